This is an optimization exercise on Yosys and OpenROAD, whose aim is a short achievable clock period and few clock cycles per item, not a production implementation.
Only simulation tests tie the RTL to the original design; equivalence was not proved.
The runs stand in the order in which they began. Some may have run side by side, so a run need not build on the results above it, and the first need not be the original design.
Some runs may be left out. An edit can pass the tests and still lose a function that they never use.
Power is estimated from default activity; no workload was simulated.

$ cat flow/design.v
package vlsd_pkg;
    localparam int CMD_W    = 3;
    localparam int VALUE_W  = 32;
    localparam int STATUS_W = 2;
    localparam int COUNT_W  = 7;
    localparam int IN_W     = 40;   
    localparam int OUT_W    = 16;   
    localparam int RES_W    = STATUS_W + 1 + COUNT_W;
    typedef enum logic [CMD_W-1:0] {
        CMD_PUSH_FRONT = 3'd0,
        CMD_PUSH_BACK  = 3'd1,
        CMD_POP_FRONT  = 3'd2,
        CMD_POP_BACK   = 3'd3,
        CMD_SEARCH     = 3'd4,
        CMD_SEARCH_DEL = 3'd5,
        CMD_CLEAR      = 3'd6
    } cmd_t;
    typedef enum logic [STATUS_W-1:0] {
        ST_OK       = 2'd0,
        ST_EMPTY    = 2'd1,
        ST_NOTFOUND = 2'd2,
        ST_FULL     = 2'd3
    } status_t;
    typedef struct packed {
        logic push_front;
        logic push_back;
        logic pop_front;
        logic pop_back;
        logic search;
        logic search_del;
        logic clear;
        logic nop;
    } op_t;
endpackage
module vlsd_ctrl
#(
    parameter int QD = 4    
)
(
    input  logic                          clk,
    input  logic                          rst_n,
    input  logic                          in_valid,
    output logic                          in_ready,
    input  logic [vlsd_pkg::IN_W-1:0]     in_data,
    output logic                          out_valid,
    input  logic                          out_ready,
    output logic [vlsd_pkg::RES_W-1:0]    out_data,
    output vlsd_pkg::op_t                 op,
    output logic [vlsd_pkg::VALUE_W-1:0]  op_value,
    output logic [vlsd_pkg::VALUE_W-1:0]  nx_value,
    input  logic [vlsd_pkg::RES_W-1:0]    res
);
    localparam int OW = $clog2(QD + 1);
    logic                         ready_reg;
    logic                         in_v, ex_v;
    logic [vlsd_pkg::CMD_W-1:0]   in_cmd;
    logic [vlsd_pkg::VALUE_W-1:0] in_val, ex_val;
    vlsd_pkg::op_t                op_reg, op_dec;
    logic [OW-1:0]                occ, occ_next;    
    logic [QD-1:0]                qv, qv_next;
    logic [vlsd_pkg::RES_W-1:0]   q      [QD];
    logic [vlsd_pkg::RES_W-1:0]   q_next [QD];
    logic                         acc, take;
    assign acc  = in_valid && ready_reg;
    assign take = qv[0] && out_ready;
    always_comb
    begin
        op_dec = '0;
        if (in_v)
            case (in_cmd)
                vlsd_pkg::CMD_PUSH_FRONT: op_dec.push_front = 1'b1;
                vlsd_pkg::CMD_PUSH_BACK:  op_dec.push_back  = 1'b1;
                vlsd_pkg::CMD_POP_FRONT:  op_dec.pop_front  = 1'b1;
                vlsd_pkg::CMD_POP_BACK:   op_dec.pop_back   = 1'b1;
                vlsd_pkg::CMD_SEARCH:     op_dec.search     = 1'b1;
                vlsd_pkg::CMD_SEARCH_DEL: op_dec.search_del = 1'b1;
                vlsd_pkg::CMD_CLEAR:      op_dec.clear      = 1'b1;
                default:                  op_dec.nop        = 1'b1;
            endcase
    end
    always_comb
    begin
        logic [QD-1:0]              sv;
        logic [vlsd_pkg::RES_W-1:0] sd [QD];
        for (int i = 0; i < QD; i++)
        begin
            sv[i] = take ? ((i == QD-1) ? 1'b0 : qv[(i == QD-1) ? i : i+1]) : qv[i];
            sd[i] = take ? q[(i == QD-1) ? i : i+1] : q[i];
        end
        for (int i = 0; i < QD; i++)
        begin
            if (ex_v && !sv[i] && ((i == 0) ? 1'b1 : sv[(i == 0) ? 0 : i-1]))
            begin
                qv_next[i] = 1'b1;
                q_next[i]  = res;
            end
            else
            begin
                qv_next[i] = sv[i];
                q_next[i]  = sd[i];
            end
        end
    end
    always_comb
    begin
        occ_next = occ;
        if (acc && !take)
            occ_next = occ + 1'b1;
        else if (!acc && take)
            occ_next = occ - 1'b1;
    end
    always_ff @(posedge clk or negedge rst_n)
    begin
        if (!rst_n)
        begin
            ready_reg <= 1'b1;
            in_v      <= 1'b0;
            ex_v      <= 1'b0;
            op_reg    <= '0;
            occ       <= '0;
            qv        <= '0;
        end
        else
        begin
            ready_reg <= (occ_next < OW'(QD));
            in_v      <= acc;
            ex_v      <= in_v;
            op_reg    <= op_dec;
            occ       <= occ_next;
            qv        <= qv_next;
        end
    end
    always_ff @(posedge clk)
    begin
        in_cmd <= in_data[vlsd_pkg::CMD_W-1:0];
        in_val <= in_data[vlsd_pkg::CMD_W+vlsd_pkg::VALUE_W-1:vlsd_pkg::CMD_W];
        ex_val <= in_val;
        for (int i = 0; i < QD; i++)
            q[i] <= q_next[i];
    end
    assign in_ready  = ready_reg;
    assign out_valid = qv[0];
    assign out_data  = q[0];
    assign op        = op_reg;
    assign op_value  = ex_val;
    assign nx_value  = in_val;
endmodule
module vlsd_dp
#(
    parameter int DEPTH = 64
)
(
    input  logic                          clk,
    input  logic                          rst_n,
    input  vlsd_pkg::op_t                 op,
    input  logic [vlsd_pkg::VALUE_W-1:0]  op_value,
    input  logic [vlsd_pkg::VALUE_W-1:0]  nx_value,
    output logic [vlsd_pkg::STATUS_W-1:0] res_status,
    output logic                          res_found,
    output logic [vlsd_pkg::COUNT_W-1:0]  res_count
);
    localparam int LG = $clog2(DEPTH);
    logic [vlsd_pkg::VALUE_W-1:0] ent     [DEPTH];
    logic [vlsd_pkg::VALUE_W-1:0] ent_next[DEPTH];
    logic [DEPTH-1:0]             vld, vld_next;     
    logic [DEPTH-1:0]             eq, eq_next;       
    logic [DEPTH-1:0]             eqr;               
    logic [vlsd_pkg::COUNT_W-1:0] cnt, cnt_next;
    logic [DEPTH-1:0]             pre;               
    logic [DEPTH-1:0]             shl;               
    logic [DEPTH-1:0]             at_end;            
    logic [DEPTH-1:0]             at_last;           
    logic                         full, empty, found;
    logic                         do_pf, do_pb, do_popf, do_popb, do_del;
    logic                         vv;
    assign full  = vld[DEPTH-1];
    assign empty = !vld[0];
    assign found = |eq;
    assign do_pf   = op.push_front && !full;
    assign do_pb   = op.push_back  && !full;
    assign do_popf = op.pop_front  && !empty;
    assign do_popb = op.pop_back   && !empty;
    assign do_del  = op.search_del && found;
    always_comb
    begin
        logic [DEPTH-1:0] p;
        p = eq;
        for (int s = 0; s < LG; s++)
            for (int i = 0; i < DEPTH; i++)
                if (((i >> s) & 1) == 1)
                    p[i] = p[i] | p[((i >> s) << s) - 1];
        pre = p;
    end
    always_comb
    begin
        for (int i = 0; i < DEPTH; i++)
        begin
            shl[i]     = op.pop_front || (op.search_del && pre[i]);
            at_end[i]  = !vld[i] && ((i == 0) ? 1'b1 : vld[(i == 0) ? 0 : i-1]);
            at_last[i] = vld[i] && ((i == DEPTH-1) ? 1'b1 : !vld[(i == DEPTH-1) ? i : i+1]);
        end
    end
    assign vv = (op_value == nx_value);
    always_comb
        for (int i = 0; i < DEPTH; i++)
            eqr[i] = vld[i] && (ent[i] == nx_value);
    always_comb
    begin
        for (int i = 0; i < DEPTH; i++)
        begin
            if (op.clear)
                eq_next[i] = 1'b0;
            else if (shl[i])
                eq_next[i] = (i == DEPTH-1) ? 1'b0 : eqr[(i == DEPTH-1) ? i : i+1];
            else if (do_pf)
                eq_next[i] = (i == 0) ? vv : eqr[(i == 0) ? 0 : i-1];
            else if (do_pb && at_end[i])
                eq_next[i] = vv;
            else if (do_popb && at_last[i])
                eq_next[i] = 1'b0;
            else
                eq_next[i] = eqr[i];
        end
    end
    always_comb
    begin
        for (int i = 0; i < DEPTH; i++)
        begin
            if (shl[i])
                ent_next[i] = ent[(i == DEPTH-1) ? i : i+1];
            else if (do_pf)
                ent_next[i] = (i == 0) ? op_value : ent[(i == 0) ? 0 : i-1];
            else if (do_pb && at_end[i])
                ent_next[i] = op_value;
            else
                ent_next[i] = ent[i];
        end
    end
    always_comb
    begin
        vld_next = vld;
        cnt_next = cnt;
        if (op.clear)
        begin
            vld_next = '0;
            cnt_next = '0;
        end
        else if (do_pf || do_pb)
        begin
            vld_next = {vld[DEPTH-2:0], 1'b1};
            cnt_next = cnt + 1'b1;
        end
        else if (do_popf || do_popb || do_del)
        begin
            vld_next = {1'b0, vld[DEPTH-1:1]};
            cnt_next = cnt - 1'b1;
        end
    end
    always_comb
    begin
        res_status = vlsd_pkg::ST_OK;
        res_found  = 1'b0;
        if ((op.push_front || op.push_back) && full)
            res_status = vlsd_pkg::ST_FULL;
        else if ((op.pop_front || op.pop_back || op.search || op.search_del) && empty)
            res_status = vlsd_pkg::ST_EMPTY;
        else if (op.search || op.search_del)
        begin
            if (found)
                res_found = 1'b1;
            else
                res_status = vlsd_pkg::ST_NOTFOUND;
        end
    end
    assign res_count = cnt_next;
    always_ff @(posedge clk or negedge rst_n)
    begin
        if (!rst_n)
        begin
            vld <= '0;
            cnt <= '0;
        end
        else
        begin
            vld <= vld_next;
            cnt <= cnt_next;
        end
    end
    always_ff @(posedge clk)
    begin
        eq <= eq_next;
        for (int i = 0; i < DEPTH; i++)
            ent[i] <= ent_next[i];
    end
endmodule
module value_list_with_search_delete
#(
    parameter int DEPTH = 64
)
(
    input  logic             clk,
    input  logic             rst_n,
    input  logic             s_tvalid,
    output logic             s_tready,
    input  logic [vlsd_pkg::IN_W-1:0]  s_tdata,    
    output logic             m_tvalid,
    input  logic             m_tready,
    output logic [vlsd_pkg::OUT_W-1:0] m_tdata     
);
    vlsd_pkg::op_t                 op;
    logic [vlsd_pkg::VALUE_W-1:0]  op_value;
    logic [vlsd_pkg::VALUE_W-1:0]  nx_value;
    logic [vlsd_pkg::STATUS_W-1:0] res_status;
    logic                          res_found;
    logic [vlsd_pkg::COUNT_W-1:0]  res_count;
    logic [vlsd_pkg::RES_W-1:0]    out_data;
    vlsd_ctrl u_ctrl
    (
        .clk       (clk),
        .rst_n     (rst_n),
        .in_valid  (s_tvalid),
        .in_ready  (s_tready),
        .in_data   (s_tdata),
        .out_valid (m_tvalid),
        .out_ready (m_tready),
        .out_data  (out_data),
        .op        (op),
        .op_value  (op_value),
        .nx_value  (nx_value),
        .res       ({res_count, res_found, res_status})
    );
    vlsd_dp #(
        .DEPTH (DEPTH)
    ) u_dp
    (
        .clk        (clk),
        .rst_n      (rst_n),
        .op         (op),
        .op_value   (op_value),
        .nx_value   (nx_value),
        .res_status (res_status),
        .res_found  (res_found),
        .res_count  (res_count)
    );
    assign m_tdata = {{(vlsd_pkg::OUT_W - vlsd_pkg::RES_W){1'b0}}, out_data};
endmodule
$ cat flow/run.sh
#!/bin/bash
# synth_recipe.tcl (not shown) runs the flow's synth.tcl, then flattens the netlist and writes it again
# the make line also repeats each setting of config.mk as NAME=value (left out here)
make -C /OpenROAD-flow-scripts/flow DESIGN_CONFIG=/design/flow/config.mk WORK_HOME=/design/flow/orfs CLKGATE_MAP_FILE= SYNTH_SCRIPT=/design/flow/synth_recipe.tcl finish
$ cat flow/config.mk
export PLATFORM = sky130hd
export DESIGN_NAME = value_list_with_search_delete
export DESIGN_NICKNAME = value_list_with_search_delete
export VERILOG_FILES = /design/flow/design.v
export SDC_FILE = /design/flow/constraint.sdc
export NUM_CORES = 4
export LEC_CHECK = 0
export CAP_MARGIN = 20
export CORE_MARGIN = 2
export CORE_UTILIZATION = 40
export SLEW_MARGIN = 20
$ cat flow/constraint.sdc
create_clock -name core_clock -period 6.0 [get_ports {clk}]
set_input_delay 1.2000 -clock core_clock [delete_from_list [all_inputs] [get_ports {clk}]]
set_output_delay 1.2000 -clock core_clock [all_outputs]
set_load 0.01 [all_outputs]
==> flow_metrics.py, run 1 <==
metrics = {
    "logic_synthesis": {
        "combinational_family_with_the_most_area_after_synthesis": "compound AO/OA/AOI/OAI gates",
        "synth.cell_area_sq_um": 130000,
        "post_synth_main_area_contributors": "edfxtp_1 48%, a21oi_1 11%, xor2_1 7.2%",
        "post_synth_top_area_share_pct": 48.3,
        "postSynth.topFlopCell": "edfxtp_1",
        "synthAdderAreaFrac_pct": 0.0579,
        "synth-compound-area-share_pct": 17.9,
        "synth.yosys.warnings": 7,
        "flop_and_latch_count_out_of_synthesis": 2307,
        "yosys.area_share.xor_xnor_pct": 14.0,
        "synth.mux.area_fraction_pct": 0.756,
        "synth.largest_area_cell": "edfxtp_1",
        "synth_cell_type_count": 76,
        "synth-simple-area-share_pct": 11.5,
        "synth_enable_flop_cells": 2088,
        "syn_area_per_cell_sq_um": 9.57,
        "postSynth.asyncResetShare_pct": 3.81,
        "syn-instance-count": 13500,
        "seq_area_frac_synth_pct": 52.1,
    },
    "clocking": {
        "cts_resized": 0,
        "cts_h_tree_depth": 5,
        "path_clk_slew_ns": 0.06,
        "cts_made_buffers": 272,
        "cts.sinks": 2307,
        "cts.root.buffer_cell": "clkbuf_16",
        "max-clock-path-buffers": 4,
        "post_cts.repair.setup_buffers": 0,
        "clkLatencyLatePin_ns": 0.94,
        "cts_hold_repair.buffers": 0,
        "tritoncts": "built",
    },
    "finish": {
        "final_util_pct": 44.4,
        "final_cell_area_sq_um": 144000,
        "final.fill_count": 31300,
        "mostFrequentLayoutCell": "a21oi_1",
        "finish.net_count": 13100,
        "largest_register_ffs": 2048,
        "layout-drive-gt1-share_pct": 7.14,
        "layout_overhead_on_the_synthesized_area_pct": 10.8,
        "register_ranked_first_by_flip_flop_count": "u_dp.ent",
        "reg_top3": "u_dp.ent x2048, u_dp.eq x64, u_dp.vld x64",
        "layout_common_cells": "2955 x a21oi_1, 2088 x edfxtp_1, 1225 x nand2_1",
    },
    "detailed_routing": {
        "remaining_drc_errors": 0,
        "num_vias": 112000,
        "iteration_0_drc_count_of_the_detailed_router": 19000,
        "route.detailed.vias_per_inst": 6.38,
        "finalWirelength_mm": 554,
        "drtAntennaViolNets": 0,
        "route.detailed.wl_per_inst_um": 31.5,
        "drtPass1Iterations": 7,
    },
    "grt": {
        "grt_pass1_vias": 104000,
        "antenna_violations_before_repair": 9,
        "grt_max_degree": 225,
        "grt.overflow.total": 0,
        "first_pass_grt_wire_length_mm": 774,
        "grtUsageTotal_pct": 32.1,
    },
    "setup_path": {
        "crit_path_start_kind": "flip-flop",
        "critPathLaunch": "u_dp.eq[8]",
        "r2r-start": "u_dp.eq[8]",
        "critical_path.n_buffers_inverters": 3,
        "worstRegToRegCells": 10,
        "ordered_cell_list_for_the_critical_path": "or4_1 -> or4_1 -> nor4_4 -> o21ai_4 -> buf_4 -> nor2_1 -> buf_4 -> o21ai_0 -> a211o_1 -> buf_4",
        "worst-r2r-setup-slack_ns": 1.06,
        "critPathRequiredTime_ns": 6.60,
        "delay_of_the_slowest_cell_on_the_worst_path_ns": 1.01,
        "timing.setup.critical_path_class": "reg -> reg",
        "worst_r2r_endpoint": "u_dp.ent[61][25]",
        "crit_path_frequent_cell": "buf_4",
        "crit_fanout": 67,
        "setup.worst_path.end_class": "flip-flop",
        "timing.critical_path.arrival_ns": 5.54,
        "timing.critical_path.max_delay_family": "simple AND/OR/NAND/NOR gates",
        "timing.critical_path.slowest_stage_cell": "nor4_4",
    },
    "flow_run": {
        "max-cap-violations": 0,
    },
    "timing": {
        "grt_setup_unrepaired": "no",
        "maximum_clock_rate_mhz": 203,
        "final.setup_skew_ns": 0.0679,
        "hold_viol_final": 0,
        "finalSetupTns_ns": 0,
        "drv_slew": 0,
        "period_share_pct": 82.3,
        "hold_ws_ns": 0.297,
        "setup_viol": 0,
        "max_slew_margin_pct": 17.0,
        "timing_worst_slew_pin_value_ns": 1.24,
        "layout_min_cycle_time_ns": 4.94,
    },
    "place": {
        "gpl.final_weighted_congestion": 0.999,
        "postPlaceCellArea_sq_um": 135000,
        "detailedPlacementHpwl_mm": 379,
        "portBuffers": 50,
    },
    "die": {
        "die_height_um": 573,
        "rows": 209,
        "die_width_um": 573,
        "initial_utilization_pct": 40.1,
        "core_region_area_sq_um": 323000,
        "design.die.area_sq_um": 329000,
        "floorplan.io_pins": 62,
    },
    "outcome": {
        "status": "no timing/DRC/antenna violations",
    },
    "power_and_ir_drop": {
        "worst_ir_drop_vdd_mv": 0.237,
        "net-switching-power_mw": 17.1,
        "swShare_pct": 34.1,
        "power_density_nw_per_um2": 350,
        "seqPwrFrac_pct": 47.8,
        "share_comb_of_total_power_pct": 19.4,
        "cellInternalPower_mw": 33.1,
        "power.static_leakage_nw": 46.9,
        "clockPowerShare_pct": 32.8,
    },
    "worst_hold_path": {
        "worstHoldPathType": "in -> async",
    },
}
[cells in the mapped netlist (33+ instances only)]
cell type / instances
a21oi_1: 2968
edfxtp_1: 2088
nand2_1: 1251
o21ai_0: 1192
xor2_1: 1060
nor2_1: 1059
xnor2_1: 1012
clkbuf_1: 958
nor4_1: 287
nand4_1: 262
buf_1: 173
nand3_1: 154
dfxtp_1: 131
nor3_1: 106
a211oi_1: 93
dfrtp_1: 87
buf_2: 71
mux2i_1: 62
nor2b_1: 60
a21o_1: 41
inv_1: 40
nand2b_1: 38
and3_1: 33
[final cells by class]
type | instances | area (sq um) | share of cell area (%)
Tap cell | 4325 | 5410 | 3.76
Clock buffer | 347 | 7340 | 5.10
Antenna cell | 9 | 22.5 | 0.0157
Multi-Input combinational cell | 9991 | 58200 | 40.5
Inverter | 40 | 150 | 0.104
Timing Repair Buffer | 418 | 3890 | 2.70
Sequential cell | 2307 | 67700 | 47.1
Clock inverter | 139 | 1130 | 0.787
[per-layer routing]
| layer | share of wire, % | vias to the layer above | track usage (%) | wire length [um] |
|---|---|---|---|---|
| li1 | - | 47300 | - | - |
| met1 | 39 | 55000 | 43.8 | 214000 |
| met2 | 43 | 8377 | 47.4 | 236000 |
| met3 | 13 | 1497 | 7.62 | 70100 |
| met4 | 5.9 | 6 | 16.6 | 32800 |
| met5 | 0.0083 | - | 0.0581 | 46 |
[kinds of logic (layout without fill, tap and decap cells)]
logic type	Yosys count	after routing
muxes	94	94
xor gates and xnor gates	2072	2072
and+or+nand+nor	3351	3351
adders and majority gates	6	6
other	1	15
buffers and inverters	1255	944
DFF	2307	2307
AOI/OAI and AO/OA	4462	4462
[power groups by stage]
stage                     combinational [mW]  clock, mW  sequential, mW
after detailed placement                9.45          0            24.1
final                                   9.76       16.5            24.0
after global placement                  9.28          0            24.1
after global routing                    10.5       17.1            24.0
after floorplan                         6.54          0            22.4
after CTS                               9.49       16.5            23.8
[through the flow]
step / power, mW / instances / setup slack (ns)
global placement: 33.4 / 17100 / 1.23
floorplan: 29.0 / 13600 / 1.58
CTS: 49.8 / 17600 / 1.23
detailed placement: 33.5 / 17100 / 1.22
finish: 50.3 / 17600 / 1.06
global route: 51.6 / 17600 / 0.996
[worst reg2reg max path, cell delays in order (launching register included)]
cell     delay, ns
dfxtp_1       0.37
or4_1         0.72
or4_1         0.75
nor4_4        1.02
o21ai_4       0.04
buf_4         0.35
nor2_1        0.19
buf_4         0.25
o21ai_0       0.29
a211o_1       0.35
buf_4         0.29
[worst max-delay path by stage]
stage / to / slack [ns] / cells after the start
6_report: u_dp.ent[61][25] / 1.06 / 10
5_1_grt: u_dp.ent[61][8] / 1.0 / 10
4_1_cts: u_dp.ent[61][5] / 1.23 / 10
3_5_place_dp: u_dp.ent[61][11] / 1.22 / 10
3_3_place_gp: u_dp.ent[61][8] / 1.23 / 10
2_1_floorplan: u_dp.ent[47][0] / 1.58 / 9
Testbench counts, summed over its fixed seeds: cycles 5,624, items 5,600.
==> inputs of run 2 (changes only) <==
==> flow/design.v (replaced) <==
package vlsd_pkg;
    localparam int CMD_W    = 3;
    localparam int VALUE_W  = 32;
    localparam int STATUS_W = 2;
    localparam int COUNT_W  = 7;
    localparam int IN_W     = 40;   
    localparam int OUT_W    = 16;   
    localparam int RES_W    = STATUS_W + 1 + COUNT_W;
    typedef enum logic [CMD_W-1:0] {
        CMD_PUSH_FRONT = 3'd0,
        CMD_PUSH_BACK  = 3'd1,
        CMD_POP_FRONT  = 3'd2,
        CMD_POP_BACK   = 3'd3,
        CMD_SEARCH     = 3'd4,
        CMD_SEARCH_DEL = 3'd5,
        CMD_CLEAR      = 3'd6
    } cmd_t;
    typedef enum logic [STATUS_W-1:0] {
        ST_OK       = 2'd0,
        ST_EMPTY    = 2'd1,
        ST_NOTFOUND = 2'd2,
        ST_FULL     = 2'd3
    } status_t;
    typedef struct packed {
        logic push_front;
        logic push_back;
        logic pop_front;
        logic pop_back;
        logic search;
        logic search_del;
        logic clear;
        logic nop;
    } op_t;
endpackage
module vlsd_ctrl
#(
    parameter int QD = 5    
)
(
    input  logic                          clk,
    input  logic                          rst_n,
    input  logic                          in_valid,
    output logic                          in_ready,
    input  logic [vlsd_pkg::IN_W-1:0]     in_data,
    output logic                          out_valid,
    input  logic                          out_ready,
    output logic [vlsd_pkg::RES_W-1:0]    out_data,
    output vlsd_pkg::op_t                 op,
    output logic [vlsd_pkg::VALUE_W-1:0]  op_value,
    output vlsd_pkg::op_t                 nx_op,
    output logic [vlsd_pkg::VALUE_W-1:0]  nx_value,
    output logic [vlsd_pkg::VALUE_W-1:0]  n2_value,
    input  logic [vlsd_pkg::RES_W-1:0]    res
);
    localparam int OW = $clog2(QD + 1);
    logic                         ready_reg;
    logic                         in_v, nx_v, ex_v;
    logic [vlsd_pkg::CMD_W-1:0]   in_cmd, nx_cmd;
    logic [vlsd_pkg::VALUE_W-1:0] in_val, nx_val, ex_val;
    vlsd_pkg::op_t                op_reg, op_dec;
    logic [OW-1:0]                occ, occ_next;    
    logic [QD-1:0]                qv, qv_next;
    logic [vlsd_pkg::RES_W-1:0]   q      [QD];
    logic [vlsd_pkg::RES_W-1:0]   q_next [QD];
    logic                         acc, take;
    logic                         ready_next;
    assign acc  = in_valid && ready_reg;
    assign take = qv[0] && out_ready;
    always_comb
    begin
        op_dec = '0;
        if (nx_v)
            case (nx_cmd)
                vlsd_pkg::CMD_PUSH_FRONT: op_dec.push_front = 1'b1;
                vlsd_pkg::CMD_PUSH_BACK:  op_dec.push_back  = 1'b1;
                vlsd_pkg::CMD_POP_FRONT:  op_dec.pop_front  = 1'b1;
                vlsd_pkg::CMD_POP_BACK:   op_dec.pop_back   = 1'b1;
                vlsd_pkg::CMD_SEARCH:     op_dec.search     = 1'b1;
                vlsd_pkg::CMD_SEARCH_DEL: op_dec.search_del = 1'b1;
                vlsd_pkg::CMD_CLEAR:      op_dec.clear      = 1'b1;
                default:                  op_dec.nop        = 1'b1;
            endcase
    end
    always_comb
    begin
        logic [QD-1:0]              qs;
        logic [QD-1:0]              wr_keep, wr_take;
        logic [QD-1:0]              v_keep, v_take;
        logic [vlsd_pkg::RES_W-1:0] d_keep [QD];
        logic [vlsd_pkg::RES_W-1:0] d_take [QD];
        qs = {1'b0, qv[QD-1:1]};
        for (int i = 0; i < QD; i++)
        begin
            wr_keep[i] = ex_v && !qv[i] && ((i == 0) ? 1'b1 : qv[(i == 0) ? 0 : i-1]);
            wr_take[i] = ex_v && !qs[i] && ((i == 0) ? 1'b1 : qs[(i == 0) ? 0 : i-1]);
            v_keep[i]  = qv[i] || wr_keep[i];
            v_take[i]  = qs[i] || wr_take[i];
            d_keep[i]  = wr_keep[i] ? res : q[i];
            d_take[i]  = wr_take[i] ? res : q[(i == QD-1) ? i : i+1];
        end
        qv_next = take ? v_take : v_keep;
        for (int i = 0; i < QD; i++)
            q_next[i] = take ? d_take[i] : d_keep[i];
    end
    always_comb
    begin
        occ_next = occ;
        if (acc && !take)
            occ_next = occ + 1'b1;
        else if (!acc && take)
            occ_next = occ - 1'b1;
    end
    always_comb
    begin
        logic r_same, r_up, r_down;
        r_same = (occ < OW'(QD));
        r_up   = (occ < OW'(QD - 1));
        r_down = (occ < OW'(QD + 1));
        if (acc == take)
            ready_next = r_same;
        else if (acc)
            ready_next = r_up;
        else
            ready_next = r_down;
    end
    always_ff @(posedge clk or negedge rst_n)
    begin
        if (!rst_n)
        begin
            ready_reg <= 1'b1;
            in_v      <= 1'b0;
            nx_v      <= 1'b0;
            ex_v      <= 1'b0;
            op_reg    <= '0;
            occ       <= '0;
            qv        <= '0;
        end
        else
        begin
            ready_reg <= ready_next;
            in_v      <= acc;
            nx_v      <= in_v;
            ex_v      <= nx_v;
            op_reg    <= op_dec;
            occ       <= occ_next;
            qv        <= qv_next;
        end
    end
    always_ff @(posedge clk)
    begin
        in_cmd <= in_data[vlsd_pkg::CMD_W-1:0];
        in_val <= in_data[vlsd_pkg::CMD_W+vlsd_pkg::VALUE_W-1:vlsd_pkg::CMD_W];
        nx_cmd <= in_cmd;
        nx_val <= in_val;
        ex_val <= nx_val;
        for (int i = 0; i < QD; i++)
            q[i] <= q_next[i];
    end
    assign in_ready  = ready_reg;
    assign out_valid = qv[0];
    assign out_data  = q[0];
    assign op        = op_reg;
    assign op_value  = ex_val;
    assign nx_op     = op_dec;
    assign nx_value  = nx_val;
    assign n2_value  = in_val;
endmodule
module vlsd_dp
#(
    parameter int DEPTH = 64
)
(
    input  logic                          clk,
    input  logic                          rst_n,
    input  vlsd_pkg::op_t                 op,
    input  logic [vlsd_pkg::VALUE_W-1:0]  op_value,
    input  vlsd_pkg::op_t                 nx_op,
    input  logic [vlsd_pkg::VALUE_W-1:0]  nx_value,
    input  logic [vlsd_pkg::VALUE_W-1:0]  n2_value,
    output logic [vlsd_pkg::STATUS_W-1:0] res_status,
    output logic                          res_found,
    output logic [vlsd_pkg::COUNT_W-1:0]  res_count
);
    localparam int LG = $clog2(DEPTH);
    logic [vlsd_pkg::VALUE_W-1:0] ent     [DEPTH];
    logic [vlsd_pkg::VALUE_W-1:0] ent_next[DEPTH];
    logic [DEPTH-1:0]             vld, vld_next;     
    logic [DEPTH-1:0]             pre, pre_next;     
    logic [vlsd_pkg::COUNT_W-1:0] cnt, cnt_next;
    logic [DEPTH-1:0]             mv_l,  mv_l_next;   
    logic [DEPTH-1:0]             mv_n,  mv_n_next;   
    logic [DEPTH-1:0]             mv_p,  mv_p_next;   
    logic [DEPTH-1:0]             mv_d,  mv_d_next;   
    logic [DEPTH-1:0]             dr,    dr_next;     
    logic [DEPTH-1:0]             shl;                
    logic [DEPTH-1:0]             shu;                
    logic [DEPTH-1:0]             eq1, eq1_adj;       
    logic [DEPTH-1:0]             eq2, eq2_adj;       
    logic                         full, empty, found;
    logic                         grow, shrink;
    logic                         nx_full, nx_empty;
    logic                         vv1, vv2;
    assign full   = vld[DEPTH-1];
    assign empty  = !vld[0];
    assign found  = pre[DEPTH-1];
    assign grow   = (op.push_front || op.push_back) && !full;
    assign shrink = ((op.pop_front || op.pop_back) && !empty) || (op.search_del && found);
    always_comb
        for (int i = 0; i < DEPTH; i++)
        begin
            shl[i] = mv_p[i] || (mv_d[i] && pre[i]);
            shu[i] = op.pop_front || (op.search_del && pre[i]);
        end
    assign vv1 = (op_value == nx_value);
    assign vv2 = (op_value == n2_value);
    always_comb
        for (int i = 0; i < DEPTH; i++)
            eq2[i] = vld[i] && (ent[i] == n2_value);
    function automatic logic [DEPTH-1:0] adjust(input logic [DEPTH-1:0] e, input logic vv,
                                                input logic clr,
                                                input logic [DEPTH-1:0] su,
                                                input logic [DEPTH-1:0] ml,
                                                input logic [DEPTH-1:0] mn,
                                                input logic [DEPTH-1:0] d);
        logic [DEPTH-1:0] r;
        for (int i = 0; i < DEPTH; i++)
        begin
            if (clr)
                r[i] = 1'b0;
            else if (su[i])
                r[i] = (i == DEPTH-1) ? 1'b0 : e[(i == DEPTH-1) ? i : i+1];
            else if (ml[i])
                r[i] = (i == 0) ? vv : e[(i == 0) ? 0 : i-1];
            else if (mn[i])
                r[i] = vv;
            else if (d[i])
                r[i] = 1'b0;
            else
                r[i] = e[i];
        end
        adjust = r;
    endfunction
    assign eq1_adj = adjust(eq1, vv1, op.clear, shu, mv_l, mv_n, dr);
    assign eq2_adj = adjust(eq2, vv2, op.clear, shu, mv_l, mv_n, dr);
    always_comb
    begin
        logic [DEPTH-1:0] p;
        p = eq1_adj;
        for (int s = 0; s < LG; s++)
            for (int i = 0; i < DEPTH; i++)
                if (((i >> s) & 1) == 1)
                    p[i] = p[i] | p[((i >> s) << s) - 1];
        pre_next = p;
    end
    always_comb
    begin
        for (int i = 0; i < DEPTH; i++)
        begin
            if (shl[i])
                ent_next[i] = ent[(i == DEPTH-1) ? i : i+1];
            else if (mv_l[i] && i != 0)
                ent_next[i] = ent[(i == 0) ? 0 : i-1];
            else if (mv_n[i])
                ent_next[i] = op_value;
            else
                ent_next[i] = ent[i];
        end
    end
    always_comb
    begin
        if (op.clear)
        begin
            vld_next = '0;
            cnt_next = '0;
        end
        else if (grow)
        begin
            vld_next = {vld[DEPTH-2:0], 1'b1};
            cnt_next = cnt + 1'b1;
        end
        else if (shrink)
        begin
            vld_next = {1'b0, vld[DEPTH-1:1]};
            cnt_next = cnt - 1'b1;
        end
        else
        begin
            vld_next = vld;
            cnt_next = cnt;
        end
    end
    assign nx_full  = vld_next[DEPTH-1];
    assign nx_empty = !vld_next[0];
    always_comb
    begin
        for (int i = 0; i < DEPTH; i++)
        begin
            logic below, above;
            below = (i == 0) ? 1'b1 : vld_next[(i == 0) ? 0 : i-1];
            above = (i == DEPTH-1) ? 1'b0 : vld_next[(i == DEPTH-1) ? i : i+1];
            mv_l_next[i] = nx_op.push_front && !nx_full && below;
            mv_n_next[i] = ((i == 0) && nx_op.push_front && !nx_full)
                        || (nx_op.push_back && !nx_full && below && !vld_next[i]);
            mv_p_next[i] = nx_op.pop_front && above;
            mv_d_next[i] = nx_op.search_del && above;
            dr_next[i]   = ((i == 0) && nx_op.pop_front && !nx_empty)
                        || (nx_op.pop_back && vld_next[i] && !above);
        end
    end
    always_comb
    begin
        res_status = vlsd_pkg::ST_OK;
        res_found  = 1'b0;
        if ((op.push_front || op.push_back) && full)
            res_status = vlsd_pkg::ST_FULL;
        else if ((op.pop_front || op.pop_back || op.search || op.search_del) && empty)
            res_status = vlsd_pkg::ST_EMPTY;
        else if (op.search || op.search_del)
        begin
            if (found)
                res_found = 1'b1;
            else
                res_status = vlsd_pkg::ST_NOTFOUND;
        end
    end
    assign res_count = cnt_next;
    always_ff @(posedge clk or negedge rst_n)
    begin
        if (!rst_n)
        begin
            vld  <= '0;
            cnt  <= '0;
            mv_l <= '0;
            mv_n <= '0;
            mv_p <= '0;
            mv_d <= '0;
            dr   <= '0;
        end
        else
        begin
            vld  <= vld_next;
            cnt  <= cnt_next;
            mv_l <= mv_l_next;
            mv_n <= mv_n_next;
            mv_p <= mv_p_next;
            mv_d <= mv_d_next;
            dr   <= dr_next;
        end
    end
    always_ff @(posedge clk)
    begin
        pre <= pre_next;
        eq1 <= eq2_adj;
        for (int i = 0; i < DEPTH; i++)
            ent[i] <= ent_next[i];
    end
endmodule
module value_list_with_search_delete
#(
    parameter int DEPTH = 64
)
(
    input  logic             clk,
    input  logic             rst_n,
    input  logic             s_tvalid,
    output logic             s_tready,
    input  logic [vlsd_pkg::IN_W-1:0]  s_tdata,    
    output logic             m_tvalid,
    input  logic             m_tready,
    output logic [vlsd_pkg::OUT_W-1:0] m_tdata     
);
    vlsd_pkg::op_t                 op;
    vlsd_pkg::op_t                 nx_op;
    logic [vlsd_pkg::VALUE_W-1:0]  op_value;
    logic [vlsd_pkg::VALUE_W-1:0]  nx_value;
    logic [vlsd_pkg::VALUE_W-1:0]  n2_value;
    logic [vlsd_pkg::STATUS_W-1:0] res_status;
    logic                          res_found;
    logic [vlsd_pkg::COUNT_W-1:0]  res_count;
    logic [vlsd_pkg::RES_W-1:0]    out_data;
    vlsd_ctrl u_ctrl
    (
        .clk       (clk),
        .rst_n     (rst_n),
        .in_valid  (s_tvalid),
        .in_ready  (s_tready),
        .in_data   (s_tdata),
        .out_valid (m_tvalid),
        .out_ready (m_tready),
        .out_data  (out_data),
        .op        (op),
        .op_value  (op_value),
        .nx_op     (nx_op),
        .nx_value  (nx_value),
        .n2_value  (n2_value),
        .res       ({res_count, res_found, res_status})
    );
    vlsd_dp #(
        .DEPTH (DEPTH)
    ) u_dp
    (
        .clk        (clk),
        .rst_n      (rst_n),
        .op         (op),
        .op_value   (op_value),
        .nx_op      (nx_op),
        .nx_value   (nx_value),
        .n2_value   (n2_value),
        .res_status (res_status),
        .res_found  (res_found),
        .res_count  (res_count)
    );
    assign m_tdata = {{(vlsd_pkg::OUT_W - vlsd_pkg::RES_W){1'b0}}, out_data};
endmodule
--- a/flow/config.mk
+++ b/flow/config.mk
@@ -8,4 +8,6 @@
 export CAP_MARGIN = 20
 export CORE_MARGIN = 2
 export CORE_UTILIZATION = 40
+export SETUP_SLACK_MARGIN = 3.4
 export SLEW_MARGIN = 20
+export TNS_END_PERCENT = 100
==> flow_metrics.py, run 2 <==
metrics = {
    "timing": {
        "hold_viol_final": 0,
        "period_share_pct": 55.6,
        "timing_worst_slew_pin_value_ns": 1.27,
        "final.setup_skew_ns": 0.0514,
        "drv_slew": 0,
        "max_slew_margin_pct": 15.6,
        "finalSetupTns_ns": 0,
        "grt_setup_unrepaired": "yes",
        "setup_viol": 0,
        "layout_min_cycle_time_ns": 3.34,
        "maximum_clock_rate_mhz": 300,
    },
    "logic_synthesis": {
        "postSynth.asyncResetShare_pct": 14.9,
        "synth_cell_type_count": 91,
        "synth_enable_flop_cells": 2078,
        "synth.yosys.warnings": 8,
        "library_cell_with_the_highest_instance_count_after_synthesis": "nor2_1",
        "synth.cell_area_sq_um": 155000,
        "synth.largest_area_cell": "edfxtp_1",
        "syn-instance-count": 15100,
        "post_synth_main_area_contributors": "edfxtp_1 40%, mux2i_1 14%, xnor2_1 9.6%",
        "seq_area_frac_synth_pct": 50.1,
        "flop_and_latch_count_out_of_synthesis": 2736,
        "post_synth_top_area_share_pct": 40.3,
        "syn_area_per_cell_sq_um": 10.2,
        "synth_commonest_cells": "2602 x nor2_1, 2384 x a21oi_1, 2110 x mux2i_1",
        "postSynth.topFlopCell": "edfxtp_1",
    },
    "finish": {
        "final_cell_area_sq_um": 183000,
        "finish.net_count": 15300,
        "largest_register_ffs": 2048,
        "final_util_pct": 47.6,
        "layout_overhead_on_the_synthesized_area_pct": 18.4,
        "layout_common_cells": "2559 x nor2_1, 2261 x a21oi_1, 2104 x mux2i_1",
        "register_ranked_first_by_flip_flop_count": "u_dp.ent",
        "mostFrequentLayoutCell": "nor2_1",
        "layout-drive-gt1-share_pct": 15.4,
    },
    "detailed_routing": {
        "route.detailed.vias_per_inst": 6.14,
        "iteration_0_drc_count_of_the_detailed_router": 19300,
        "drtAntennaViolNets": 0,
        "finalWirelength_mm": 651,
        "num_vias": 127000,
        "drtPass1Iterations": 7,
        "route.detailed.wl_per_inst_um": 31.5,
        "remaining_drc_errors": 0,
    },
    "setup_path": {
        "ordered_cell_list_for_the_critical_path": "buf_12 -> a21o_1 -> a221oi_4 -> o21ai_1 -> a222oi_1 -> inv_2 -> nor2_4 -> and3_4 -> clkinv_4 -> or3b_4 -> and4bb_4 -> nand4_1",
        "instance_count_on_the_critical_path": 12,
        "timing.setup.critical_path_class": "reg -> reg",
        "worstRegToRegCells": 12,
        "crit_fanout": 9,
        "setup.worst_path.end_class": "flip-flop",
        "worst-r2r-setup-slack_ns": 2.66,
        "timing.critical_path.max_delay_family": "simple AND/OR/NAND/NOR gates",
        "timing.critical_path.slowest_stage_cell": "dfrtp_4",
        "delay_of_the_slowest_cell_on_the_worst_path_ns": 0.54,
        "crit_path_start_kind": "flip-flop",
        "critPathRequiredTime_ns": 6.82,
        "critical_path.n_buffers_inverters": 3,
        "timing.critical_path.arrival_ns": 4.16,
    },
    "grt": {
        "first_pass_grt_wire_length_mm": 885,
        "antenna_violations_before_repair": 21,
        "grtUsageTotal_pct": 31.1,
        "grt_max_degree": 160,
        "grt_pass1_vias": 117000,
        "grt.overflow.total": 0,
    },
    "place": {
        "portBuffers": 50,
        "postPlaceCellArea_sq_um": 161000,
        "detailedPlacementHpwl_mm": 397,
        "gpl.final_weighted_congestion": 0.912,
    },
    "clocking": {
        "clkLatencyLatePin_ns": 0.98,
        "path_clk_slew_ns": 0.06,
        "tritoncts": "built",
        "cts_h_tree_depth": 5,
        "cts.root.buffer_cell": "clkbuf_16",
        "cts.sinks": 2736,
        "cts_made_buffers": 314,
        "max-clock-path-buffers": 4,
    },
    "die": {
        "design.die.area_sq_um": 392000,
        "die_height_um": 626,
        "rows": 228,
        "floorplan.io_pins": 62,
        "initial_utilization_pct": 40.2,
        "die_width_um": 626,
        "core_region_area_sq_um": 386000,
    },
    "worst_hold_path": {
        "worstHoldPathType": "in -> async",
    },
    "power_and_ir_drop": {
        "power.static_leakage_nw": 61.4,
        "power_density_nw_per_um2": 314,
        "worst_ir_drop_vdd_mv": 0.215,
    },
    "outcome": {
        "status": "no timing/DRC/antenna violations",
    },
    "flow_run": {
        "max-cap-violations": 0,
    },
}
[run 2: cell count changes in the layout (fill, tap and decap cells not counted), sizes merged, moves of 125 or more]
cell / delta
buf: +619
nor2: +1544
mux2i: +2048
xnor2: +681
nand2: -934
o21ai: -1087
a21oi: -584
inv: +138
nand4: +127
xor2: -655
dfrtp: +320
nor4: -125
[run 2: worst register-to-register path: stages (launching register included)]
cell      delay, ns
dfrtp_4        0.54
buf_12         0.17
a21o_1         0.20
a221oi_4       0.22
o21ai_1        0.14
a222oi_1       0.36
inv_2          0.10
nor2_4         0.10
and3_4         0.22
clkinv_4       0.07
or3b_4         0.47
and4bb_4       0.49
nand4_1        0.11
[run 2: cell families (layout without fill, tap and decap cells)]
| group | count (synthesis) | in the layout | share of synthesized area (%) |
|---|---|---|---|
| xor gates and xnor gates | 2098 | 2098 | 11.9 |
| and+or+nand+nor | 3964 | 3969 | 11.2 |
| DFF | 2736 | 2736 | 50.1 |
| other | 1 | 23 | 0.00242 |
| adders and majority gates | 4 | 4 | 0.0371 |
| AOI/OAI and AO/OA | 2693 | 2693 | 9.11 |
| muxes | 2178 | 2178 | 14.1 |
| buffers and inverters | 1466 | 1797 | 3.63 |
[run 2: cell type report]
cell class,instances,area [sq um]
Antenna cell,17,42.5
Clock inverter,138,1120
Inverter,186,729
Sequential cell,2736,78000
Tap cell,5175,6470
Multi-Input combinational cell,10900,76300
Fill cell,35800,202000
Timing Repair Buffer,1043,12100
Clock buffer,430,8760
[run 2: power breakdown]
group / switching, mW / total [mW] / internal [mW]
clock network: 8.48 / 19.3 / 10.8
logic: 7.60 / 12.3 / 4.66
registers: 2.85 / 26.1 / 23.3
[run 2: layer usage]
metal  track usage [%]  routed length, um  vias to the layer above
li1                  -                  -                    53800
met1              42.1             251000                    62900
met2              45.9             278000                     8634
met3              6.48              76700                     1612
met4              18.0              45400                       12
met5                 0                 76                        -
[run 2: final timing paths]
| kind | start | endpoint |
|---|---|---|
| setup / recovery | u_ctrl.op_reg[2] | u_dp.pre[48] |
| hold / removal | rst_n | u_ctrl.qv[0] |
| setup reg to reg | u_ctrl.op_reg[2] | u_dp.pre[48] |
| hold reg to reg | u_ctrl.in_cmd[0] | u_ctrl.nx_cmd[0] |
| max in group asynchronous | rst_n | u_dp.mv_l[43] |
| min in group core_clock | u_ctrl.in_cmd[0] | u_ctrl.nx_cmd[0] |
[run 2: metrics by stage]
stage	hold slack, ns	instances	power (mW)	setup WS, ns
floorplan	0.310	15100	32.0	3.10
global placement	0.315	19400	36.1	1.24
detailed placement	0.313	19400	36.2	1.17
CTS	0.150	20300	56.2	2.70
global route	0.176	20700	59.1	2.57
finish	0.156	20700	57.6	2.66
[run 2: what timing repair did]
item	in CTS	in global routing
setup buffers	329	289
endpoints found under the setup margin	569	323
cloned	23	21
gates resized for setup	550	572
pin swaps	121	316
hold buffers	0	0
Testbench counts for the RTL of run 2, summed over its fixed seeds: cycles 5,632, items 5,600.
==> inputs of run 3 (changes only) <==
--- a/flow/design.v
+++ b/flow/design.v
@@ -34,7 +34,7 @@
 endpackage
 module vlsd_ctrl
 #(
-    parameter int QD = 5    
+    parameter int QD = 6    
 )
 (
     input  logic                          clk,
@@ -50,13 +50,14 @@
     output vlsd_pkg::op_t                 nx_op,
     output logic [vlsd_pkg::VALUE_W-1:0]  nx_value,
     output logic [vlsd_pkg::VALUE_W-1:0]  n2_value,
+    output logic [vlsd_pkg::VALUE_W-1:0]  n3_value,
     input  logic [vlsd_pkg::RES_W-1:0]    res
 );
     localparam int OW = $clog2(QD + 1);
     logic                         ready_reg;
-    logic                         in_v, nx_v, ex_v;
-    logic [vlsd_pkg::CMD_W-1:0]   in_cmd, nx_cmd;
-    logic [vlsd_pkg::VALUE_W-1:0] in_val, nx_val, ex_val;
+    logic                         in_v, n2_v, nx_v, ex_v;
+    logic [vlsd_pkg::CMD_W-1:0]   in_cmd, n2_cmd, nx_cmd;
+    logic [vlsd_pkg::VALUE_W-1:0] in_val, n2_val, nx_val, ex_val;
     vlsd_pkg::op_t                op_reg, op_dec;
     logic [OW-1:0]                occ, occ_next;    
     logic [QD-1:0]                qv, qv_next;
@@ -129,6 +130,7 @@
         begin
             ready_reg <= 1'b1;
             in_v      <= 1'b0;
+            n2_v      <= 1'b0;
             nx_v      <= 1'b0;
             ex_v      <= 1'b0;
             op_reg    <= '0;
@@ -139,7 +141,8 @@
         begin
             ready_reg <= ready_next;
             in_v      <= acc;
-            nx_v      <= in_v;
+            n2_v      <= in_v;
+            nx_v      <= n2_v;
             ex_v      <= nx_v;
             op_reg    <= op_dec;
             occ       <= occ_next;
@@ -150,8 +153,10 @@
     begin
         in_cmd <= in_data[vlsd_pkg::CMD_W-1:0];
         in_val <= in_data[vlsd_pkg::CMD_W+vlsd_pkg::VALUE_W-1:vlsd_pkg::CMD_W];
-        nx_cmd <= in_cmd;
-        nx_val <= in_val;
+        n2_cmd <= in_cmd;
+        n2_val <= in_val;
+        nx_cmd <= n2_cmd;
+        nx_val <= n2_val;
         ex_val <= nx_val;
         for (int i = 0; i < QD; i++)
             q[i] <= q_next[i];
@@ -163,7 +168,8 @@
     assign op_value  = ex_val;
     assign nx_op     = op_dec;
     assign nx_value  = nx_val;
-    assign n2_value  = in_val;
+    assign n2_value  = n2_val;
+    assign n3_value  = in_val;
 endmodule
 module vlsd_dp
 #(
@@ -177,6 +183,7 @@
     input  vlsd_pkg::op_t                 nx_op,
     input  logic [vlsd_pkg::VALUE_W-1:0]  nx_value,
     input  logic [vlsd_pkg::VALUE_W-1:0]  n2_value,
+    input  logic [vlsd_pkg::VALUE_W-1:0]  n3_value,
     output logic [vlsd_pkg::STATUS_W-1:0] res_status,
     output logic                          res_found,
     output logic [vlsd_pkg::COUNT_W-1:0]  res_count
@@ -192,14 +199,28 @@
     logic [DEPTH-1:0]             mv_p,  mv_p_next;   
     logic [DEPTH-1:0]             mv_d,  mv_d_next;   
     logic [DEPTH-1:0]             dr,    dr_next;     
+    logic [DEPTH-1:0]             nbp,   nbp_next;    
+    logic                         pf_ok, pf_ok_next;  
+    logic                         popb_ok, popb_ok_next;  
     logic [DEPTH-1:0]             shl;                
     logic [DEPTH-1:0]             shu;                
-    logic [DEPTH-1:0]             eq1, eq1_adj;       
-    logic [DEPTH-1:0]             eq2, eq2_adj;       
+    logic [DEPTH-1:0]             s_h, s_h_next;      
+    logic [DEPTH-1:0]             s_r, s_r_next;      
+    logic [DEPTH-1:0]             s_l, s_l_next;      
+    logic [DEPTH-1:0]             s_n, s_n_next;      
+    logic [DEPTH-1:0]             at_last;            
+    logic                         pm_cut;             
+    logic [DEPTH-1:0]             eq3, eq3_adj;
+    logic [DEPTH-1:0]             eq2, eq2_adj;
+    logic [DEPTH-1:0]             pm2, p22;
+    logic [DEPTH-1:0]             pm1, p21;
+    logic                         e10;
+    logic                         vv1, vv2, vv3;      
+    logic                         vv1_next, vv2_next;
     logic                         full, empty, found;
     logic                         grow, shrink;
     logic                         nx_full, nx_empty;
-    logic                         vv1, vv2;
+    logic                         r1;
     assign full   = vld[DEPTH-1];
     assign empty  = !vld[0];
     assign found  = pre[DEPTH-1];
@@ -207,50 +228,68 @@
     assign shrink = ((op.pop_front || op.pop_back) && !empty) || (op.search_del && found);
     always_comb
         for (int i = 0; i < DEPTH; i++)
+            at_last[i] = vld[i] && ((i == DEPTH-1) ? 1'b1 : !vld[(i == DEPTH-1) ? i : i+1]);
+    always_comb
+        for (int i = 0; i < DEPTH; i++)
         begin
             shl[i] = mv_p[i] || (mv_d[i] && pre[i]);
             shu[i] = op.pop_front || (op.search_del && pre[i]);
         end
-    assign vv1 = (op_value == nx_value);
-    assign vv2 = (op_value == n2_value);
-    always_comb
-        for (int i = 0; i < DEPTH; i++)
-            eq2[i] = vld[i] && (ent[i] == n2_value);
-    function automatic logic [DEPTH-1:0] adjust(input logic [DEPTH-1:0] e, input logic vv,
-                                                input logic clr,
-                                                input logic [DEPTH-1:0] su,
-                                                input logic [DEPTH-1:0] ml,
-                                                input logic [DEPTH-1:0] mn,
-                                                input logic [DEPTH-1:0] d);
+    function automatic logic [DEPTH-1:0] adjust(input logic [DEPTH-1:0] e, input logic vv);
         logic [DEPTH-1:0] r;
         for (int i = 0; i < DEPTH; i++)
-        begin
-            if (clr)
-                r[i] = 1'b0;
-            else if (su[i])
-                r[i] = (i == DEPTH-1) ? 1'b0 : e[(i == DEPTH-1) ? i : i+1];
-            else if (ml[i])
-                r[i] = (i == 0) ? vv : e[(i == 0) ? 0 : i-1];
-            else if (mn[i])
-                r[i] = vv;
-            else if (d[i])
-                r[i] = 1'b0;
-            else
-                r[i] = e[i];
-        end
+            r[i] = (s_h[i] && e[i])
+                || (s_r[i] && ((i == DEPTH-1) ? 1'b0 : e[(i == DEPTH-1) ? i : i+1]))
+                || (s_l[i] && ((i == 0) ? 1'b0 : e[(i == 0) ? 0 : i-1]))
+                || (s_n[i] && vv);
         adjust = r;
     endfunction
-    assign eq1_adj = adjust(eq1, vv1, op.clear, shu, mv_l, mv_n, dr);
-    assign eq2_adj = adjust(eq2, vv2, op.clear, shu, mv_l, mv_n, dr);
+    assign vv3 = (op_value == n3_value);
+    always_comb
+        for (int i = 0; i < DEPTH; i++)
+            eq3[i] = vld[i] && (ent[i] == n3_value);
+    assign eq3_adj = adjust(eq3, vv3);
+    assign eq2_adj = adjust(eq2, vv2);
     always_comb
     begin
-        logic [DEPTH-1:0] p;
-        p = eq1_adj;
+        logic [DEPTH-1:0] a, b, a0, b0;
+        a = eq2_adj;
+        b = '0;
         for (int s = 0; s < LG; s++)
-            for (int i = 0; i < DEPTH; i++)
-                if (((i >> s) & 1) == 1)
-                    p[i] = p[i] | p[((i >> s) << s) - 1];
-        pre_next = p;
+        begin
+            a0 = a;
+            b0 = b;
+            for (int i = (1 << s); i < DEPTH; i++)
+            begin
+                b[i] = b0[i] | b0[i - (1 << s)] | (a0[i] & a0[i - (1 << s)]);
+                a[i] = a0[i] | a0[i - (1 << s)];
+            end
+        end
+        pm2 = a;
+        p22 = b;
+    end
+    assign r1 = op.pop_front ? e10 : vv1;
+    always_comb
+    begin
+        pm_cut = 1'b0;
+        for (int i = 0; i < DEPTH-1; i++)
+            pm_cut = pm_cut || (pm1[i] && at_last[i+1]);
+    end
+    always_comb
+    begin
+        for (int i = 0; i < DEPTH; i++)
+        begin
+            if (op.clear)
+                pre_next[i] = 1'b0;
+            else if (shu[i])
+                pre_next[i] = r1 ? p21[(i == DEPTH-1) ? i : i+1] : pm1[(i == DEPTH-1) ? i : i+1];
+            else if (pf_ok)
+                pre_next[i] = vv1 || ((i == 0) ? 1'b0 : pm1[(i == 0) ? 0 : i-1]);
+            else if (popb_ok)
+                pre_next[i] = (i == DEPTH-1) ? pm_cut : (vld[(i == DEPTH-1) ? i : i+1] ? pm1[i] : pm_cut);
+            else
+                pre_next[i] = pm1[i] || (nbp[i] && vv1);
+        end
     end
     always_comb
     begin
@@ -305,8 +344,25 @@
             mv_d_next[i] = nx_op.search_del && above;
             dr_next[i]   = ((i == 0) && nx_op.pop_front && !nx_empty)
                         || (nx_op.pop_back && vld_next[i] && !above);
+            nbp_next[i]  = nx_op.push_back && !nx_full && !vld_next[i];
+        end
+    end
+    always_comb
+    begin
+        for (int i = 0; i < DEPTH; i++)
+        begin
+            logic r;
+            r = nx_op.pop_front || (nx_op.search_del && pre_next[i]);
+            s_r_next[i] = !nx_op.clear && r;
+            s_l_next[i] = !nx_op.clear && !r && mv_l_next[i] && !mv_n_next[i];
+            s_n_next[i] = !nx_op.clear && !r && mv_n_next[i];
+            s_h_next[i] = !nx_op.clear && !r && !mv_l_next[i] && !mv_n_next[i] && !dr_next[i];
         end
     end
+    assign pf_ok_next = nx_op.push_front && !nx_full;
+    assign popb_ok_next = nx_op.pop_back && !nx_empty;
+    assign vv1_next = (nx_value == n2_value);
+    assign vv2_next = (nx_value == n3_value);
     always_comb
     begin
         res_status = vlsd_pkg::ST_OK;
@@ -328,29 +384,44 @@
     begin
         if (!rst_n)
         begin
-            vld  <= '0;
-            cnt  <= '0;
-            mv_l <= '0;
-            mv_n <= '0;
-            mv_p <= '0;
-            mv_d <= '0;
-            dr   <= '0;
+            vld   <= '0;
+            cnt   <= '0;
+            mv_l  <= '0;
+            mv_n  <= '0;
+            mv_p  <= '0;
+            mv_d  <= '0;
+            dr    <= '0;
+            nbp   <= '0;
+            pf_ok <= 1'b0;
+            popb_ok <= 1'b0;
         end
         else
         begin
-            vld  <= vld_next;
-            cnt  <= cnt_next;
-            mv_l <= mv_l_next;
-            mv_n <= mv_n_next;
-            mv_p <= mv_p_next;
-            mv_d <= mv_d_next;
-            dr   <= dr_next;
+            vld   <= vld_next;
+            cnt   <= cnt_next;
+            mv_l  <= mv_l_next;
+            mv_n  <= mv_n_next;
+            mv_p  <= mv_p_next;
+            mv_d  <= mv_d_next;
+            dr    <= dr_next;
+            nbp   <= nbp_next;
+            pf_ok <= pf_ok_next;
+            popb_ok <= popb_ok_next;
         end
     end
     always_ff @(posedge clk)
     begin
         pre <= pre_next;
-        eq1 <= eq2_adj;
+        eq2 <= eq3_adj;
+        pm1 <= pm2;
+        p21 <= p22;
+        e10 <= eq2_adj[0];
+        vv1 <= vv1_next;
+        vv2 <= vv2_next;
+        s_h <= s_h_next;
+        s_r <= s_r_next;
+        s_l <= s_l_next;
+        s_n <= s_n_next;
         for (int i = 0; i < DEPTH; i++)
             ent[i] <= ent_next[i];
     end
@@ -374,6 +445,7 @@
     logic [vlsd_pkg::VALUE_W-1:0]  op_value;
     logic [vlsd_pkg::VALUE_W-1:0]  nx_value;
     logic [vlsd_pkg::VALUE_W-1:0]  n2_value;
+    logic [vlsd_pkg::VALUE_W-1:0]  n3_value;
     logic [vlsd_pkg::STATUS_W-1:0] res_status;
     logic                          res_found;
     logic [vlsd_pkg::COUNT_W-1:0]  res_count;
@@ -393,6 +465,7 @@
         .nx_op     (nx_op),
         .nx_value  (nx_value),
         .n2_value  (n2_value),
+        .n3_value  (n3_value),
         .res       ({res_count, res_found, res_status})
     );
     vlsd_dp #(
@@ -406,6 +479,7 @@
         .nx_op      (nx_op),
         .nx_value   (nx_value),
         .n2_value   (n2_value),
+        .n3_value   (n3_value),
         .res_status (res_status),
         .res_found  (res_found),
         .res_count  (res_count)
==> flow_metrics.py, run 3 <==
metrics = {
    "logic_synthesis": {
        "combinational_family_with_the_most_area_after_synthesis": "simple AND/OR/NAND/NOR gates",
        "synth_commonest_cells": "2738 x nor2_1, 2286 x a21oi_1, 2078 x edfxtp_1",
        "flop_and_latch_count_out_of_synthesis": 3167,
        "synth.yosys.warnings": 8,
        "syn-instance-count": 17000,
        "synth.mux.area_fraction_pct": 12.1,
        "syn_area_per_cell_sq_um": 10.1,
        "synth-simple-area-share_pct": 12.3,
        "synth_cell_type_count": 87,
        "seq_area_frac_synth_pct": 50.2,
        "yosys.area_share.xor_xnor_pct": 10.9,
        "synth.cell_area_sq_um": 172000,
        "synth-compound-area-share_pct": 10.8,
        "synthAdderAreaFrac_pct": 0.290,
        "post_synth_main_area_contributors": "edfxtp_1 36%, mux2i_1 12%, xnor2_1 8.5%",
        "synth.largest_area_cell": "edfxtp_1",
        "postSynth.topFlopCell": "edfxtp_1",
        "synth_enable_flop_cells": 2078,
        "postSynth.asyncResetShare_pct": 13.0,
        "library_cell_with_the_highest_instance_count_after_synthesis": "nor2_1",
        "post_synth_top_area_share_pct": 36.3,
    },
    "detailed_routing": {
        "drtPass1Iterations": 14,
        "iteration_0_drc_count_of_the_detailed_router": 23700,
        "remaining_drc_errors": 0,
        "route.detailed.vias_per_inst": 6.30,
        "num_vias": 147000,
        "finalWirelength_mm": 758,
        "route.detailed.wl_per_inst_um": 32.5,
        "drtAntennaViolNets": 0,
    },
    "grt": {
        "grt.overflow.total": 0,
        "first_pass_grt_wire_length_mm": 1010,
        "grt_max_degree": 149,
        "antenna_violations_before_repair": 27,
        "grt_pass1_vias": 134000,
        "grtUsageTotal_pct": 31.9,
    },
    "finish": {
        "layout_overhead_on_the_synthesized_area_pct": 21.5,
        "final.fill_count": 39200,
        "layout_common_cells": "2682 x nor2_1, 2210 x a21oi_1, 2078 x edfxtp_1",
        "largest_register_ffs": 2048,
        "finish.net_count": 17300,
        "mostFrequentLayoutCell": "nor2_1",
        "register_ranked_first_by_flip_flop_count": "u_dp.ent",
        "final_cell_area_sq_um": 209000,
        "layout-drive-gt1-share_pct": 18.1,
    },
    "timing": {
        "drv_slew": 0,
        "timing_worst_slew_pin_value_ns": 1.18,
        "final.setup_skew_ns": 0.0635,
        "finalSetupTns_ns": 0,
        "setup_viol": 0,
        "hold_ws_ns": 0.190,
        "layout_min_cycle_time_ns": 3.23,
        "period_share_pct": 53.8,
        "max_slew_margin_pct": 21.0,
        "grt_setup_unrepaired": "yes",
        "maximum_clock_rate_mhz": 310,
        "hold_viol_final": 0,
    },
    "die": {
        "core_region_area_sq_um": 428000,
        "die_width_um": 660,
        "design.die.area_sq_um": 435000,
        "initial_utilization_pct": 40.2,
        "die_height_um": 660,
        "rows": 240,
        "floorplan.io_pins": 62,
    },
    "setup_path": {
        "critPathLaunch": "u_dp.vv2",
        "r2r-start": "u_dp.vv2",
        "worstRegToRegCells": 13,
        "worst_r2r_endpoint": "u_dp.p21[60]",
        "setup.worst_path.end_class": "flip-flop",
        "critPathRequiredTime_ns": 6.84,
        "timing.critical_path.arrival_ns": 4.07,
        "crit_fanout": 5,
        "worst-r2r-setup-slack_ns": 2.77,
        "endpoint": "u_dp.p21[60]",
        "crit_path_start_kind": "flip-flop",
        "timing.setup.critical_path_class": "reg -> reg",
    },
    "clocking": {
        "cts_h_tree_depth": 5,
        "cts.sinks": 3167,
        "path_clk_slew_ns": 0.06,
        "tritoncts": "built",
        "max-clock-path-buffers": 4,
        "cts.root.buffer_cell": "clkbuf_16",
        "cts_made_buffers": 357,
        "cts_hold_repair.buffers": 0,
        "clkLatencyLatePin_ns": 1.01,
    },
    "place": {
        "detailedPlacementHpwl_mm": 477,
        "portBuffers": 50,
        "gpl.final_weighted_congestion": 0.992,
        "postPlaceCellArea_sq_um": 179000,
    },
    "worst_hold_path": {
        "worstHoldPathType": "in -> async",
    },
    "power_and_ir_drop": {
        "power_density_nw_per_um2": 304,
        "power.static_leakage_nw": 72.9,
        "worst_ir_drop_vdd_mv": 0.343,
    },
    "outcome": {
        "status": "no timing/DRC/antenna violations",
    },
    "flow_run": {
        "max-cap-violations": 0,
    },
}
==> run 3: how the worst min path moves through the flow <==
stage | startpoint | to | depth (start not counted)
5_1_grt | rst_n | u_dp.mv_n[43] | 1
3_3_place_gp | u_ctrl.in_cmd[1] | u_ctrl.n2_cmd[1] | 0
3_5_place_dp | u_ctrl.in_cmd[2] | u_ctrl.n2_cmd[2] | 0
2_1_floorplan | u_ctrl.in_cmd[0] | u_ctrl.n2_cmd[0] | 0
6_report | rst_n | u_dp.mv_n[43] | 1
4_1_cts | rst_n | u_dp.nbp[32] | 1
==> run 3: metal layers <==
layer / vias up / track usage (%) / wire length [um]
met2: 10500 / 46.8 / 317000
met5: - / 0 / 123
li1: 61400 / - / -
met1: 72900 / 43.8 / 293000
met3: 2038 / 7.31 / 95900
met4: 16 / 16.5 / 52300
==> run 3: area by class of cell <==
class | instances | area (sq um) | area share [%]
multi-input combinational | 12200 | 87500 | 41.9
sequential | 3167 | 86700 | 41.5
timing repair buffer | 1371 | 15000 | 7.20
clock buffer | 502 | 10300 | 4.94
tap | 5687 | 7120 | 3.40
clock inverter | 166 | 1580 | 0.755
inverter | 186 | 713 | 0.341
antenna | 11 | 27.5 | 0.0132
==> run 3: worst max-delay path: stages (launching register included) <==
cell	delay (ns)
dfxtp_4	0.36
buf_6	0.14
buf_16	0.15
buf_12	0.14
buf_12	0.13
buf_6	0.11
a22oi_2	0.32
and2_4	0.21
nand4_1	0.19
maj3_2	0.38
o21ai_4	0.18
nand4b_1	0.25
nor4_4	0.33
nand4bb_1	0.14
==> run 3: power by group <==
group,internal (mW),leakage (nW),switching [mW]
registers,25.9,29.8,3.04
clock network,12.8,5.83,9.98
logic,4.32,37.3,7.45
total,43.0,72.9,20.5
==> run 3: cells by family (layout without fill, tap and decap cells) <==
group / after synthesis / count (layout)
flip-flops: 3167 / 3167
adder cells (fa/ha/maj): 48 / 48
multiplexers: 2065 / 2065
AND/OR/NAND/NOR: 4693 / 4704
buffers and inverters: 1625 / 2225
AO/OA/AOI/OAI: 3257 / 3257
XOR/XNOR: 2138 / 2138
other: 1 / 17
==> run 3: through the flow <==
stage	worst slack, ns	utilization [%]	total power [mW]	std cells
6_report	2.77	48.9	63.5	23300
3_5_place_dp	1.76	41.9	38.6	21700
2_1_floorplan	3.19	-	34.2	17000
4_1_cts	2.92	46.9	62.1	22900
5_1_grt	2.78	48.9	64.9	23300
3_3_place_gp	1.75	41.9	38.5	21700
==> run 3: what timing repair did <==
action	4_1_cts	5_1_grt
setup endpoints to repair	934	352
hold endpoints to repair	0	0
setup buffers	523	385
gates resized for setup	938	837
cloned	28	35
pin swaps	243	359
Testbench counts for the RTL of run 3, summed over its fixed seeds: cycles 5,640, items 5,600.
==> inputs of run 4 (changes only) <==
--- a/flow/config.mk
+++ b/flow/config.mk
@@ -7,7 +7,7 @@
 export LEC_CHECK = 0
 export CAP_MARGIN = 20
 export CORE_MARGIN = 2
-export CORE_UTILIZATION = 40
+export CORE_UTILIZATION = 35
 export SETUP_SLACK_MARGIN = 3.4
 export SLEW_MARGIN = 20
 export TNS_END_PERCENT = 100
==> flow_metrics.py, run 4 <==
metrics = {
    "grt": {
        "globalRouteMet1Util_pct": 37.7,
        "grt_pass1_vias": 136000,
        "first_pass_grt_wire_length_mm": 1020,
        "gr-max-usage-layer": "met2",
        "antenna_violations_before_repair": 28,
        "global_route_met2_utilization_pct": 41.3,
        "grt.overflow.total": 0,
        "grt_max_degree": 121,
        "grtUsageTotal_pct": 28.0,
        "grtUsageMet3_pct": 7.26,
    },
    "power_and_ir_drop": {
        "share_comb_of_total_power_pct": 17.9,
        "clockPowerShare_pct": 35.7,
        "seqPwrFrac_pct": 46.4,
        "cellInternalPower_mw": 42.7,
        "power_density_nw_per_um2": 300,
        "power.static_leakage_nw": 73.1,
        "worst_ir_drop_vdd_mv": 0.276,
        "net-switching-power_mw": 20.4,
        "swShare_pct": 32.3,
    },
    "timing": {
        "maximum_clock_rate_mhz": 310,
        "layout_min_cycle_time_ns": 3.23,
        "finalSetupTns_ns": 0,
        "setup_viol": 0,
        "hold_viol_final": 0,
        "grt_setup_unrepaired": "yes",
        "drv_slew": 0,
        "period_share_pct": 53.8,
        "timing_worst_slew_pin_value_ns": 1.21,
        "final.setup_skew_ns": 0.0953,
        "max_slew_margin_pct": 19.2,
    },
    "setup_path": {
        "setup.worst_path.end_class": "flip-flop",
        "timing.critical_path.arrival_ns": 3.92,
        "ordered_cell_list_for_the_critical_path": "buf_12 -> buf_12 -> a22oi_1 -> nand2_1 -> nor2_4 -> nand2_1 -> nor2_2 -> nand4_1",
        "critPathRequiredTime_ns": 6.69,
        "crit_fanout": 8,
        "crit_path_start_kind": "flip-flop",
        "timing.setup.critical_path_class": "reg -> reg",
        "delay_of_the_slowest_cell_on_the_worst_path_ns": 0.52,
        "timing.critical_path.slowest_stage_cell": "nand4_1",
    },
    "logic_synthesis": {
        "post_synth_main_area_contributors": "edfxtp_1 36%, mux2i_1 12%, xnor2_1 8.5%",
        "library_cell_with_the_highest_instance_count_after_synthesis": "nor2_1",
        "synth.largest_area_cell": "edfxtp_1",
        "syn_area_per_cell_sq_um": 10.1,
        "synth_enable_flop_cells": 2078,
        "synth_cell_type_count": 87,
        "post_synth_top_area_share_pct": 36.3,
        "postSynth.asyncResetShare_pct": 13.0,
        "synth_commonest_cells": "2738 x nor2_1, 2286 x a21oi_1, 2078 x edfxtp_1",
        "synth.cell_area_sq_um": 172000,
        "postSynth.topFlopCell": "edfxtp_1",
        "syn-instance-count": 17000,
        "seq_area_frac_synth_pct": 50.2,
        "flop_and_latch_count_out_of_synthesis": 3167,
        "synth.yosys.warnings": 8,
    },
    "detailed_routing": {
        "route.detailed.wl_per_inst_um": 31.6,
        "route.detailed.vias_per_inst": 6.10,
        "iteration_0_drc_count_of_the_detailed_router": 23100,
        "finalWirelength_mm": 764,
        "drtPass1Iterations": 10,
        "remaining_drc_errors": 0,
        "num_vias": 147000,
        "drtAntennaViolNets": 0,
    },
    "finish": {
        "layout_overhead_on_the_synthesized_area_pct": 22.4,
        "mostFrequentLayoutCell": "nor2_1",
        "final_util_pct": 43.0,
        "largest_register_ffs": 2048,
        "layout-drive-gt1-share_pct": 18.5,
        "register_ranked_first_by_flip_flop_count": "u_dp.ent",
        "finish.net_count": 17400,
        "layout_common_cells": "2687 x nor2_1, 2211 x a21oi_1, 2078 x edfxtp_1",
    },
    "place": {
        "detailedPlacementHpwl_mm": 480,
        "gpl.final_weighted_congestion": 0.998,
        "portBuffers": 50,
    },
    "clocking": {
        "max-clock-path-buffers": 4,
        "cts_h_tree_depth": 5,
        "path_clk_slew_ns": 0.06,
        "tritoncts": "built",
        "clkLatencyLatePin_ns": 1.05,
        "cts_made_buffers": 352,
        "cts.root.buffer_cell": "clkbuf_16",
        "cts_hold_repair.buffers": 0,
        "cts.sinks": 3167,
    },
    "die": {
        "die_width_um": 705,
        "rows": 257,
        "core_region_area_sq_um": 490000,
        "design.die.area_sq_um": 497000,
        "floorplan.io_pins": 62,
        "die_height_um": 705,
        "initial_utilization_pct": 35.1,
    },
    "flow_run": {
        "max-cap-violations": 0,
    },
    "worst_hold_path": {
        "worstHoldPathType": "in -> async",
    },
    "outcome": {
        "status": "no timing/DRC/antenna violations",
    },
}
[run 4: changes by cell type in the layout (fill, tap and decap cells not counted), moves of 14 or more]
cell and delta:
clkbuf_8 -16, nand2_1 -27, o311ai_4 +16, xnor2_2 +23, o311ai_2 -14, a22oi_2 +17, nand2_2 +16, buf_6 +40
xnor2_1 -20, a22oi_1 -17, diode_2 +19
[run 4: kinds of logic after synthesis]
family | share of synthesized area, %
compound gates | 10.8
xor+xnor | 10.9
fa+ha+maj | 0.290
buf+inv | 3.58
flops | 50.2
mux | 12.1
other cells | 0.00218
simple gates | 12.3
[run 4: what timing repair did]
action / in CTS / in global routing
cloned: 30 / 29
resized for setup: 1246 / 616
setup endpoints to repair: 876 / 546
setup buffers: 555 / 398
pin swaps: 311 / 346
[run 4: worst paths after layout]
kind / startpoint / end / slack (ns) / depth (start not counted)
hold / removal: rst_n / u_dp.nbp[39] / 0.07 / 1
setup / recovery: u_dp.vv2 / u_dp.pm1[63] / 2.77 / 8
hold reg to reg: u_ctrl.n2_cmd[2] / u_ctrl.nx_cmd[2] / 0.33 / 0
setup reg to reg: u_dp.vv2 / u_dp.pm1[63] / 2.77 / 8
max in group asynchronous: rst_n / u_dp.vld[13] / 4.60 / 2
min in group core_clock: u_ctrl.n2_cmd[2] / u_ctrl.nx_cmd[2] / 0.33 / 0
[run 4: area by class of cell]
cell class	instances	area (sq um)
diodes	30	75.1
inverters	186	713
well taps	6475	8100
clock buffers	476	10000
clock inverters	177	1690
flip-flops and latches	3167	86700
multi-input cells	12200	87600
fillers	46200	279000
repair buffers	1424	15700
[run 4: power groups by stage]
stage          clock [mW]  sequential [mW]  combinational [mW]
6_report             22.6             29.3                11.3
5_1_grt              23.5             29.3                11.9
4_1_cts              22.6             29.0                10.3
3_5_place_dp            0             29.7                9.07
3_3_place_gp            0             29.6                8.94
2_1_floorplan           0             27.5                6.71
[run 4: worst max-delay path: cells and delay by family (launching register included)]
kind                   cells  cell delay (ns)
DFF                        1             0.38
and+or+nand+nor            5             1.76
AOI/OAI and AO/OA          1             0.42
buffers and inverters      2             0.31
[run 4: per-stage QoR]
step	worst slack [ns]	hold slack (ns)	power (mW)	instances	area [sq um]
after floorplan	3.19	0.310	34.2	17000	172000
after global placement	1.66	0.320	38.6	22500	180000
after detailed placement	1.69	0.319	38.7	22500	180000
after CTS	2.81	0.0450	62.0	23700	203000
after global routing	2.77	0.0954	64.6	24100	211000
final	2.77	0.0708	63.2	24100	211000
[run 4: per-layer routing]
layer  wire length (um)  up-vias
met1             294000    73000
met2             320000    10500
met5                391        -
met3              95700     2330
met4              53400       16
li1                   -    61500
==> inputs of run 5 (changes only) <==
--- a/flow/design.v
+++ b/flow/design.v
@@ -128,7 +128,6 @@
     begin
         if (!rst_n)
         begin
-            ready_reg <= 1'b1;
             in_v      <= 1'b0;
             n2_v      <= 1'b0;
             nx_v      <= 1'b0;
@@ -139,7 +138,6 @@
         end
         else
         begin
-            ready_reg <= ready_next;
             in_v      <= acc;
             n2_v      <= in_v;
             nx_v      <= n2_v;
@@ -150,6 +148,8 @@
         end
     end
     always_ff @(posedge clk)
+        ready_reg <= ready_next;
+    always_ff @(posedge clk)
     begin
         in_cmd <= in_data[vlsd_pkg::CMD_W-1:0];
         in_val <= in_data[vlsd_pkg::CMD_W+vlsd_pkg::VALUE_W-1:vlsd_pkg::CMD_W];
@@ -211,10 +211,17 @@
     logic [DEPTH-1:0]             at_last;            
     logic                         pm_cut;             
     logic [DEPTH-1:0]             eq3, eq3_adj;
-    logic [DEPTH-1:0]             eq2, eq2_adj;
-    logic [DEPTH-1:0]             pm2, p22;
-    logic [DEPTH-1:0]             pm1, p21;
-    logic                         e10;
+    logic [DEPTH-1:0]             eq2;
+    logic [DEPTH-1:0]             pm2, p22, p32;
+    logic [DEPTH-1:0]             pm1, p21, p31;
+    logic [DEPTH-1:0]             pma, p2a;
+    logic [DEPTH-1:0]             shu_d, nbp_d, vld_d;
+    logic                         clr_d, popf_d, pf_d, pb_d, popb_d, vv_d;
+    logic                         r_d, pm_cut_d, p2_cut_d;
+    logic                         l2_last, l2_last2;
+    logic                         l1_last, l1_last2;
+    logic                         rm_at2, rm_at2_d;
+    logic                         la;                 
     logic                         vv1, vv2, vv3;      
     logic                         vv1_next, vv2_next;
     logic                         full, empty, found;
@@ -249,32 +256,99 @@
         for (int i = 0; i < DEPTH; i++)
             eq3[i] = vld[i] && (ent[i] == n3_value);
     assign eq3_adj = adjust(eq3, vv3);
-    assign eq2_adj = adjust(eq2, vv2);
     always_comb
     begin
-        logic [DEPTH-1:0] a, b, a0, b0;
-        a = eq2_adj;
+        logic [DEPTH-1:0] a, b, c, a0, b0, c0;
+        a = eq2;
         b = '0;
+        c = '0;
         for (int s = 0; s < LG; s++)
         begin
             a0 = a;
             b0 = b;
+            c0 = c;
             for (int i = (1 << s); i < DEPTH; i++)
             begin
+                c[i] = c0[i] | c0[i - (1 << s)] | (b0[i] & a0[i - (1 << s)]) | (a0[i] & b0[i - (1 << s)]);
                 b[i] = b0[i] | b0[i - (1 << s)] | (a0[i] & a0[i - (1 << s)]);
                 a[i] = a0[i] | a0[i - (1 << s)];
             end
         end
         pm2 = a;
         p22 = b;
+        p32 = c;
+    end
+    always_comb
+    begin
+        l2_last  = 1'b0;
+        l2_last2 = 1'b0;
+        for (int i = 0; i < DEPTH; i++)
+        begin
+            l2_last  = l2_last  || (eq2[i] && at_last[i]);
+            l2_last2 = l2_last2 || ((i == DEPTH-1) ? 1'b0 : (eq2[i] && at_last[(i == DEPTH-1) ? i : i+1]));
+        end
     end
-    assign r1 = op.pop_front ? e10 : vv1;
     always_comb
     begin
-        pm_cut = 1'b0;
+        rm_at2 = 1'b0;
         for (int i = 0; i < DEPTH-1; i++)
-            pm_cut = pm_cut || (pm1[i] && at_last[i+1]);
+            rm_at2 = rm_at2 || (shu[i] && at_last[i+1]);
+    end
+    assign r_d      = popf_d ? pm1[0] : vv_d;
+    assign pm_cut_d = p21[DEPTH-1] || (pm1[DEPTH-1] && !l1_last);
+    assign p2_cut_d = p31[DEPTH-1] || (p21[DEPTH-1] && !l1_last);
+    always_comb
+    begin
+        for (int i = 0; i < DEPTH; i++)
+        begin
+            logic up, dn, pmd, p2d;
+            up  = (i == DEPTH-1) ? 1'b0 : vld_d[(i == DEPTH-1) ? i : i+1];
+            pmd = (i == 0) ? 1'b0 : pm1[(i == 0) ? 0 : i-1];
+            p2d = (i == 0) ? 1'b0 : p21[(i == 0) ? 0 : i-1];
+            if (clr_d)
+            begin
+                pma[i] = 1'b0;
+                p2a[i] = 1'b0;
+            end
+            else if (shu_d[i])
+            begin
+                pma[i] = r_d ? p21[(i == DEPTH-1) ? i : i+1] : pm1[(i == DEPTH-1) ? i : i+1];
+                p2a[i] = r_d ? p31[(i == DEPTH-1) ? i : i+1] : p21[(i == DEPTH-1) ? i : i+1];
+            end
+            else if (pf_d)
+            begin
+                pma[i] = vv_d || pmd;
+                p2a[i] = p2d || (vv_d && pmd);
+            end
+            else if (popb_d)
+            begin
+                pma[i] = up ? pm1[i] : pm_cut_d;
+                p2a[i] = up ? p21[i] : p2_cut_d;
+            end
+            else
+            begin
+                pma[i] = pm1[i] || (nbp_d[i] && vv_d);
+                p2a[i] = p21[i] || (nbp_d[i] && vv_d && pm1[i]);
+            end
+        end
+    end
+    assign r1 = op.pop_front ? pma[0] : vv1;
+    always_comb
+    begin
+        if (clr_d)
+            la = 1'b0;
+        else if (shu_d[DEPTH-1])
+            la = rm_at2_d ? l1_last : l1_last2;
+        else if (pf_d)
+            la = vld_d[0] ? l1_last : vv_d;
+        else if (popb_d)
+            la = l1_last2;
+        else if (pb_d)
+            la = vv_d;
+        else
+            la = l1_last;
     end
+    assign pm_cut = p2a[DEPTH-1] || (pma[DEPTH-1] && !la);
     always_comb
     begin
         for (int i = 0; i < DEPTH; i++)
@@ -282,13 +356,13 @@
             if (op.clear)
                 pre_next[i] = 1'b0;
             else if (shu[i])
-                pre_next[i] = r1 ? p21[(i == DEPTH-1) ? i : i+1] : pm1[(i == DEPTH-1) ? i : i+1];
+                pre_next[i] = r1 ? p2a[(i == DEPTH-1) ? i : i+1] : pma[(i == DEPTH-1) ? i : i+1];
             else if (pf_ok)
-                pre_next[i] = vv1 || ((i == 0) ? 1'b0 : pm1[(i == 0) ? 0 : i-1]);
+                pre_next[i] = vv1 || ((i == 0) ? 1'b0 : pma[(i == 0) ? 0 : i-1]);
             else if (popb_ok)
-                pre_next[i] = (i == DEPTH-1) ? pm_cut : (vld[(i == DEPTH-1) ? i : i+1] ? pm1[i] : pm_cut);
+                pre_next[i] = (i == DEPTH-1) ? pm_cut : (vld[(i == DEPTH-1) ? i : i+1] ? pma[i] : pm_cut);
             else
-                pre_next[i] = pm1[i] || (nbp[i] && vv1);
+                pre_next[i] = pma[i] || (nbp[i] && vv1);
         end
     end
     always_comb
@@ -415,7 +489,19 @@
         eq2 <= eq3_adj;
         pm1 <= pm2;
         p21 <= p22;
-        e10 <= eq2_adj[0];
+        p31 <= p32;
+        shu_d  <= shu;
+        nbp_d  <= nbp;
+        vld_d  <= vld;
+        clr_d  <= op.clear;
+        popf_d <= op.pop_front;
+        pf_d   <= pf_ok;
+        pb_d   <= |nbp;
+        l1_last  <= l2_last;
+        l1_last2 <= l2_last2;
+        rm_at2_d <= rm_at2;
+        popb_d <= popb_ok;
+        vv_d   <= vv2;
         vv1 <= vv1_next;
         vv2 <= vv2_next;
         s_h <= s_h_next;
--- a/flow/config.mk
+++ b/flow/config.mk
@@ -7,7 +7,7 @@
 export LEC_CHECK = 0
 export CAP_MARGIN = 20
 export CORE_MARGIN = 2
-export CORE_UTILIZATION = 35
+export CORE_UTILIZATION = 40
 export SETUP_SLACK_MARGIN = 3.4
 export SLEW_MARGIN = 20
 export TNS_END_PERCENT = 100
==> flow_metrics.py, run 5 <==
metrics = {
    "die": {
        "die_width_um": 694,
        "floorplan.io_pins": 62,
        "die_height_um": 694,
        "design.die.area_sq_um": 482000,
        "core_region_area_sq_um": 475000,
        "initial_utilization_pct": 40.1,
        "rows": 253,
    },
    "timing": {
        "setup_viol": 0,
        "drv_slew": 0,
        "maximum_clock_rate_mhz": 289,
        "max_slew_margin_pct": 17.5,
        "layout_setup_ws_ns": 2.54,
        "timing_worst_slew_pin_value_ns": 1.23,
        "final.setup_skew_ns": 0.0731,
        "period_share_pct": 57.7,
        "layout_min_cycle_time_ns": 3.46,
        "finalSetupTns_ns": 0,
        "hold_viol_final": 0,
        "grt_setup_unrepaired": "yes",
    },
    "grt": {
        "grtUsageMet3_pct": 11.2,
        "grt.overflow.total": 0,
        "grt_pass1_vias": 160000,
        "first_pass_grt_wire_length_mm": 1280,
        "global_route_met2_utilization_pct": 54.1,
        "globalRouteMet1Util_pct": 47.7,
        "grtUsageTotal_pct": 37.3,
        "grt_max_degree": 143,
        "gr-max-usage-layer": "met2",
        "antenna_violations_before_repair": 58,
    },
    "flow_run": {
        "max-cap-violations": 0,
    },
    "power_and_ir_drop": {
        "clockPowerShare_pct": 36.3,
        "power.static_leakage_nw": 83.8,
        "net-switching-power_mw": 23.1,
        "cellInternalPower_mw": 46.9,
        "power_density_nw_per_um2": 297,
        "swShare_pct": 33.0,
        "share_comb_of_total_power_pct": 19.1,
        "post-layout-total-power_mw": 70.0,
        "seqPwrFrac_pct": 44.6,
        "worst_ir_drop_vdd_mv": 0.282,
    },
    "logic_synthesis": {
        "synth.largest_area_cell": "edfxtp_1",
        "synth.cell_area_sq_um": 191000,
        "seq_area_frac_synth_pct": 48.0,
        "synth_enable_flop_cells": 2078,
        "synth.yosys.warnings": 8,
        "postSynth.asyncResetShare_pct": 12.0,
        "syn-instance-count": 19700,
        "flop_and_latch_count_out_of_synthesis": 3430,
        "post_synth_top_area_share_pct": 32.8,
        "post_synth_main_area_contributors": "edfxtp_1 33%, mux2i_1 11%, dfxtp_1 9.9%",
        "synth_commonest_cells": "2952 x nor2_1, 2670 x a21oi_1, 2078 x edfxtp_1",
        "syn_area_per_cell_sq_um": 9.70,
        "postSynth.topFlopCell": "edfxtp_1",
        "library_cell_with_the_highest_instance_count_after_synthesis": "nor2_1",
        "synth_cell_type_count": 99,
    },
    "place": {
        "gpl.final_weighted_congestion": 1.02,
        "dp_worst_setup_slack_ns": 1.62,
        "portBuffers": 50,
        "detailedPlacementHpwl_mm": 621,
    },
    "outcome": {
        "status": "no timing/DRC/antenna violations",
    },
    "setup_path": {
        "r2r-start": "u_dp.eq2[6]",
        "worst_r2r_endpoint": "u_dp.p31[53]",
        "timing.setup.critical_path_class": "reg -> reg",
        "critPathRequiredTime_ns": 6.81,
        "timing.critical_path.slowest_stage_cell": "or4_4",
        "setup.worst_path.end_class": "flip-flop",
        "crit_fanout": 4,
        "critical_path.n_buffers_inverters": 5,
        "timing.critical_path.max_delay_family": "simple AND/OR/NAND/NOR gates",
        "ordered_cell_list_for_the_critical_path": "buf_12 -> buf_6 -> buf_6 -> buf_12 -> or4_4 -> maj3_2 -> o211ai_1 -> o2111ai_2 -> buf_4 -> or3_4 -> nor4_4 -> nand4_1",
        "worstRegToRegCells": 12,
        "timing.critical_path.arrival_ns": 4.28,
        "delay_of_the_slowest_cell_on_the_worst_path_ns": 0.55,
        "worst-r2r-setup-slack_ns": 2.54,
        "crit_path_start_kind": "flip-flop",
        "critPathLaunch": "u_dp.eq2[6]",
    },
    "clocking": {
        "cts_h_tree_depth": 5,
        "clkLatencyLatePin_ns": 1.06,
        "cts.root.buffer_cell": "clkbuf_16",
        "cts_hold_repair.buffers": 0,
        "cts.sinks": 3430,
        "cts_made_buffers": 394,
        "max-clock-path-buffers": 4,
        "tritoncts": "built",
        "path_clk_slew_ns": 0.06,
    },
    "finish": {
        "mostFrequentLayoutCell": "nor2_1",
        "finish.net_count": 20200,
        "largest_register_ffs": 2048,
        "layout_common_cells": "2842 x nor2_1, 2535 x a21oi_1, 2078 x edfxtp_1",
        "layout_overhead_on_the_synthesized_area_pct": 23.8,
        "layout-drive-gt1-share_pct": 20.0,
        "register_ranked_first_by_flip_flop_count": "u_dp.ent",
    },
    "worst_hold_path": {
        "worstHoldPathType": "in -> async",
    },
    "detailed_routing": {
        "drtAntennaViolNets": 0,
        "finalWirelength_mm": 952,
        "iteration_0_drc_count_of_the_detailed_router": 28000,
        "remaining_drc_errors": 0,
        "route.detailed.vias_per_inst": 6.50,
        "route.detailed.wl_per_inst_um": 35.6,
        "num_vias": 174000,
        "drtPass1Iterations": 7,
    },
}
[run 5: cell count changes in the layout (fill, tap and decap cells not counted), moves of 73 or more]
cell | before | now
nor4_1 | 121 | 194
xnor2_1 | 1627 | 1519
dfxtp_1 | 605 | 830
nor2_1 | 2687 | 2842
xor2_1 | 461 | 538
a211oi_1 | 15 | 98
a211o_1 | 98 | 23
buf_6 | 192 | 281
o21ai_0 | 164 | 271
a21oi_1 | 2211 | 2535
buf_4 | 891 | 1032
buf_12 | 167 | 243
nand2_1 | 345 | 794
[run 5: cell type report]
type                       count  area, sq um
antenna                       54          135
tap                         6247         7820
fill                       43100       239000
clock inverter               191         2010
timing repair buffer        1775        20300
inverter                     192          828
clock buffer                 544        11200
sequential                  3430        92000
multi-input combinational  14300       102000
[run 5: logic make-up (layout without fill, tap and decap cells)]
family,after synthesis,after routing,share of synthesized area (%)
flops,3430,3430,48.0
mux,2142,2144,11.3
other cells,1,60,0.00197
compound gates,4395,4397,13.6
fa+ha+maj,97,97,0.519
simple gates,5546,5551,12.9
buf+inv,1902,2702,3.77
xor+xnor,2137,2137,9.82
[run 5: worst max path at each step]
stage | endpoint | cells after the start
finish | u_dp.p31[53] | 12
global route | u_dp.p31[56] | 15
CTS | u_dp.p31[62] | 9
detailed placement | u_dp.s_h[61] | 8
global placement | u_dp.s_h[61] | 8
floorplan | u_dp.p31[62] | 10
[run 5: stage by stage]
step | utilization (%) | hold slack, ns | area, sq um | cells
detailed placement | 41.9 | 0.314 | 199000 | 24800
finish | 49.7 | 0.0691 | 236000 | 26800
CTS | 48.4 | 0.0845 | 229000 | 26400
global route | 49.7 | 0.107 | 236000 | 26700
floorplan | - | 0.310 | 191000 | 19700
global placement | 41.9 | 0.315 | 199000 | 24800
[run 5: power groups by stage]
stage / sequential [mW] / clock [mW] / combinational, mW
2_1_floorplan: 29.5 / 0 / 6.89
3_3_place_gp: 31.5 / 0 / 10.4
3_5_place_dp: 31.6 / 0 / 10.5
4_1_cts: 31.0 / 25.4 / 12.2
5_1_grt: 31.2 / 26.2 / 13.8
6_report: 31.3 / 25.4 / 13.4
[run 5: timing repair]
action / 4_1_cts / 5_1_grt
endpoints found under the hold margin: 0 / 0
gates resized for setup: 1829 / 761
setup endpoints to repair: 987 / 542
pin swaps: 467 / 451
gates cloned: 68 / 8
setup buffers: 787 / 324
[run 5: layer usage]
metal / routed length [um] / share of wire, %
met5: 297 / 0.031
met4: 78700 / 8.3
met3: 122000 / 13
met2: 399000 / 42
met1: 351000 / 37
Testbench counts for the RTL of run 5, summed over its fixed seeds: cycles 5,640, items 5,600.
==> inputs of run 6 (changes only) <==
--- a/flow/design.v
+++ b/flow/design.v
@@ -211,17 +211,10 @@
     logic [DEPTH-1:0]             at_last;            
     logic                         pm_cut;             
     logic [DEPTH-1:0]             eq3, eq3_adj;
-    logic [DEPTH-1:0]             eq2;
-    logic [DEPTH-1:0]             pm2, p22, p32;
-    logic [DEPTH-1:0]             pm1, p21, p31;
-    logic [DEPTH-1:0]             pma, p2a;
-    logic [DEPTH-1:0]             shu_d, nbp_d, vld_d;
-    logic                         clr_d, popf_d, pf_d, pb_d, popb_d, vv_d;
-    logic                         r_d, pm_cut_d, p2_cut_d;
-    logic                         l2_last, l2_last2;
-    logic                         l1_last, l1_last2;
-    logic                         rm_at2, rm_at2_d;
-    logic                         la;                 
+    logic [DEPTH-1:0]             eq2, eq2_adj;
+    logic [DEPTH-1:0]             pm2, p22;
+    logic [DEPTH-1:0]             pm1, p21;
+    logic                         e10;
     logic                         vv1, vv2, vv3;      
     logic                         vv1_next, vv2_next;
     logic                         full, empty, found;
@@ -256,99 +249,32 @@
         for (int i = 0; i < DEPTH; i++)
             eq3[i] = vld[i] && (ent[i] == n3_value);
     assign eq3_adj = adjust(eq3, vv3);
+    assign eq2_adj = adjust(eq2, vv2);
     always_comb
     begin
-        logic [DEPTH-1:0] a, b, c, a0, b0, c0;
-        a = eq2;
+        logic [DEPTH-1:0] a, b, a0, b0;
+        a = eq2_adj;
         b = '0;
-        c = '0;
         for (int s = 0; s < LG; s++)
         begin
             a0 = a;
             b0 = b;
-            c0 = c;
             for (int i = (1 << s); i < DEPTH; i++)
             begin
-                c[i] = c0[i] | c0[i - (1 << s)] | (b0[i] & a0[i - (1 << s)]) | (a0[i] & b0[i - (1 << s)]);
                 b[i] = b0[i] | b0[i - (1 << s)] | (a0[i] & a0[i - (1 << s)]);
                 a[i] = a0[i] | a0[i - (1 << s)];
             end
         end
         pm2 = a;
         p22 = b;
-        p32 = c;
     end
+    assign r1 = op.pop_front ? e10 : vv1;
     always_comb
     begin
-        l2_last  = 1'b0;
-        l2_last2 = 1'b0;
-        for (int i = 0; i < DEPTH; i++)
-        begin
-            l2_last  = l2_last  || (eq2[i] && at_last[i]);
-            l2_last2 = l2_last2 || ((i == DEPTH-1) ? 1'b0 : (eq2[i] && at_last[(i == DEPTH-1) ? i : i+1]));
-        end
-    end
-    always_comb
-    begin
-        rm_at2 = 1'b0;
+        pm_cut = 1'b0;
         for (int i = 0; i < DEPTH-1; i++)
-            rm_at2 = rm_at2 || (shu[i] && at_last[i+1]);
-    end
-    assign r_d      = popf_d ? pm1[0] : vv_d;
-    assign pm_cut_d = p21[DEPTH-1] || (pm1[DEPTH-1] && !l1_last);
-    assign p2_cut_d = p31[DEPTH-1] || (p21[DEPTH-1] && !l1_last);
-    always_comb
-    begin
-        for (int i = 0; i < DEPTH; i++)
-        begin
-            logic up, dn, pmd, p2d;
-            up  = (i == DEPTH-1) ? 1'b0 : vld_d[(i == DEPTH-1) ? i : i+1];
-            pmd = (i == 0) ? 1'b0 : pm1[(i == 0) ? 0 : i-1];
-            p2d = (i == 0) ? 1'b0 : p21[(i == 0) ? 0 : i-1];
-            if (clr_d)
-            begin
-                pma[i] = 1'b0;
-                p2a[i] = 1'b0;
-            end
-            else if (shu_d[i])
-            begin
-                pma[i] = r_d ? p21[(i == DEPTH-1) ? i : i+1] : pm1[(i == DEPTH-1) ? i : i+1];
-                p2a[i] = r_d ? p31[(i == DEPTH-1) ? i : i+1] : p21[(i == DEPTH-1) ? i : i+1];
-            end
-            else if (pf_d)
-            begin
-                pma[i] = vv_d || pmd;
-                p2a[i] = p2d || (vv_d && pmd);
-            end
-            else if (popb_d)
-            begin
-                pma[i] = up ? pm1[i] : pm_cut_d;
-                p2a[i] = up ? p21[i] : p2_cut_d;
-            end
-            else
-            begin
-                pma[i] = pm1[i] || (nbp_d[i] && vv_d);
-                p2a[i] = p21[i] || (nbp_d[i] && vv_d && pm1[i]);
-            end
-        end
-    end
-    assign r1 = op.pop_front ? pma[0] : vv1;
-    always_comb
-    begin
-        if (clr_d)
-            la = 1'b0;
-        else if (shu_d[DEPTH-1])
-            la = rm_at2_d ? l1_last : l1_last2;
-        else if (pf_d)
-            la = vld_d[0] ? l1_last : vv_d;
-        else if (popb_d)
-            la = l1_last2;
-        else if (pb_d)
-            la = vv_d;
-        else
-            la = l1_last;
+            pm_cut = pm_cut || (pm1[i] && at_last[i+1]);
     end
-    assign pm_cut = p2a[DEPTH-1] || (pma[DEPTH-1] && !la);
     always_comb
     begin
         for (int i = 0; i < DEPTH; i++)
@@ -356,13 +282,13 @@
             if (op.clear)
                 pre_next[i] = 1'b0;
             else if (shu[i])
-                pre_next[i] = r1 ? p2a[(i == DEPTH-1) ? i : i+1] : pma[(i == DEPTH-1) ? i : i+1];
+                pre_next[i] = r1 ? p21[(i == DEPTH-1) ? i : i+1] : pm1[(i == DEPTH-1) ? i : i+1];
             else if (pf_ok)
-                pre_next[i] = vv1 || ((i == 0) ? 1'b0 : pma[(i == 0) ? 0 : i-1]);
+                pre_next[i] = vv1 || ((i == 0) ? 1'b0 : pm1[(i == 0) ? 0 : i-1]);
             else if (popb_ok)
-                pre_next[i] = (i == DEPTH-1) ? pm_cut : (vld[(i == DEPTH-1) ? i : i+1] ? pma[i] : pm_cut);
+                pre_next[i] = (i == DEPTH-1) ? pm_cut : (vld[(i == DEPTH-1) ? i : i+1] ? pm1[i] : pm_cut);
             else
-                pre_next[i] = pma[i] || (nbp[i] && vv1);
+                pre_next[i] = pm1[i] || (nbp[i] && vv1);
         end
     end
     always_comb
@@ -489,19 +415,7 @@
         eq2 <= eq3_adj;
         pm1 <= pm2;
         p21 <= p22;
-        p31 <= p32;
-        shu_d  <= shu;
-        nbp_d  <= nbp;
-        vld_d  <= vld;
-        clr_d  <= op.clear;
-        popf_d <= op.pop_front;
-        pf_d   <= pf_ok;
-        pb_d   <= |nbp;
-        l1_last  <= l2_last;
-        l1_last2 <= l2_last2;
-        rm_at2_d <= rm_at2;
-        popb_d <= popb_ok;
-        vv_d   <= vv2;
+        e10 <= eq2_adj[0];
         vv1 <= vv1_next;
         vv2 <= vv2_next;
         s_h <= s_h_next;
--- a/flow/config.mk
+++ b/flow/config.mk
@@ -7,7 +7,8 @@
 export LEC_CHECK = 0
 export CAP_MARGIN = 20
 export CORE_MARGIN = 2
-export CORE_UTILIZATION = 40
+export CORE_UTILIZATION = 55
+export PLACE_DENSITY = 0.7
 export SETUP_SLACK_MARGIN = 3.4
 export SLEW_MARGIN = 20
 export TNS_END_PERCENT = 100
==> flow_metrics.py, run 6 <==
metrics = {
    "logic_synthesis": {
        "post_synth_top_area_share_pct": 36.3,
        "syn-instance-count": 17000,
        "synth_commonest_cells": "2738 x nor2_1, 2286 x a21oi_1, 2078 x edfxtp_1",
        "yosys.area_share.xor_xnor_pct": 10.9,
        "synth-simple-area-share_pct": 12.3,
        "syn_area_per_cell_sq_um": 10.1,
        "combinational_family_with_the_most_area_after_synthesis": "simple AND/OR/NAND/NOR gates",
        "synth.mux.area_fraction_pct": 12.1,
        "library_cell_with_the_highest_instance_count_after_synthesis": "nor2_1",
        "flop_and_latch_count_out_of_synthesis": 3167,
        "synth_cell_type_count": 86,
        "synthAdderAreaFrac_pct": 0.290,
        "seq_area_frac_synth_pct": 50.2,
        "synth.cell_area_sq_um": 172000,
        "postSynth.asyncResetShare_pct": 12.9,
        "synth-compound-area-share_pct": 10.8,
        "post_synth_main_area_contributors": "edfxtp_1 36%, mux2i_1 12%, xnor2_1 8.5%",
        "synth.largest_area_cell": "edfxtp_1",
        "synth_enable_flop_cells": 2078,
        "synth.yosys.warnings": 8,
        "postSynth.topFlopCell": "edfxtp_1",
    },
    "timing": {
        "layout_setup_ws_ns": 2.90,
        "final.setup_skew_ns": 0.0535,
        "maximum_clock_rate_mhz": 323,
        "timing_worst_slew_pin_value_ns": 1.20,
        "hold_viol_final": 0,
        "setup_viol": 0,
        "max_slew_margin_pct": 20.1,
        "layout_min_cycle_time_ns": 3.10,
        "grt_setup_unrepaired": "yes",
        "finalSetupTns_ns": 0,
        "drv_slew": 0,
        "period_share_pct": 51.7,
    },
    "detailed_routing": {
        "route.detailed.vias_per_inst": 6.80,
        "remaining_drc_errors": 0,
        "route.detailed.wl_per_inst_um": 32.9,
        "drtAntennaViolNets": 0,
        "num_vias": 147000,
        "drtPass1Iterations": 10,
        "iteration_0_drc_count_of_the_detailed_router": 24900,
        "finalWirelength_mm": 709,
    },
    "die": {
        "rows": 205,
        "initial_utilization_pct": 55.2,
        "die_height_um": 563,
        "die_width_um": 563,
        "core_region_area_sq_um": 311000,
        "design.die.area_sq_um": 317000,
        "floorplan.io_pins": 62,
    },
    "setup_path": {
        "timing.setup.critical_path_class": "reg -> reg",
        "crit_path_start_kind": "flip-flop",
        "worst-r2r-setup-slack_ns": 2.90,
        "timing.critical_path.arrival_ns": 3.90,
        "crit_fanout": 22,
        "critPathRequiredTime_ns": 6.80,
        "setup.worst_path.end_class": "flip-flop",
    },
    "power_and_ir_drop": {
        "worst_ir_drop_vdd_mv": 0.273,
        "power.static_leakage_nw": 71.1,
        "post-layout-total-power_mw": 62.0,
        "power_density_nw_per_um2": 305,
    },
    "finish": {
        "layout_overhead_on_the_synthesized_area_pct": 18.3,
        "largest_register_ffs": 2048,
        "layout_common_cells": "2686 x nor2_1, 2213 x a21oi_1, 2078 x edfxtp_1",
        "layout-drive-gt1-share_pct": 16.6,
        "mostFrequentLayoutCell": "nor2_1",
        "final_cell_area_sq_um": 204000,
        "final_util_pct": 65.4,
        "finish.net_count": 17200,
        "register_ranked_first_by_flip_flop_count": "u_dp.ent",
    },
    "grt": {
        "grt_pass1_vias": 136000,
        "antenna_violations_before_repair": 29,
        "grt.overflow.total": 0,
        "first_pass_grt_wire_length_mm": 972,
        "grtUsageTotal_pct": 41.9,
        "grt_max_degree": 130,
    },
    "flow_run": {
        "max-cap-violations": 0,
    },
    "clocking": {
        "path_clk_slew_ns": 0.06,
        "cts_h_tree_depth": 5,
        "clkLatencyLatePin_ns": 0.99,
        "cts_made_buffers": 347,
        "tritoncts": "built",
        "cts.root.buffer_cell": "clkbuf_16",
        "max-clock-path-buffers": 4,
        "cts_hold_repair.buffers": 0,
        "cts.sinks": 3167,
    },
    "worst_hold_path": {
        "worstHoldPathType": "in -> async",
    },
    "place": {
        "detailedPlacementHpwl_mm": 443,
        "dp_worst_setup_slack_ns": 1.82,
        "postPlaceCellArea_sq_um": 177000,
        "portBuffers": 50,
        "gpl.final_weighted_congestion": 1.02,
    },
    "outcome": {
        "status": "no timing/DRC/antenna violations",
    },
}
## run 6: cell types whose count changed after synthesis, sizes merged, moves of 196 or more
cell and delta:
nand2 -427, nor2 -213, o21ai -196, a21oi -384, dfxtp -263, clkbuf -242
## run 6: cell type report
cell class              count  area (sq um)
clock inverters           152          1320
diodes                     15          37.5
fillers                 24500        108000
multi-input cells       12200         87100
well taps                4140          5180
flip-flops and latches   3167         86700
inverters                 186           711
clock buffers             487          9920
repair buffers           1183         12600
## run 6: layer usage
metal	part of all wire (%)	track usage, %	vias to the layer above
met1	36	55.1	71100
li1	-	-	61100
met2	42	60.9	11700
met3	14	11.2	2723
met4	8.5	27.3	22
met5	0.026	0	-
## run 6: logic make-up (layout without fill, tap and decap cells)
kind of cell / Yosys count / count (layout)
xor+xnor: 2138 / 2138
fa+ha+maj: 48 / 48
buf+inv: 1625 / 2008
simple gates: 4693 / 4704
flops: 3167 / 3167
compound gates: 3257 / 3257
other cells: 1 / 21
mux: 2065 / 2065
## run 6: through the flow
stage                     cells  hold WS [ns]
after floorplan           17000         0.310
after global placement    20100         0.312
after detailed placement  20100         0.312
after CTS                 21300         0.293
after global routing      21500         0.310
final                     21500         0.279
## run 6: final timing paths
kind | start | endpoint | cells after the start
max in group asynchronous | rst_n | u_dp.vld[21] | 2
min | rst_n | u_dp.mv_p[7] | 1
min reg2reg | u_ctrl.n2_cmd[1] | u_ctrl.nx_cmd[1] | 0
max | u_dp.vv2 | u_dp.p21[60] | 14
max reg2reg | u_dp.vv2 | u_dp.p21[60] | 14
min in group core_clock | u_ctrl.n2_cmd[1] | u_ctrl.nx_cmd[1] | 0
## run 6: where the power goes
part | switching, mW | internal, mW | total (mW)
logic | 7.21 | 4.23 | 11.4
registers | 3.03 | 25.9 | 28.9
clock network | 9.48 | 12.2 | 21.7
total | 19.7 | 42.3 | 62.0
## run 6: timing repair
| item | 4_1_cts | 5_1_grt |
|---|---|---|
| pin swaps | 294 | 267 |
| gates cloned | 35 | 17 |
| gates resized for setup | 1129 | 499 |
| setup buffers | 488 | 244 |
| endpoints found under the setup margin | 920 | 351 |
## run 6: critical path, cell delays in order (launching register included)
cell and delay [ns]:
dfxtp_4 0.38, buf_12 0.14, buf_12 0.16, a22oi_4 0.20
nand2_4 0.13, buf_6 0.18, nor4_4 0.26, buf_4 0.18
nand3_4 0.09, nor3_4 0.29, buf_4 0.16, a21oi_1 0.08
nor4_2 0.33, buf_4 0.20, nand4bb_1 0.14
Testbench counts for the RTL of run 6, summed over its fixed seeds: cycles 5,640, items 5,600.
==> inputs of run 7 (changes only) <==
--- a/flow/config.mk
+++ b/flow/config.mk
@@ -7,8 +7,7 @@
 export LEC_CHECK = 0
 export CAP_MARGIN = 20
 export CORE_MARGIN = 2
-export CORE_UTILIZATION = 55
-export PLACE_DENSITY = 0.7
-export SETUP_SLACK_MARGIN = 3.4
+export CORE_UTILIZATION = 45
+export SETUP_SLACK_MARGIN = 4.0
 export SLEW_MARGIN = 20
 export TNS_END_PERCENT = 100
==> flow_metrics.py, run 7 <==
metrics = {
    "clocking": {
        "cts_h_tree_depth": 5,
        "cts.root.buffer_cell": "clkbuf_16",
        "cts_made_buffers": 363,
        "tritoncts": "built",
        "path_clk_slew_ns": 0.07,
        "max-clock-path-buffers": 4,
        "cts_hold_repair.buffers": 0,
        "cts.sinks": 3167,
        "clkLatencyLatePin_ns": 1.02,
    },
    "setup_path": {
        "setup.worst_path.end_class": "flip-flop",
        "ordered_cell_list_for_the_critical_path": "a22oi_1 -> nand2_2 -> or4_4 -> maj3_2 -> buf_6 -> nor4_4 -> nand4_1 -> buf_6 -> a21oi_4 -> nand3_1",
        "critPathRequiredTime_ns": 6.87,
        "crit_fanout": 4,
        "r2r-start": "u_dp.eq2[4]",
        "delay_of_the_slowest_cell_on_the_worst_path_ns": 0.59,
        "worstRegToRegCells": 10,
        "critical_path.n_buffers_inverters": 2,
        "instance_count_on_the_critical_path": 10,
        "crit_path_start_kind": "flip-flop",
        "timing.critical_path.max_delay_family": "simple AND/OR/NAND/NOR gates",
        "critPathLaunch": "u_dp.eq2[4]",
        "timing.critical_path.arrival_ns": 4.31,
        "timing.setup.critical_path_class": "reg -> reg",
        "crit_path_frequent_cell": "buf_6",
        "timing.critical_path.slowest_stage_cell": "or4_4",
    },
    "logic_synthesis": {
        "post_synth_main_area_contributors": "edfxtp_1 36%, mux2i_1 12%, xnor2_1 8.5%",
        "synth.cell_area_sq_um": 172000,
        "synth.yosys.warnings": 8,
        "seq_area_frac_synth_pct": 50.2,
        "postSynth.topFlopCell": "edfxtp_1",
        "synth.largest_area_cell": "edfxtp_1",
        "synth_commonest_cells": "2738 x nor2_1, 2286 x a21oi_1, 2078 x edfxtp_1",
        "postSynth.asyncResetShare_pct": 12.9,
        "syn_area_per_cell_sq_um": 10.1,
        "syn-instance-count": 17000,
        "flop_and_latch_count_out_of_synthesis": 3167,
        "library_cell_with_the_highest_instance_count_after_synthesis": "nor2_1",
        "post_synth_top_area_share_pct": 36.3,
        "synth_enable_flop_cells": 2078,
        "synth_cell_type_count": 86,
    },
    "grt": {
        "antenna_violations_before_repair": 24,
        "grt_pass1_vias": 141000,
        "first_pass_grt_wire_length_mm": 1070,
        "grt_max_degree": 137,
        "grt.overflow.total": 0,
        "grtUsageTotal_pct": 37.9,
    },
    "die": {
        "design.die.area_sq_um": 387000,
        "floorplan.io_pins": 62,
        "initial_utilization_pct": 45.1,
        "core_region_area_sq_um": 381000,
        "die_width_um": 622,
        "rows": 227,
        "die_height_um": 622,
    },
    "finish": {
        "register_ranked_first_by_flip_flop_count": "u_dp.ent",
        "area.sequential_sq_um": 86800,
        "layout_common_cells": "2354 x nor2_1, 2134 x a21oi_1, 2078 x edfxtp_1",
        "layout-drive-gt1-share_pct": 26.0,
        "largest_register_ffs": 2048,
        "layout_overhead_on_the_synthesized_area_pct": 30.1,
        "final_cell_area_sq_um": 224000,
        "multiInputGateArea_sq_um": 94400,
        "finish.net_count": 18000,
        "final.fill_count": 31300,
        "mostFrequentLayoutCell": "nor2_1",
    },
    "detailed_routing": {
        "finalWirelength_mm": 801,
        "drtPass1Iterations": 15,
        "route.detailed.vias_per_inst": 6.52,
        "route.detailed.wl_per_inst_um": 34.4,
        "iteration_0_drc_count_of_the_detailed_router": 23300,
        "remaining_drc_errors": 0,
        "drtAntennaViolNets": 0,
        "num_vias": 152000,
    },
    "timing": {
        "hold_viol_final": 0,
        "finalSetupTns_ns": 0,
        "grt_setup_unrepaired": "yes",
        "layout_min_cycle_time_ns": 3.45,
        "max_slew_margin_pct": 25.5,
        "final.setup_skew_ns": 0.0966,
        "maximum_clock_rate_mhz": 290,
        "setup_viol": 0,
        "drv_slew": 0,
        "period_share_pct": 57.4,
        "timing_worst_slew_pin_value_ns": 1.12,
    },
    "flow_run": {
        "max-cap-violations": 0,
    },
    "power_and_ir_drop": {
        "power_density_nw_per_um2": 310,
        "power.static_leakage_nw": 78.4,
        "worst_ir_drop_vdd_mv": 0.262,
    },
    "place": {
        "detailedPlacementHpwl_mm": 466,
        "postPlaceCellArea_sq_um": 179000,
        "gpl.final_weighted_congestion": 0.985,
        "portBuffers": 50,
    },
    "worst_hold_path": {
        "worstHoldPathType": "in -> async",
    },
    "outcome": {
        "status": "no timing/DRC/antenna violations",
    },
}
==> run 7: final cells by class <==
class	count	area share (%)
multi-input cells	12200	42.2
flip-flops and latches	3167	38.8
repair buffers	1964	10.5
clock buffers	516	4.63
well taps	5038	2.82
clock inverters	157	0.630
inverters	186	0.435
diodes	18	0.0201
repair inverters	1	0.00391
==> run 7: path summary, 6_finish.rpt <==
kind,endpoint,slack (ns)
max,u_dp.p21[59],2.55
min,u_dp.cnt[1],0.19
max reg2reg,u_dp.p21[59],2.55
min reg2reg,u_ctrl.n2_cmd[2],0.33
max in group asynchronous,u_dp.mv_l[26],4.38
min in group core_clock,u_ctrl.n2_cmd[2],0.33
==> run 7: report_power, final <==
| part | switching (mW) | internal [mW] | leakage, nW |
|---|---|---|---|
| logic | 10.3 | 7.49 | 42.9 |
| registers | 2.87 | 25.9 | 29.8 |
| clock network | 9.99 | 12.8 | 5.77 |
| total | 23.1 | 46.1 | 78.4 |
==> run 7: cell families (layout without fill, tap and decap cells) <==
| family | after synthesis | count (layout) | share of synthesized area [%] |
|---|---|---|---|
| AND/OR/NAND/NOR | 4693 | 4734 | 12.3 |
| AO/OA/AOI/OAI | 3257 | 3257 | 10.8 |
| flip-flops | 3167 | 3167 | 50.2 |
| XOR/XNOR | 2138 | 2138 | 10.9 |
| multiplexers | 2065 | 2065 | 12.1 |
| buffers and inverters | 1625 | 2824 | 3.58 |
| adder cells (fa/ha/maj) | 48 | 48 | 0.290 |
| other | 1 | 24 | 0.00218 |
==> run 7: what timing repair did <==
item / 4_1_cts / 5_1_grt
cloned: 106 / 28
pin swaps: 680 / 556
endpoints found under the setup margin: 3653 / 2177
setup buffers: 1078 / 442
endpoints found under the hold margin: 0 / 0
resized for setup: 2456 / 1283
==> run 7: routing by layer <==
layer	global-route usage, %	wire length, um	share of wire (%)
met1	49.7	294000	37
met2	56.2	337000	42
met3	9.08	101000	13
met4	24.2	68300	8.5
met5	0	144	0.018
==> run 7: through the flow <==
| stage | hold WS [ns] | power [mW] | setup slack, ns | instances | utilization (%) |
|---|---|---|---|---|---|
| after floorplan | 0.310 | 34.4 | 3.19 | 17000 | - |
| after global placement | 0.317 | 38.5 | 1.87 | 21000 | 47.0 |
| after detailed placement | 0.312 | 38.6 | 1.81 | 21000 | 47.0 |
| after CTS | 0.184 | 65.5 | 3.01 | 22800 | 56.0 |
| after global routing | 0.240 | 70.7 | 2.53 | 23300 | 58.7 |
| final | 0.191 | 69.3 | 2.55 | 23300 | 58.7 |

-- separate check: timing with driven ports --
The results above use ideal ports. As a check the final layouts listed here were re-extracted and re-timed, cells and wires unchanged. Step 1 assumes that a clkbuf_16 drives the clock port and a buf_2 every other input. Step 2 adds t to the input delays and takes it off the output delays; t is the mean of the earliest and latest rising clock arrival at the registers after step 1. Input paths then give back, and output paths get back, about the clock's delay inside the block. Slacks: ideal / step 1 / step 2; pairs: ideal / step 1.
run | t, ns | setup slack, ns | hold slack, ns | pins driven straight from the clock port
run 1 | 1.006 | 1.063 / 1.063 / 1.063 | 0.297 / 0.360 / 0.486 | 1
run 2 | 1.060 | 2.663 / 2.663 / 2.625 | 0.156 / 0.097 / 0.326 | 1
run 3 | 1.096 | 2.773 / 2.773 / 2.511 | 0.190 / 0.164 / 0.332 | 1
run 4 | 1.126 | 2.770 / 2.770 / 2.521 | 0.071 / 0.049 / 0.328 | 1
run 5 | 1.161 | 2.537 / 2.537 / 2.491 | 0.069 / -0.020 / 0.325 | 1
run 6 | 1.067 | 2.899 / 2.899 / 2.594 | 0.279 / 0.217 / 0.328 | 1
run 7 | 1.095 | 2.555 / 2.555 / 2.555 | 0.191 / 0.126 / 0.326 | 1
After both steps setup and hold are still met in every run listed. For run 6, which loses most, drivers alone change the setup slack by 0.000 ns; drivers and shift together by -0.305 ns.
